Context: an optimization exercise on an open-source flow, tuned for small area and a short achievable clock period. The choices shown serve that exercise and are no tape-out recipe.
RTL that was checked went through simulation tests only; none was proved equivalent to the original.
Runs are listed by start time; runs that overlapped did not see each other's results, and the first one shown may already differ from the original design.
The series may have gaps, and a smaller design here may also do less where the tests do not look.
Function not checked in run 2: the RTL went through the layout flow alone.
No activity file was given, so power comes from the tool's default toggle rates.

<file path="design/flow/run.sh">
#!/bin/bash
# synth_recipe.tcl (not shown) runs the flow's synth.tcl, then flattens the netlist and writes it again
# the make line also repeats each setting of config.mk as NAME=value (left out here)
make -C /OpenROAD-flow-scripts/flow DESIGN_CONFIG=/design/flow/config.mk WORK_HOME=/design/flow/orfs CLKGATE_MAP_FILE= SYNTH_SCRIPT=/design/flow/synth_recipe.tcl finish
</file>
<file path="design/flow/design.v">
package cacheGeomPkg;
	typedef logic [5-1:0] lineIndex;
	typedef logic [3-1:0] wordSel;
	typedef logic [23-1:0] tagValue;
	typedef struct packed {
		tagValue tag;
		lineIndex index;
		wordSel word;
		logic byteSel;
	} addrFields;
	typedef enum logic [3:0] {
		stReset = 4'd0,
		stSweep = 4'd1,
		stIdle = 4'd2,
		stLookup = 4'd3,
		stFillReq = 4'd4,
		stCasWait1 = 4'd5,
		stCasWait2 = 4'd6,
		stBurstFill = 4'd7,
		stFillDone = 4'd8,
		stWriteThru = 4'd9,
		stHitHold = 4'd10
	} seqState;
endpackage
package m68kBusPkg;
	typedef logic [32-1:0] busAddr;
	typedef logic [16-1:0] busWord;
	typedef enum logic {
		accWrite = 1'b0,
		accRead = 1'b1
	} accessKind;
endpackage
module cacheSequencer (
	input logic Clock,
	input logic Reset_L,
	input logic AS_L,
	input logic UDS_L,
	input logic LDS_L,
	input logic WE_L,
	input logic DramSelect,
	input m68kBusPkg::busAddr CpuAddr,
	input logic DramDtack_L,
	input logic CAS_Dram_L,
	input logic RAS_Dram_L,
	output logic DtackToCpu_L,
	output logic DramSel_L,
	output logic DramAS_L,
	output logic DramUDS_L,
	output logic DramLDS_L,
	output logic DramWE_L,
	output m68kBusPkg::busAddr DramAddr,
	output cacheGeomPkg::lineIndex SweepIndex,
	output logic SweepClear,
	output logic TagWrite,
	output logic PhaseWrite,
	output logic ValidSet,
	output logic ValidClear,
	output logic DataWrite,
	output logic Idle,
	output logic CaptureBurst,
	input logic Hit
);
	logic sRst, sSwp, sIdl, sLkp, sFrq, sCw1, sCw2, sBur, sFdn, sWt, sHh;
	logic hitQ;
	cacheGeomPkg::lineIndex count;
	cacheGeomPkg::addrFields cpuFields;
	logic cycleEnd;
	logic readCas;
	logic start;
	logic sweepLast;
	logic burstLast;
	assign cpuFields = cacheGeomPkg::addrFields'(CpuAddr);
	assign cycleEnd = AS_L || !DramSelect;
	assign readCas = !CAS_Dram_L && RAS_Dram_L;
	assign start = !AS_L && DramSelect;
	assign sweepLast = count == cacheGeomPkg::lineIndex'(32 - 1);
	assign burstLast = count[3-1:0] == cacheGeomPkg::wordSel'(8 - 1);
	always_ff @(posedge Clock or negedge Reset_L) begin
		if (!Reset_L) begin
			sRst <= 1'b1;
			sSwp <= 1'b0;
			sIdl <= 1'b0;
			sLkp <= 1'b0;
			sFrq <= 1'b0;
			sCw1 <= 1'b0;
			sCw2 <= 1'b0;
			sBur <= 1'b0;
			sFdn <= 1'b0;
			sWt <= 1'b0;
			sHh <= 1'b0;
			count <= '0;
		end else begin
			sRst <= 1'b0;
			sSwp <= sRst || (sSwp && !sweepLast);
			sIdl <= (sSwp && sweepLast) || (sIdl && !start) ||
				((sHh || sFdn || sWt) && cycleEnd);
			sLkp <= sIdl && start && WE_L;
			sWt <= (sIdl && start && !WE_L) || (sWt && !cycleEnd);
			sHh <= (sLkp && hitQ) || (sHh && !cycleEnd);
			sFrq <= (sLkp && !hitQ) || (sFrq && !readCas);
			sCw1 <= sFrq && readCas;
			sCw2 <= sCw1;
			sBur <= sCw2 || (sBur && !burstLast);
			sFdn <= (sBur && burstLast) || (sFdn && !cycleEnd);
			if (sRst || sCw2)
				count <= '0;
			else
				count <= count + cacheGeomPkg::lineIndex'(1);
		end
	end
	always_ff @(posedge Clock)
		hitQ <= Hit;
	assign DtackToCpu_L = sWt ? DramDtack_L : !((sLkp && hitQ) || sHh || sFdn);
	assign DramSel_L = !((sLkp && !hitQ) || sFrq || sCw1 || sCw2 || sBur || sWt);
	assign DramAddr = {CpuAddr[32-1:4], sWt ? CpuAddr[3:0] : 4'b0};
	assign DramAS_L = AS_L;
	assign DramWE_L = WE_L;
	assign DramUDS_L = UDS_L && sWt;
	assign DramLDS_L = LDS_L && sWt;
	assign SweepIndex = count;
	assign SweepClear = sSwp;
	assign TagWrite = sFdn;
	assign ValidSet = sFdn;
	assign ValidClear = sWt;
	assign DataWrite = sBur;
	assign PhaseWrite = sBur && burstLast;
	assign Idle = sIdl;
	assign CaptureBurst = sBur && (count[3-1:0] == cpuFields.word);
endmodule
module cacheTagStore (
	input logic Clock,
	input cacheGeomPkg::lineIndex LookupIndex,
	input cacheGeomPkg::lineIndex SweepIndex,
	input cacheGeomPkg::tagValue CpuTag,
	input logic TagWrite,
	input logic PhaseWrite,
	input cacheGeomPkg::wordSel PhaseValue,
	input logic SweepClear,
	input logic ValidSet,
	input logic ValidClear,
	output logic Hit,
	output cacheGeomPkg::wordSel LinePhase
);
	cacheGeomPkg::tagValue tagMem [32];
	cacheGeomPkg::wordSel phaseMem [32];
	logic [32-1:0] validMem;
	always_ff @(posedge Clock) begin
		for (int l = 0; l < 32; l++) begin
			if (TagWrite && LookupIndex == cacheGeomPkg::lineIndex'(l))
				tagMem[l] <= CpuTag;
			if (PhaseWrite && LookupIndex == cacheGeomPkg::lineIndex'(l))
				phaseMem[l] <= PhaseValue;
			if (SweepClear && SweepIndex == cacheGeomPkg::lineIndex'(l))
				validMem[l] <= 1'b0;
			else if (ValidSet && LookupIndex == cacheGeomPkg::lineIndex'(l))
				validMem[l] <= 1'b1;
			else if (ValidClear && LookupIndex == cacheGeomPkg::lineIndex'(l))
				validMem[l] <= 1'b0;
		end
	end
	assign Hit = validMem[LookupIndex] && (tagMem[LookupIndex] == CpuTag);
	assign LinePhase = phaseMem[LookupIndex];
endmodule
module cacheDataStore (
	input logic Clock,
	input m68kBusPkg::busWord DramDataIn,
	input cacheGeomPkg::lineIndex LookupIndex,
	input logic DataWrite,
	input cacheGeomPkg::wordSel ReadPos,
	output m68kBusPkg::busWord ReadWord
);
	m68kBusPkg::busWord ring [32][8];
	m68kBusPkg::busWord lineWords [8];
	always_ff @(posedge Clock) begin
		for (int l = 0; l < 32; l++) begin
			for (int k = 0; k < 8 - 1; k++)
				ring[l][k] <= ring[l][k + 1];
			if (DataWrite && LookupIndex == cacheGeomPkg::lineIndex'(l))
				ring[l][8 - 1] <= DramDataIn;
			else
				ring[l][8 - 1] <= ring[l][0];
		end
	end
	always_comb begin
		for (int k = 0; k < 8; k++)
			lineWords[k] = ring[LookupIndex][k];
	end
	assign ReadWord = lineWords[ReadPos];
endmodule
module m68kCacheTop (
	input logic Clock,
	input logic Reset_L,
	input logic AS_L,
	input logic UDS_L,
	input logic LDS_L,
	input logic WE_L,
	input logic DramSelect,
	input m68kBusPkg::busAddr CpuAddr,
	input m68kBusPkg::busWord CpuDataIn,
	output m68kBusPkg::busWord CpuDataOut,
	output logic DtackToCpu_L,
	output logic DramSel_L,
	output logic DramAS_L,
	output logic DramUDS_L,
	output logic DramLDS_L,
	output logic DramWE_L,
	output m68kBusPkg::busAddr DramAddr,
	output m68kBusPkg::busWord DramDataOut,
	input m68kBusPkg::busWord DramDataIn,
	input logic DramDtack_L,
	input logic CAS_Dram_L,
	input logic RAS_Dram_L
);
	cacheGeomPkg::addrFields cpuFields;
	cacheGeomPkg::lineIndex sweepIndex;
	logic sweepClear;
	logic tagWrite;
	logic phaseWrite;
	logic validSet;
	logic validClear;
	logic dataWrite;
	logic idle;
	logic captureBurst;
	logic hit;
	cacheGeomPkg::wordSel linePhase;
	cacheGeomPkg::wordSel readPos;
	m68kBusPkg::busWord readWord;
	cacheGeomPkg::wordSel ringPhase;
	m68kBusPkg::busWord dataQ;
	assign cpuFields = cacheGeomPkg::addrFields'(CpuAddr);
	assign DramDataOut = CpuDataIn;
	always_ff @(posedge Clock or negedge Reset_L) begin
		if (!Reset_L)
			ringPhase <= '0;
		else
			ringPhase <= ringPhase + cacheGeomPkg::wordSel'(1);
	end
	assign readPos = cpuFields.word + linePhase - ringPhase;
	always_ff @(posedge Clock) begin
		if (idle)
			dataQ <= readWord;
		else if (captureBurst)
			dataQ <= DramDataIn;
	end
	assign CpuDataOut = dataQ;
	cacheSequencer seq0 (
		.Clock(Clock),
		.Reset_L(Reset_L),
		.AS_L(AS_L),
		.UDS_L(UDS_L),
		.LDS_L(LDS_L),
		.WE_L(WE_L),
		.DramSelect(DramSelect),
		.CpuAddr(CpuAddr),
		.DramDtack_L(DramDtack_L),
		.CAS_Dram_L(CAS_Dram_L),
		.RAS_Dram_L(RAS_Dram_L),
		.DtackToCpu_L(DtackToCpu_L),
		.DramSel_L(DramSel_L),
		.DramAS_L(DramAS_L),
		.DramUDS_L(DramUDS_L),
		.DramLDS_L(DramLDS_L),
		.DramWE_L(DramWE_L),
		.DramAddr(DramAddr),
		.SweepIndex(sweepIndex),
		.SweepClear(sweepClear),
		.TagWrite(tagWrite),
		.PhaseWrite(phaseWrite),
		.ValidSet(validSet),
		.ValidClear(validClear),
		.DataWrite(dataWrite),
		.Idle(idle),
		.CaptureBurst(captureBurst),
		.Hit(hit)
	);
	cacheTagStore tags0 (
		.Clock(Clock),
		.LookupIndex(cpuFields.index),
		.SweepIndex(sweepIndex),
		.CpuTag(cpuFields.tag),
		.TagWrite(tagWrite),
		.PhaseWrite(phaseWrite),
		.PhaseValue(ringPhase + cacheGeomPkg::wordSel'(1)),
		.SweepClear(sweepClear),
		.ValidSet(validSet),
		.ValidClear(validClear),
		.Hit(hit),
		.LinePhase(linePhase)
	);
	cacheDataStore data0 (
		.Clock(Clock),
		.DramDataIn(DramDataIn),
		.LookupIndex(cpuFields.index),
		.DataWrite(dataWrite),
		.ReadPos(readPos),
		.ReadWord(readWord)
	);
endmodule
</file>
<file path="design/flow/config.mk">
export PLATFORM = sky130hd
export DESIGN_NAME = m68kCacheTop
export DESIGN_NICKNAME = m68kCacheTop
export VERILOG_FILES = /design/flow/design.v
export SDC_FILE = /design/flow/constraint.sdc
export NUM_CORES = 4
export LEC_CHECK = 0
export CAP_MARGIN = 20
export CORE_MARGIN = 2
export CORE_UTILIZATION = 45
export SLEW_MARGIN = 20
</file>
<file path="design/flow/constraint.sdc">
create_clock -name core_clock -period 10.0 [get_ports {Clock}]
set_input_delay 2.0000 -clock core_clock [delete_from_list [all_inputs] [get_ports {Clock}]]
set_output_delay 2.0000 -clock core_clock [all_outputs]
set_load 0.01 [all_outputs]
</file>
==> results of run 1 <==
==> cell usage in the layout, fill, tap and decap left out, types with 19 or more instances in the layout <==
cell type / count
nand3_1: 265
buf_4: 271
nor3_1: 95
a21oi_1: 191
mux2_2: 556
o2bb2ai_1: 22
nor2_1: 148
clkinvlp_4: 19
nor2_4: 36
a31oi_1: 20
o21ai_0: 65
clkinv_2: 109
clkbuf_8: 94
dfxtp_1: 4129
and3_2: 28
mux2i_1: 122
inv_1: 28
a2111oi_0: 25
clkinv_1: 23
clkdlybuf4s50_1: 102
a221oi_1: 141
bufinv_16: 52
clkbuf_1: 81
nor4_1: 92
buf_12: 27
a222oi_1: 47
a22oi_1: 1752
nand2_2: 34
edfxtp_1: 848
nand4_1: 271
nand2_1: 420
o22ai_1: 24
a22o_1: 144
diode_2: 42
and3_1: 75
clkbuf_16: 484
==> cell families (layout without fill, tap and decap cells) <==
kind of cell | after synthesis | in the layout
AOI/OAI and AO/OA | 2586 | 2586
xor gates and xnor gates | 17 | 17
buffers and inverters | 786 | 1342
adders and majority gates | 12 | 12
muxes | 693 | 693
other | 1 | 43
DFF | 4996 | 4996
and+or+nand+nor | 1602 | 1602
==> power by group through the flow <==
stage / Combinational, uW / Sequential, uW / Clock, uW
after floorplan: 885 / 22100 / 0
after global placement: 1970 / 22500 / 0
after detailed placement: 1970 / 22500 / 0
after CTS: 1980 / 22100 / 19100
after global routing: 2070 / 22200 / 19900
final: 2100 / 22200 / 19100
==> sequential cells by signal, summed over array words and instances, names as in the netlist, 3 cells and up <==
signal,cells
data0.ring,4096
dataQ,16
ringPhase,3
seq0.count,5
tags0.phaseMem,96
tags0.tagMem,736
tags0.validMem,32
==> critical path, cell delays in order <==
cell	delay (ns)
clkbuf_8	0.34
or2_2	0.76
buf_4	0.38
nor2_4	0.09
a22oi_1	0.28
nand4_1	0.15
or3_1	0.37
o32a_1	0.39
fa_1	0.49
inv_1	0.05
fa_4	0.75
buf_4	0.84
nand2_2	0.88
a211oi_1	0.47
o2111ai_1	0.22
nor3_1	0.29
nand4_1	0.12
a41oi_1	0.23
o31ai_1	0.10
==> through the flow <==
step | cells | total power (uW) | utilization, % | setup WS [ns] | hold slack (ns)
6_report | 15637 | 43400 | 52.2 | 1.44 | 0.293
5_1_grt | 15600 | 44100 | 52.2 | 1.39 | 0.309
4_1_cts | 15594 | 43200 | 52.2 | 1.60 | 0.301
3_5_place_dp | 14693 | 24500 | 47.1 | 0.605 | 0.333
3_3_place_gp | 14689 | 24500 | 47.0 | 0.551 | 0.330
2_1_floorplan | 10693 | 23000 | - | 3.13 | 0.323
==> per-layer routing <==
layer	up-vias	global-route usage [%]
met4	40	24.6
met3	2160	11.1
met2	9070	56.0
li1	40668	-
met5	-	0
met1	52176	51.2
==> worst max-delay path by stage <==
stage	from	endpoint	cells past startpoint
final	CpuAddr[5]	dataQ[4]$_DFFE_PP_	19
after global routing	CpuAddr[5]	dataQ[4]$_DFFE_PP_	19
after CTS	CpuAddr[5]	dataQ[7]$_DFFE_PP_	20
after detailed placement	CpuAddr[5]	dataQ[7]$_DFFE_PP_	20
after global placement	CpuAddr[7]	dataQ[7]$_DFFE_PP_	22
after floorplan	CpuAddr[6]	dataQ[1]$_DFFE_PP_	25
==> layout make-up <==
class	count	share of cell area [%]
multi-input cells	4911	21.3
flip-flops and latches	4996	63.5
clock buffers	660	8.00
clock inverters	241	1.82
repair buffers	409	2.16
well taps	4346	3.18
inverters	32	0.0702
diodes	42	0.0614
==> metrics.md, run 1 <==
| Metric | Value |
|---|---|
| Status | finished clean |
| Top_reg_cell synth | dfxtp_1 |
| Clock Skews | 0.0807 ns |
| Adder-cell share of the synthesized area | less than 1% |
| Max-slew headroom | 10.0% |
| Logic pwr share | between 4 and 5% |
| Hold depth | 0 |
| Kind of critical path | input pin to flop |
| Post-CTS Setup Bufs | 0 |
| Synth top area cells | dfxtp_1 (56%), edfxtp_1 (17%), a22oi_1 (8.9%), mux2_2 (4.2%), buf_2 (1.3%) |
| Row count | 210 |
| Actual transition at the worst max-transition pin | 1.35 ns |
| FF/Latch Area | about 110000 um^2 |
| Area share of the largest cell type after synthesis | a little under three fifths |
| Simple logic cell fraction of the synthesized area | around 5.5% |
| Most common cell in the synthesized netlist | dfxtp_1 |
| Startpoint Class | input pin |
| Yosys Warn Count | 8 |
| DRC | 0 |
| Xor/xnor cell area share of the yosys netlist | less than 1% |
| First-pass GRT wire length | 882000 um |
| FMAX | approximately 0.12 GHz |
| Sequential fraction of design power | 51.1% |
| Final slew viol count | 0 |
| Layout fillers | 27.1k |
| Worst-Skew Late Latency | 1.03 ns |
| R2r startpoint | tags0.phaseMem[16][1]$_DFFE_PP_ |
| Seq/Total Area, Yosys | about three quarters |
| WL met2 | 280000 um |
| Crit path arrival time | a little over 9 ns |
| R2R cell count | 15 |
| CTS root buffer | clkbuf_16 |
| Number of global-route vias before repair | about 100k |
| Post-Syn Area | ~150000 um^2 |
| Core area | about 330000 um^2 |
| Layout area overhead | 15.4% |
| Min-delay src | data0.ring[158][9]$_DFF_P_ |
| Uppermost layer routed | met5 |
| Die height | between 500 and 600 um |
| Met1 WL | 254000 um |
| Routed Antenna Nets | 0 |
| Crit path time final | between 8 and 9 ns |
| Number of flops mapped to enable cells by yosys | 848 |
| Nets@finish | 10.9k |
| Maximum vdd drop | 0.000184 V |
| Post-Syn Instances | 10.7k |
| Reg2reg end | dataQ[4]$_DFFE_PP_ |
| Hold Crit Endpoint | data0.ring[157][9]$_DFF_P_ |
| DP HPWL | around 420000 um |
| Multiplexer share of the synthesized area | roughly 5.3% |
| Max Cap Viol | 0 |
| Static Leak | roughly 0.064 uW |
| Clock slew at reported path FFs | 0.06 ns |
| Global placement routability congestion | 0.996 |
| Largest family of logic cells by synthesized area | compound AO/OA/AOI/OAI gates |
| Post-synth top cells | dfxtp_1 (4129), a22oi_1 (1752), edfxtp_1 (848), mux2_2 (556), nand2_1 (456) |
| Vias per cell | around 6.7 |
| Post-DR wirelength/cell | roughly 43 um |
| Yosys cell types | just under 100 |
| Net Sw Frac | about a quarter |
| Flop2flop setup slack | approximately 3.6 ns |
| Placement Cell Area | between 150000 and 200000 um^2 |
| Compound-Gate Fraction of Synth Area | approximately an eighth |
| Total CTS buffers | between 400 and 500 |
| Final TNS setup | 0 ns |
| Sw power | roughly 10000 uW |
| Yosys reg bits | 4996 |
| PwrDens | roughly 250 nW/um^2 |
| Post-synth top area cell | dfxtp_1 |
| Worst setup EP type | flop |
| Final hold violation count | 0 |
| RSZ-0062 raised after global routing | false |
| Hold WC Path Type | flop to flop |
| IO buf count | around 110 |
| DIE WIDTH | slightly below 600 um |
| Initial Utilization | between 40% and 50% |
| Hold-fix buffer count after cts | 0 |
| Boundary pin count | 144 |
| Multi-input combinational cell area | 36400 um^2 |
| Crit-path max FO | 35 |
| Routed vias | 104k |
| Antenna violations before repair | 78 |
| CTS Sinks | between 4k and 5k |
| Avg Cell Area, Syn | 13.9 um^2 |
| Post-cts resize count | 0 |
| Internal | ~33000 uW |
| Syn_nets | around 11k |
| CTS H-tree depth | 5 |
| Worst EP required | between 10 and 15 ns |
| GRT overflow | 0 |
| Routed WL | ~670000 um |
| Met3 wire len | 86300 um |
| Initial DRT Pass Iterations | 8 |
| Finish-stage setup viols | 0 |
| Power share of the clock group | roughly 44% |
| Final period util | a little under nine tenths |
| Ratio of cells with drive above 1 in the final layout | between 10% and 20% |
| CTS tree | done |
| Number of DRC markers in iteration 0 | 18.7k |
| Fraction of registers with async set/reset | less than 1% |
| GRT Overall Usage | about 39% |
| Design Area, Final | 171000 um^2 |
| Largest net degree at the start of global routing | 85 |
| Max clock buf depth | 4 |
| Die area | between 300000 and 400000 um^2 |
==> inputs of run 2 (changes only) <==
--- a/design/flow/design.v
+++ b/design/flow/design.v
@@ -51,8 +51,8 @@
 	output m68kBusPkg::busAddr DramAddr,
 	output cacheGeomPkg::lineIndex SweepIndex,
 	output logic SweepClear,
-	output logic TagWrite,
-	output logic PhaseWrite,
+	output logic EntryWrite,
+	output cacheGeomPkg::wordSel BurstWord,
 	output logic ValidSet,
 	output logic ValidClear,
 	output logic DataWrite,
@@ -119,37 +119,62 @@
 	assign DramLDS_L = LDS_L && sWt;
 	assign SweepIndex = count;
 	assign SweepClear = sSwp;
-	assign TagWrite = sFdn;
+	assign EntryWrite = sBur;
+	assign BurstWord = count[3-1:0];
 	assign ValidSet = sFdn;
 	assign ValidClear = sWt;
 	assign DataWrite = sBur;
-	assign PhaseWrite = sBur && burstLast;
 	assign Idle = sIdl;
 	assign CaptureBurst = sBur && (count[3-1:0] == cpuFields.word);
 endmodule
 module cacheTagStore (
 	input logic Clock,
+	input logic Reset_L,
 	input cacheGeomPkg::lineIndex LookupIndex,
 	input cacheGeomPkg::lineIndex SweepIndex,
 	input cacheGeomPkg::tagValue CpuTag,
-	input logic TagWrite,
-	input logic PhaseWrite,
-	input cacheGeomPkg::wordSel PhaseValue,
+	input logic EntryWrite,
+	input cacheGeomPkg::wordSel BurstWord,
 	input logic SweepClear,
 	input logic ValidSet,
 	input logic ValidClear,
 	output logic Hit,
-	output cacheGeomPkg::wordSel LinePhase
+	output cacheGeomPkg::wordSel LinePhase,
+	output cacheGeomPkg::wordSel RingPhase
 );
-	cacheGeomPkg::tagValue tagMem [32];
-	cacheGeomPkg::wordSel phaseMem [32];
+	localparam int EW = 23 + 3;
+	localparam int NR = 32 / 8;
+	logic [EW-1:0] ring [NR][8];
 	logic [32-1:0] validMem;
+	cacheGeomPkg::wordSel ringPhase;
+	logic [1:0] ringSel;
+	cacheGeomPkg::wordSel slot;
+	logic [EW-1:0] entry;
+	logic [EW-1:0] newEntry;
+	logic atPort;
+	always_ff @(posedge Clock or negedge Reset_L) begin
+		if (!Reset_L)
+			ringPhase <= '0;
+		else
+			ringPhase <= ringPhase + cacheGeomPkg::wordSel'(1);
+	end
+	assign RingPhase = ringPhase;
+	assign ringSel = LookupIndex[4:3];
+	assign slot = LookupIndex[2:0] - ringPhase;
+	assign newEntry = {CpuTag, ringPhase - BurstWord};
+	assign atPort = EntryWrite && (LookupIndex[2:0] == ringPhase);
+	always_ff @(posedge Clock) begin
+		for (int r = 0; r < NR; r++) begin
+			for (int k = 0; k < 8 - 1; k++)
+				ring[r][k] <= ring[r][k + 1];
+			if (atPort && ringSel == 2'(r))
+				ring[r][8 - 1] <= newEntry;
+			else
+				ring[r][8 - 1] <= ring[r][0];
+		end
+	end
 	always_ff @(posedge Clock) begin
 		for (int l = 0; l < 32; l++) begin
-			if (TagWrite && LookupIndex == cacheGeomPkg::lineIndex'(l))
-				tagMem[l] <= CpuTag;
-			if (PhaseWrite && LookupIndex == cacheGeomPkg::lineIndex'(l))
-				phaseMem[l] <= PhaseValue;
 			if (SweepClear && SweepIndex == cacheGeomPkg::lineIndex'(l))
 				validMem[l] <= 1'b0;
 			else if (ValidSet && LookupIndex == cacheGeomPkg::lineIndex'(l))
@@ -158,8 +183,9 @@
 				validMem[l] <= 1'b0;
 		end
 	end
-	assign Hit = validMem[LookupIndex] && (tagMem[LookupIndex] == CpuTag);
-	assign LinePhase = phaseMem[LookupIndex];
+	assign entry = ring[ringSel][slot];
+	assign Hit = validMem[LookupIndex] && (entry[EW-1:3] == CpuTag);
+	assign LinePhase = entry[3-1:0];
 endmodule
 module cacheDataStore (
 	input logic Clock,
@@ -214,28 +240,24 @@
 	cacheGeomPkg::addrFields cpuFields;
 	cacheGeomPkg::lineIndex sweepIndex;
 	logic sweepClear;
-	logic tagWrite;
-	logic phaseWrite;
+	logic entryWrite;
+	cacheGeomPkg::wordSel burstWord;
 	logic validSet;
 	logic validClear;
 	logic dataWrite;
 	logic idle;
 	logic captureBurst;
 	logic hit;
-	cacheGeomPkg::wordSel linePhase;
 	cacheGeomPkg::wordSel readPos;
-	m68kBusPkg::busWord readWord;
+	cacheGeomPkg::wordSel linePhase;
 	cacheGeomPkg::wordSel ringPhase;
+	cacheGeomPkg::wordSel wordOffset;
+	m68kBusPkg::busWord readWord;
 	m68kBusPkg::busWord dataQ;
 	assign cpuFields = cacheGeomPkg::addrFields'(CpuAddr);
 	assign DramDataOut = CpuDataIn;
-	always_ff @(posedge Clock or negedge Reset_L) begin
-		if (!Reset_L)
-			ringPhase <= '0;
-		else
-			ringPhase <= ringPhase + cacheGeomPkg::wordSel'(1);
-	end
-	assign readPos = cpuFields.word + linePhase - ringPhase;
+	assign wordOffset = cpuFields.word - ringPhase;
+	assign readPos = wordOffset + linePhase;
 	always_ff @(posedge Clock) begin
 		if (idle)
 			dataQ <= readWord;
@@ -264,8 +286,8 @@
 		.DramAddr(DramAddr),
 		.SweepIndex(sweepIndex),
 		.SweepClear(sweepClear),
-		.TagWrite(tagWrite),
-		.PhaseWrite(phaseWrite),
+		.EntryWrite(entryWrite),
+		.BurstWord(burstWord),
 		.ValidSet(validSet),
 		.ValidClear(validClear),
 		.DataWrite(dataWrite),
@@ -275,17 +297,18 @@
 	);
 	cacheTagStore tags0 (
 		.Clock(Clock),
+		.Reset_L(Reset_L),
 		.LookupIndex(cpuFields.index),
 		.SweepIndex(sweepIndex),
 		.CpuTag(cpuFields.tag),
-		.TagWrite(tagWrite),
-		.PhaseWrite(phaseWrite),
-		.PhaseValue(ringPhase + cacheGeomPkg::wordSel'(1)),
+		.EntryWrite(entryWrite),
+		.BurstWord(burstWord),
 		.SweepClear(sweepClear),
 		.ValidSet(validSet),
 		.ValidClear(validClear),
 		.Hit(hit),
-		.LinePhase(linePhase)
+		.LinePhase(linePhase),
+		.RingPhase(ringPhase)
 	);
 	cacheDataStore data0 (
 		.Clock(Clock),
--- a/design/flow/config.mk
+++ b/design/flow/config.mk
@@ -5,7 +5,9 @@
 export SDC_FILE = /design/flow/constraint.sdc
 export NUM_CORES = 4
 export LEC_CHECK = 0
+export ABC_CLOCK_PERIOD_IN_PS = 3000
 export CAP_MARGIN = 20
 export CORE_MARGIN = 2
-export CORE_UTILIZATION = 45
+export CORE_UTILIZATION = 55
+export SETUP_SLACK_MARGIN = 5
 export SLEW_MARGIN = 20
==> run 2 against run 1 <==
  * Setup slack gained 1.4 ns
  * Sequential power is essentially flat
  * Worst hold slack lost 0.023 ns
  * Final area shrank 4.0%
==> metrics.md, run 2 <==
| Metric | Value |
|---|---|
| Kind of critical path | input pin to flop |
| Max-slew headroom | 11.8% (+1.8 points) |
| Crit path time final | 7.12 ns (-1.43 ns) |
| Yosys cell types | 96 (-1.0%) |
| Reg2reg end | dataQ[13]$_DFFE_PP_ |
| Crit path capture | dataQ[13]$_DFFE_PP_ |
| Largest net degree at the start of global routing | 102 (+20%) |
| Seq/Total Area, Yosys | 71.0% (-2.2 points) |
| Number of flops mapped to enable cells by yosys | 16 (-98%) |
| GRT Overall Usage | 42.0% (+3.2 points) |
| Top reg by flops | data0.ring |
| R2r startpoint | tags0.ringPhase[0]$_DFF_PN0_ |
| Synth top area cells | dfxtp_1 (70%), a22oi_1 (10%), mux2_2 (5.1%), nand2_1 (1.5%), nand4_1 (1.1%) |
| Routed vias | 99.9k (-4.1%) |
| Commonest non-fill, non-tap cell in the layout | dfxtp_1 |
| Placement Cell Area | 146000 um^2 (-5.2%) |
| Post-synth top area cell | dfxtp_1 |
| Most frequent cells in the layout | dfxtp_1 (4961), a22oi_1 (1870), mux2_2 (644), nand2_1 (534), clkbuf_16 (484) |
| CTS Sinks | 4996 (unchanged) |
| Clock slew at reported path FFs | 0.06 ns (about the same) |
| Hold WC Path Type | flop to flop |
| Final hold violation count | 0 (unchanged) |
| Post-Syn Area | 141000 um^2 (-4.7%) |
| RSZ-0062 raised after global routing | true |
| Final Util | 64.2% (+12 points) |
| Layout area overhead | 16.4% |
| Maximum vdd drop | 0.000209 V (+13%) |
| Final slew viol count | 0 (unchanged) |
| Final period util | 71.2% (-14 points) |
| FF/Latch Area | 100000 um^2 (-7.7%) |
| IO buf count | 111 (unchanged) |
| Ratio of cells with drive above 1 in the final layout | 17.5% (+1.2 points) |
| CTS root buffer | clkbuf_16 |
| Core area | 256000 um^2 (-22%) |
| Avg Cell Area, Syn | 12.9 um^2 (-6.8%) |
| Sw power | 10100 uW (-3.8%) |
| Slack of the critical path | 2.88 ns (+1.43 ns) |
| Flop2flop setup slack | 3.58 ns (-0.05 ns) |
| Post-DR wirelength/cell | 38.1 um (-11%) |
| Power share of the clock group | 43.6% (-0.5 points) |
| Initial DRT Pass Iterations | 7 (-1) |
| GRT overflow | 0 (unchanged) |
| Crit-path slowest cell | fa_4 |
| Hold-fix buffer count after cts | 0 (unchanged) |
| Max reg flops | 4096 (unchanged) |
| Worst EP required | 10.74 ns (about the same) |
| Min-delay src | data0.ring[38][13]$_DFF_P_ |
| Die area | 261000 um^2 (-22%) |
| Final TNS setup | 0 ns (unchanged) |
| Syn_nets | 11.0k (+2.3%) |
| PwrDens | 261 nW/um^2 (+3.0%) |
| CTS H-tree depth | 5 (unchanged) |
| Logic pwr share | 5.3% (+0.5 points) |
| CTS tree | done |
| R2R cell count | 28 (+13) |
| Post-Syn Instances | 10.9k (+2.2%) |
| Die height | 511 um (-12%) |
| Status | finished clean |
| Actual transition at the worst max-transition pin | 1.31 ns (-0.0353 ns) |
| Routed WL | 566000 um (-15%) |
| Antenna violations before repair | 35 (-55%) |
| Sequential fraction of design power | 51.1% (about the same) |
| Nets@finish | 11.2k (+2.3%) |
| Crit-path max FO | 4 (-89%) |
| Fraction of registers with async set/reset | 0.380% (unchanged) |
| Most common cell in the synthesized netlist | dfxtp_1 |
| Max clock buf depth | 4 (unchanged) |
| DIE WIDTH | 511 um (-12%) |
| Global placement routability congestion | 0.995 (-0.12%) |
| Boundary pin count | 144 (unchanged) |
| Post-synth top cells | dfxtp_1 (4961), a22oi_1 (1872), mux2_2 (644), nand2_1 (573), clkbuf_1 (308) |
| Layout fillers | 19.3k (-29%) |
| FMAX | 0.140 GHz (+20%) |
| DRC | 0 (unchanged) |
| Vias per cell | 6.72 (+0.97%) |
| Row count | 186 (-11%) |
| WL met2 | 238000 um (-15%) |
| First-pass GRT wire length | 776000 um (-12%) |
| Critical Path Max Stage Delay | 0.64 ns (-0.24 ns) |
| Worst setup EP type | flop |
| Crit path arrival time | 7.87 ns (-1.42 ns) |
| Worst path most repeated cell | buf_6 |
| Startpoint Class | input pin |
| Worst Setup SP | CpuAddr[4] |
| DP HPWL | 360000 um (-15%) |
| Finish-stage setup viols | 0 (unchanged) |
| Area share of the largest cell type after synthesis | 70.3% (+15 points) |
| Total CTS buffers | 476 (-0.42%) |
| Number of global-route vias before repair | 97.9k (-2.2%) |
| Multi-input combinational cell area | 38400 um^2 (+5.6%) |
| Met1 WL | 220000 um (-13%) |
| Largest regs | data0.ring x4096, tags0.ring x832, tags0.validMem x32 |
| Clock Skews | 0.105 ns (+0.0246 ns) |
| Met3 wire len | 70700 um (-18%) |
| Number of DRC markers in iteration 0 | 15.8k (-15%) |
| Static Leak | 0.0645 uW (+1.0%) |
| Yosys reg bits | 4996 (unchanged) |
| Routed Antenna Nets | 0 (unchanged) |
| Net Sw Frac | 23.5% (-0.66 points) |
| Internal | 32800 uW (-0.21%) |
| Max Cap Viol | 0 (unchanged) |
| Top_reg_cell synth | dfxtp_1 |
| Worst-Skew Late Latency | 1.04 ns (about the same) |
| Yosys Warn Count | 7 (-1) |
| Design Area, Final | 164000 um^2 (-4.0%) |
| Uppermost layer routed | met5 |
| Initial Utilization | 55.2% (+9.9 points) |
| Setup WS pre-CTS | 0.819 ns (+0.214 ns) |
run 2: layout make-up:
cell class,count,area share [%]
Timing Repair Buffer,445,2.94
Clock inverter,167,1.41
Tap cell,3384,2.58
Antenna cell,21,0.0320
Clock buffer,685,8.58
Sequential cell,4996,61.0
Multi-Input combinational cell,5129,23.4
Inverter,29,0.0776
run 2: worst max-delay path: cells and delay by family:
kind,cells,cell delay [ns]
compound gates,9,1.89
fa+ha+maj,5,1.72
simple gates,4,0.90
buf+inv,9,0.89
xor+xnor,2,0.31
mux,1,0.15
run 2: metal layers:
| metal | GRT usage (%) | up-vias |
|---|---|---|
| met5 | 0 | - |
| met4 | 24.1 | 14 |
| met3 | 10.9 | 1919 |
| met2 | 61.0 | 7955 |
| met1 | 56.7 | 49287 |
| li1 | - | 40700 |
run 2: kinds of logic after synthesis:
kind of cell / after synthesis / synth area share [%]
compound gates: 2695 / 14.3
xor+xnor: 26 / 0.182
simple gates: 1659 / 5.95
fa+ha+maj: 17 / 0.172
other cells: 1 / 0.00266
mux: 727 / 5.87
flops: 4996 / 71.0
buf+inv: 811 / 2.56
run 2: stage by stage:
step                      total power, uW  cells  hold WS, ns
final                               42900  14856        0.271
after global routing                43800  14839        0.291
after CTS                           42700  14828        0.284
after detailed placement            24200  13904        0.328
after global placement              24100  13903        0.326
after floorplan                     22800  10932        0.323
run 2: worst min-delay path by stage:
stage,endpoint,slack (ns),depth (start not counted)
floorplan,tags0.ring[1][12]$_DFF_P_,0.32,0
global placement,data0.ring[106][13]$_DFF_P_,0.33,0
detailed placement,tags0.ring[28][22]$_DFF_P_,0.33,0
CTS,data0.ring[37][13]$_DFF_P_,0.28,0
global route,data0.ring[37][13]$_DFF_P_,0.29,0
finish,data0.ring[37][13]$_DFF_P_,0.27,0
run 2: power groups by stage:
| stage | Sequential (uW) | Clock (uW) | Combinational [uW] |
|---|---|---|---|
| 6_report | 21900 | 18700 | 2280 |
| 2_1_floorplan | 21800 | 0 | 989 |
| 4_1_cts | 21900 | 18700 | 2140 |
| 5_1_grt | 22000 | 19500 | 2280 |
| 3_3_place_gp | 22300 | 0 | 1840 |
| 3_5_place_dp | 22300 | 0 | 1870 |
run 2: what timing repair did:
action	in CTS	in global routing
pin swaps	44	26
resized for setup	222	41
endpoints found under the setup margin	136	26
gates cloned	13	1
setup buffers	59	5
==> inputs of run 3 (changes only) <==
--- a/design/flow/design.v
+++ b/design/flow/design.v
@@ -140,7 +140,8 @@
 	input logic ValidClear,
 	output logic Hit,
 	output cacheGeomPkg::wordSel LinePhase,
-	output cacheGeomPkg::wordSel RingPhase
+	output cacheGeomPkg::wordSel RingPhase,
+	output logic [8-1:0] PhaseHot
 );
 	localparam int EW = 23 + 3;
 	localparam int NR = 32 / 8;
@@ -148,7 +149,9 @@
 	logic [32-1:0] validMem;
 	cacheGeomPkg::wordSel ringPhase;
 	logic [1:0] ringSel;
-	cacheGeomPkg::wordSel slot;
+	logic [8-1:0] phaseHot;
+	logic [8-1:0] lowHot;
+	logic [8-1:0] slotHot;
 	logic [EW-1:0] entry;
 	logic [EW-1:0] newEntry;
 	logic atPort;
@@ -159,10 +162,21 @@
 			ringPhase <= ringPhase + cacheGeomPkg::wordSel'(1);
 	end
 	assign RingPhase = ringPhase;
+	assign PhaseHot = phaseHot;
 	assign ringSel = LookupIndex[4:3];
-	assign slot = LookupIndex[2:0] - ringPhase;
+	always_comb begin
+		for (int k = 0; k < 8; k++) begin
+			phaseHot[k] = ringPhase == cacheGeomPkg::wordSel'(k);
+			lowHot[k] = LookupIndex[2:0] == cacheGeomPkg::wordSel'(k);
+		end
+		for (int k = 0; k < 8; k++) begin
+			slotHot[k] = 1'b0;
+			for (int j = 0; j < 8; j++)
+				slotHot[k] = slotHot[k] | (phaseHot[j] & lowHot[(j + k) % 8]);
+		end
+	end
 	assign newEntry = {CpuTag, ringPhase - BurstWord};
-	assign atPort = EntryWrite && (LookupIndex[2:0] == ringPhase);
+	assign atPort = EntryWrite && |(lowHot & phaseHot);
 	always_ff @(posedge Clock) begin
 		for (int r = 0; r < NR; r++) begin
 			for (int k = 0; k < 8 - 1; k++)
@@ -183,7 +197,12 @@
 				validMem[l] <= 1'b0;
 		end
 	end
-	assign entry = ring[ringSel][slot];
+	always_comb begin
+		entry = '0;
+		for (int r = 0; r < NR; r++)
+			for (int k = 0; k < 8; k++)
+				entry = entry | (ring[r][k] & {EW{ringSel == 2'(r) && slotHot[k]}});
+	end
 	assign Hit = validMem[LookupIndex] && (entry[EW-1:3] == CpuTag);
 	assign LinePhase = entry[3-1:0];
 endmodule
@@ -192,7 +211,7 @@
 	input m68kBusPkg::busWord DramDataIn,
 	input cacheGeomPkg::lineIndex LookupIndex,
 	input logic DataWrite,
-	input cacheGeomPkg::wordSel ReadPos,
+	input logic [8-1:0] ReadPos,
 	output m68kBusPkg::busWord ReadWord
 );
 	m68kBusPkg::busWord ring [32][8];
@@ -208,10 +227,18 @@
 		end
 	end
 	always_comb begin
+		for (int k = 0; k < 8; k++) begin
+			lineWords[k] = '0;
+			for (int l = 0; l < 32; l++)
+				lineWords[k] = lineWords[k] |
+					(ring[l][k] & {16{LookupIndex == cacheGeomPkg::lineIndex'(l)}});
+		end
+	end
+	always_comb begin
+		ReadWord = '0;
 		for (int k = 0; k < 8; k++)
-			lineWords[k] = ring[LookupIndex][k];
+			ReadWord = ReadWord | (lineWords[k] & {16{ReadPos[k]}});
 	end
-	assign ReadWord = lineWords[ReadPos];
 endmodule
 module m68kCacheTop (
 	input logic Clock,
@@ -248,16 +275,33 @@
 	logic idle;
 	logic captureBurst;
 	logic hit;
-	cacheGeomPkg::wordSel readPos;
+	logic [8-1:0] readPos;
 	cacheGeomPkg::wordSel linePhase;
 	cacheGeomPkg::wordSel ringPhase;
-	cacheGeomPkg::wordSel wordOffset;
+	logic [8-1:0] phaseHot;
+	logic [8-1:0] wordHot;
+	logic [8-1:0] offsetHot;
+	logic [8-1:0] lineHot;
 	m68kBusPkg::busWord readWord;
 	m68kBusPkg::busWord dataQ;
 	assign cpuFields = cacheGeomPkg::addrFields'(CpuAddr);
 	assign DramDataOut = CpuDataIn;
-	assign wordOffset = cpuFields.word - ringPhase;
-	assign readPos = wordOffset + linePhase;
+	always_comb begin
+		for (int k = 0; k < 8; k++) begin
+			wordHot[k] = cpuFields.word == cacheGeomPkg::wordSel'(k);
+			lineHot[k] = linePhase == cacheGeomPkg::wordSel'(k);
+		end
+		for (int k = 0; k < 8; k++) begin
+			offsetHot[k] = 1'b0;
+			for (int j = 0; j < 8; j++)
+				offsetHot[k] = offsetHot[k] | (phaseHot[j] & wordHot[(j + k) % 8]);
+		end
+		for (int p = 0; p < 8; p++) begin
+			readPos[p] = 1'b0;
+			for (int j = 0; j < 8; j++)
+				readPos[p] = readPos[p] | (lineHot[j] & offsetHot[(p - j + 8) % 8]);
+		end
+	end
 	always_ff @(posedge Clock) begin
 		if (idle)
 			dataQ <= readWord;
@@ -308,7 +352,8 @@
 		.ValidClear(validClear),
 		.Hit(hit),
 		.LinePhase(linePhase),
-		.RingPhase(ringPhase)
+		.RingPhase(ringPhase),
+		.PhaseHot(phaseHot)
 	);
 	cacheDataStore data0 (
 		.Clock(Clock),
--- a/design/flow/config.mk
+++ b/design/flow/config.mk
@@ -8,6 +8,9 @@
 export ABC_CLOCK_PERIOD_IN_PS = 3000
 export CAP_MARGIN = 20
 export CORE_MARGIN = 2
-export CORE_UTILIZATION = 55
+export CORE_UTILIZATION = 50
+export CTS_BUF_LIST = sky130_fd_sc_hd__clkbuf_8
+export CTS_CLUSTER_DIAMETER = 50
+export CTS_CLUSTER_SIZE = 16
 export SETUP_SLACK_MARGIN = 5
 export SLEW_MARGIN = 20
==> run 3 against run 2 <==
  * Sequential share of layout area up 3.8 points
  * Clock skew down 0.027 ns
  * Via count down 5.4%
  * Sequential power about the same
  * Area after synthesis down 1.7%
  * Setup slack better by 2.1 ns
  * Final area down 5.9%
==> metrics.md, run 3 <==
| Metric | Value |
|---|---|
| Static Leak | 0.0589 uW (-8.6%) |
| Yosys cell types | 104 (+8.3%) |
| Hold WS | 0.300 ns (+0.0288 ns) |
| Max reg flops | 4096 (unchanged) |
| Fraction of registers with async set/reset | 0.380% (unchanged) |
| Yosys Warn Count | 7 (unchanged) |
| Largest net degree at the start of global routing | 82 (-20%) |
| Most common cell in the synthesized netlist | dfxtp_1 |
| Worst setup EP type | output port |
| DRC | 0 (unchanged) |
| Critical Path Max Stage Delay | 0.60 ns (-0.04 ns) |
| Boundary pin count | 144 (unchanged) |
| CTS tree | done |
| Largest family of logic cells by synthesized area | compound AO/OA/AOI/OAI gates |
| Number of DRC markers in iteration 0 | 13.6k (-14%) |
| Area share of the largest cell type after synthesis | 71.5% (+1.2 points) |
| GRT Overall Usage | 37.1% (-4.9 points) |
| Worst EP required | 8.00 ns (-2.74 ns) |
| Simple logic cell fraction of the synthesized area | 3.96% (-2.0 points) |
| Top reg by flops | data0.ring |
| Crit path time final | 4.98 ns (-2.14 ns) |
| R2r startpoint | tags0.ringPhase[2]$_DFF_PN0_ |
| Post-synth top area cell | dfxtp_1 |
| Vias per cell | 6.64 (-1.3%) |
| Routed vias | 94.5k (-5.4%) |
| Xor/xnor cell area share of the yosys netlist | 0.235% (+0.053 points) |
| Number of global-route vias before repair | 93.2k (-4.8%) |
| Row count | 193 (+3.8%) |
| Post-Syn Instances | 10.2k (-7.0%) |
| Total CTS buffers | 411 (-14%) |
| Max-slew headroom | 14.8% (+3.0 points) |
| CP delay by family, top | buffers and inverters |
| Crit-path slowest cell | clkdlybuf4s50_1 |
| Hold WC Path Type | flop to flop |
| Startpoint Class | input pin |
| Post-Syn Area | 139000 um^2 (-1.7%) |
| Max Cap Viol | 0 (unchanged) |
| Core area | 276000 um^2 (+8.0%) |
| RSZ-0062 raised after global routing | true |
| Die height | 531 um (+4.0%) |
| Global placement routability congestion | 0.962 (-3.3%) |
| Post-DR wirelength/cell | 37.9 um (-0.48%) |
| Worst-Skew Late Latency | 1.19 ns (+0.15 ns) |
| Finish-stage setup viols | 0 (unchanged) |
| Top_reg_cell synth | dfxtp_1 |
| Most frequent cells in the layout | dfxtp_1 (4961), a22oi_1 (1263), mux2_2 (611), a22o_1 (576), a221oi_1 (557) |
| Yosys reg bits | 4996 (unchanged) |
| IO buf count | 111 (unchanged) |
| CTS root buffer | clkbuf_8 |
| Synth top area cells | dfxtp_1 (71%), a22oi_1 (6.8%), mux2_2 (5.0%), a22o_1 (3.6%), a221oi_1 (3.5%) |
| Critical path cell sequence | clkdlybuf4s18_2 > clkdlybuf4s50_1 |
| Nets@finish | 10.3k (-7.4%) |
| Clock Skews | 0.0787 ns (-0.0266 ns) |
| Layout area overhead | 11.4% |
| Compound-Gate Fraction of Synth Area | 15.9% (+1.7 points) |
| Final TNS setup | 0 ns (unchanged) |
| Maximum vdd drop | 0.000132 V (-37%) |
| DP HPWL | 342000 um (-5.0%) |
| Min-delay src | data0.ring[215][3]$_DFF_P_ |
| First-pass GRT wire length | 737000 um (-5.0%) |
| CTS Sinks | 4996 (unchanged) |
| Number of flops mapped to enable cells by yosys | 16 (unchanged) |
| Critical path buffers and inverters | 2 (-7) |
| Post-synth top cells | dfxtp_1 (4961), a22oi_1 (1264), mux2_2 (614), a22o_1 (576), a221oi_1 (558) |
| Adder-cell share of the synthesized area | 0.141% (-0.031 points) |
| Seq/Total Area, Yosys | 72.2% (+1.2 points) |
| GRT overflow | 0 (unchanged) |
| PwrDens | 228 nW/um^2 (-13%) |
| Finished Layout Cells | 14.2k (-4.2%) |
| CTS H-tree depth | 5 (unchanged) |
| Crit-path max FO | 6 (+2) |
| Ratio of cells with drive above 1 in the final layout | 17.1% (-0.40 points) |
| Actual transition at the worst max-transition pin | 1.27 ns (-0.0424 ns) |
| DIE WIDTH | 531 um (+4.0%) |
| Crit path arrival time | 2.98 ns (-4.89 ns) |
| Final slew viol count | 0 (unchanged) |
| Final period util | 49.8% (-21 points) |
| Avg Cell Area, Syn | 13.7 um^2 (+5.7%) |
| Largest regs | data0.ring x4096, tags0.ring x832, tags0.validMem x32 |
| Syn_nets | 10.3k (-6.9%) |
| Routed WL | 540000 um (-4.7%) |
| Routed Antenna Nets | 0 (unchanged) |
| Initial Utilization | 50.2% (-4.9 points) |
| Die area | 282000 um^2 (+8.1%) |
| Initial DRT Pass Iterations | 8 (+1) |
| Clock slew at reported path FFs | 0.10 ns (+0.04 ns) |
| Multiplexer share of the synthesized area | 5.34% (-0.53 points) |
| Status | finished clean |
| Max clock buf depth | 4 (unchanged) |
| Commonest non-fill, non-tap cell in the layout | dfxtp_1 |
| Kind of critical path | input pin to output port |
| Final hold violation count | 0 (unchanged) |
| Placed Instances | 13.5k (-3.1%) |
| Design Area, Final | 155000 um^2 (-5.9%) |
| Worst Setup SP | CpuAddr[10] |
| Antenna violations before repair | 50 (+43%) |
| FMAX | 0.201 GHz (+43%) |
| Placement Cell Area | 145000 um^2 (-0.98%) |
-- run 3: cell count changes in the layout (fill, tap and decap cells not counted), moves of 318 or more --
cell,change
nand2_1,-443
clkbuf_8,+318
a22oi_1,-607
a22o_1,+447
a221oi_1,+435
clkbuf_16,-483
-- run 3: per-stage QoR --
step           utilization (%)  total power, uW  setup slack [ns]
2_1_floorplan                -            22400              4.79
3_3_place_gp              52.3            23400              2.37
3_5_place_dp              52.3            23400              2.31
4_1_cts                   55.8            35200              4.98
5_1_grt                   56.0            36100              5.00
6_report                  56.0            35300              5.02
-- run 3: final cells by class --
class,count,area [um^2]
flip-flops and latches,4996,100000
multi-input cells,4432,36900
inverters,15,56.3
well taps,3705,4640
diodes,12,30.0
repair buffers,400,4130
clock inverters,229,2620
clock buffers,444,6110
fillers,22591,122000
-- run 3: timing repair --
item | 4_1_cts | 5_1_grt
setup buffers | 38 | 30
pin swaps | 13 | 15
cloned | 2 | 1
resized for setup | 184 | 54
hold buffers | 0 | 0
endpoints found under the setup margin | 77 | 28
-- run 3: final timing paths --
| check | endpoint | slack, ns | cells past startpoint |
|---|---|---|---|
| min reg2reg | data0.ring[214][3]$_DFF_P_ | 0.30 | 0 |
| max reg2reg | dataQ[7]$_DFFE_PP_ | 5.06 | 16 |
| min | data0.ring[214][3]$_DFF_P_ | 0.30 | 0 |
| min in group asynchronous | seq0.sFrq$_DFF_PN0_ | 1.37 | 1 |
| max | DramAddr[10] | 5.02 | 2 |
| max in group asynchronous | seq0.sBur$_DFF_PN0_ | 7.89 | 1 |
-- run 3: logic make-up (layout without fill, tap and decap cells) --
| group | Yosys count | in the layout |
|---|---|---|
| DFF | 4996 | 4996 |
| AOI/OAI and AO/OA | 2764 | 2765 |
| and+or+nand+nor | 972 | 972 |
| buffers and inverters | 744 | 1088 |
| muxes | 646 | 646 |
| xor gates and xnor gates | 33 | 33 |
| adders and majority gates | 15 | 15 |
| other | 1 | 13 |
-- run 3: layer usage --
layer / share of wire [%] / track usage [%] / up-vias / wire length [um]
met4: 6.4 / 20.7 / 30 / 34600
met3: 12 / 9.96 / 1705 / 63700
met1: 40 / 49.4 / 47155 / 214000
li1: - / - / 38503 / -
met5: 0.038 / 0 / - / 207
met2: 42 / 54.7 / 7074 / 228000
-- run 3: report_power, final --
group	switching, uW	internal [uW]
Clock	6940	5290
Sequential	856	21000
Combinational	826	399
-- run 3: worst register-to-register path: stages, from the launching register on --
cell      delay, ns
dfrtp_1        0.40
buf_12         0.19
inv_1          0.20
ha_2           0.40
and2_1         0.36
o21ai_4        0.18
a31oi_4        0.41
buf_6          0.35
a22oi_1        0.15
and4_1         0.36
and2_4         0.27
nand2_2        0.23
o22ai_4        0.22
nor2_4         0.28
buf_4          0.22
o221ai_1       0.14
o32a_1         0.33
==> inputs of run 4 (changes only) <==
==> design/flow/flow/run.sh (new file) <==
#!/bin/bash
set -euo pipefail
echo "export SETUP_SLACK_MARGIN = 5.7" >> config.mk
export SETUP_SLACK_MARGIN=5.7
bash standard.sh > flow_make.log 2>&1
==> design/flow/standard.sh (new file) <==
#!/bin/bash
# synth_recipe.tcl (not shown) runs the flow's synth.tcl, then flattens the netlist and writes it again
# the make line also repeats each setting of config.mk as NAME=value (left out here)
make -C /OpenROAD-flow-scripts/flow DESIGN_CONFIG=/design/flow/config.mk WORK_HOME=/design/flow/orfs CLKGATE_MAP_FILE= SYNTH_SCRIPT=/design/flow/synth_recipe.tcl "${@:-finish}"
--- a/design/flow/config.mk
+++ b/design/flow/config.mk
@@ -12,5 +12,5 @@
 export CTS_BUF_LIST = sky130_fd_sc_hd__clkbuf_8
 export CTS_CLUSTER_DIAMETER = 50
 export CTS_CLUSTER_SIZE = 16
-export SETUP_SLACK_MARGIN = 5
 export SLEW_MARGIN = 20
+export SETUP_SLACK_MARGIN = 5.7
removed: design/flow/run.sh
==> run 4 against run 3 <==
  * Clock skew rose by 0.0068 ns
  * Utilization rose by 1.2 points
  * Total power barely moved
  * Non-clock buffer count rose by 209
  * Critical path depth rose by 12
  * Critical path type is now input pin to flop
  * Clock-buffer cell count rose by 8
  * Worst hold slack improved by 0.019 ns
  * Clock power barely moved
  * Sequential share of layout area fell by 1.3 points
  * Wire length rose by 2.2%
  * Highest routed layer unchanged
==> metrics.md, run 4 <==
| Metric | Value |
|---|---|
| Status | finished clean |
| Clock slew at reported path FFs | 0.11 ns (about the same) |
| Crit path time final | 4.65 ns (-0.331 ns) |
| Static Leak | 0.0606 uW (+2.9%) |
| Seq/Total Area, Yosys | 72.2% (unchanged) |
| Crit-path max FO | 8 (+2) |
| Routed WL | 552000 um (+2.2%) |
| Actual transition at the worst max-transition pin | 1.21 ns (-0.0590 ns) |
| Row count | 193 (unchanged) |
| Boundary pin count | 144 (unchanged) |
| Synth top area cells | dfxtp_1 (71%), a22oi_1 (6.8%), mux2_2 (5.0%), a22o_1 (3.6%), a221oi_1 (3.5%) |
| Finish-stage setup viols | 0 (unchanged) |
| DRC | 0 (unchanged) |
| GRT overflow | 0 (unchanged) |
| PwrDens | 223 nW/um^2 (-2.2%) |
| Kind of critical path | input pin to flop |
| Most frequent cells in the layout | dfxtp_1 (4961), a22oi_1 (1257), mux2_2 (611), a22o_1 (575), a221oi_1 (555) |
| Post-synth top cells | dfxtp_1 (4961), a22oi_1 (1264), mux2_2 (614), a22o_1 (576), a221oi_1 (558) |
| Post-DR wirelength/cell | 38.2 um (+0.68%) |
| CTS Sinks | 4996 (unchanged) |
| Most common cell in the synthesized netlist | dfxtp_1 |
| Final TNS setup | 0 ns (unchanged) |
| Final slew viol count | 0 (unchanged) |
| Initial DRT Pass Iterations | 9 (+1) |
| Die height | 531 um (unchanged) |
| Avg Cell Area, Syn | 13.7 um^2 (unchanged) |
| IO buf count | 111 (unchanged) |
| RSZ-0062 raised after global routing | true |
| Top reg by flops | data0.ring |
| Largest regs | data0.ring x4096, tags0.ring x832, tags0.validMem x32 |
| Commonest non-fill, non-tap cell in the layout | dfxtp_1 |
| Vias per cell | 6.64 (+0.11%) |
| Worst EP required | 10.93 ns (+2.93 ns) |
| Yosys Warn Count | 7 (unchanged) |
| Layout fillers | 22.0k (-2.4%) |
| Global placement routability congestion | 0.957 (-0.50%) |
| Maximum vdd drop | 0.000175 V (+33%) |
| DIE WIDTH | 531 um (unchanged) |
| Clock Skews | 0.0855 ns (+0.00681 ns) |
| FMAX | 0.215 GHz (+7.1%) |
| Post-Syn Instances | 10.2k (unchanged) |
| Total CTS buffers | 409 (-0.49%) |
| Routed vias | 96.0k (+1.6%) |
| Final period util | 46.5% (-3.3 points) |
| Max reg flops | 4096 (unchanged) |
| Area share of the largest cell type after synthesis | 71.5% (unchanged) |
| Yosys reg bits | 4996 (unchanged) |
| Hold-fix buffer count after cts | 0 (unchanged) |
| Hold WC Path Type | flop to flop |
| Max clock buf depth | 4 (unchanged) |
| Top_reg_cell synth | dfxtp_1 |
| Initial Utilization | 50.2% (unchanged) |
| CTS tree | done |
| DP HPWL | 343000 um (+0.43%) |
| Post-synth top area cell | dfxtp_1 |
| Routed Antenna Nets | 0 (unchanged) |
| Max Cap Viol | 0 (unchanged) |
| First-pass GRT wire length | 752000 um (+2.0%) |
| Final hold violation count | 0 (unchanged) |
| Core area | 276000 um^2 (unchanged) |
| Syn_nets | 10.3k (unchanged) |
| Yosys cell types | 104 (unchanged) |
| Layout area overhead | 13.8% |
| Largest net degree at the start of global routing | 87 (+6.1%) |
| Startpoint Class | input pin |
| Crit path arrival time | 5.58 ns (+2.60 ns) |
| Nets@finish | 10.6k (+2.0%) |
| Final Util | 57.1% (+1.2 points) |
| Die area | 282000 um^2 (unchanged) |
| Worst setup EP type | flop |
| CTS root buffer | clkbuf_8 |
| Number of DRC markers in iteration 0 | 15.1k (+11%) |
| Number of flops mapped to enable cells by yosys | 16 (unchanged) |
| Max-slew headroom | 19.0% (+4.2 points) |
| CTS H-tree depth | 5 (unchanged) |
| Ratio of cells with drive above 1 in the final layout | 20.0% (+2.9 points) |
| GRT Overall Usage | 37.8% (+0.69 points) |
| Antenna violations before repair | 52 (+4.0%) |
| Post-Syn Area | 139000 um^2 (unchanged) |
| Fraction of registers with async set/reset | 0.380% (unchanged) |
| Number of global-route vias before repair | 94.6k (+1.6%) |
| Worst-Skew Late Latency | 1.19 ns (about the same) |
run 4: changes by cell type in the layout (fill, tap and decap cells not counted), sizes merged, moves of 4 or more:
cell	before	now
buf	299	544
clkdlybuf4s50	68	19
bufbuf	1	22
clkdlybuf4s15	17	0
clkbuf	447	462
inv	112	99
bufinv	40	31
clkinv	56	63
diode	12	19
clkinvlp	36	41
dlygate4sd2	10	14
run 4: metrics by stage:
stage / hold slack [ns] / cells / power [uW] / instance area [um^2] / worst slack, ns
finish: 0.318 / 14446 / 35300 / 158000 / 5.35
global route: 0.324 / 14432 / 36100 / 158000 / 5.34
CTS: 0.319 / 14371 / 35100 / 157000 / 5.44
detailed placement: 0.335 / 13495 / 23400 / 145000 / 1.60
global placement: 0.333 / 13494 / 23400 / 145000 / 1.64
floorplan: 0.325 / 10171 / 22400 / 140000 / 4.79
run 4: cells by family after synthesis:
logic type,share of synthesized area (%)
other,0.00270
AOI/OAI and AO/OA,15.9
xor gates and xnor gates,0.235
adders and majority gates,0.141
DFF,72.2
and+or+nand+nor,3.96
muxes,5.34
buffers and inverters,2.20
run 4: critical path, stage by stage:
cell	delay [ns]
buf_16	0.13
xnor2_4	0.21
mux2i_4	0.34
buf_4	0.17
o21ai_4	0.11
a2111o_1	0.43
nor4_4	0.48
and2_4	0.26
o22ai_2	0.09
a211o_4	0.48
nor2_4	0.19
buf_12	0.16
o221ai_1	0.11
o32a_1	0.38
run 4: report_power, final:
group	internal, uW	switching, uW
logic	489	888
clock network	5100	6930
registers	21000	860
run 4: worst paths after layout:
check / slack [ns] / to / startpoint / depth (start not counted)
min in group asynchronous: 1.38 / tags0.ringPhase[1]$_DFF_PN0_ / Reset_L / 1
min reg2reg: 0.32 / data0.ring[64][3]$_DFF_P_ / data0.ring[65][3]$_DFF_P_ / 0
max in group asynchronous: 7.93 / seq0.sIdl$_DFF_PN0_ / Reset_L / 1
max reg2reg: 5.44 / dataQ[11]$_DFFE_PP_ / tags0.ringPhase[0]$_DFF_PN0_ / 14
min: 0.32 / data0.ring[64][3]$_DFF_P_ / data0.ring[65][3]$_DFF_P_ / 0
max: 5.35 / dataQ[15]$_DFFE_PP_ / CpuAddr[6] / 14
run 4: area by class of cell:
cell class	count	area (um^2)	area share, %
Antenna cell	19	47.5	0.0301
Tap cell	3705	4640	2.93
Timing Repair Buffer	609	6880	4.35
Inverter	15	60.1	0.0380
Clock buffer	452	6220	3.94
Multi-Input combinational cell	4431	37600	23.8
Sequential cell	4996	100000	63.5
Clock inverter	219	2320	1.47
run 4: timing repair:
action,CTS,global route
endpoints found under the setup margin,697,50
setup buffers,182,49
gates cloned,23,7
gates resized for setup,662,114
pin swaps,76,60
run 4: layer usage:
layer  share of wire (%)  wire length (um)  up-vias  track usage [%]
met1                  39            215000    47673             50.3
met3                  12             66100     1830             9.62
met4                 6.2             34300       26             20.3
met2                  43            237000     7476             56.5
li1                    -                 -    38980                -
met5               0.036               196        -            0.154
==> inputs of run 5 (changes only) <==
--- a/design/flow/design.v
+++ b/design/flow/design.v
@@ -52,7 +52,7 @@
 	output cacheGeomPkg::lineIndex SweepIndex,
 	output logic SweepClear,
 	output logic EntryWrite,
-	output cacheGeomPkg::wordSel BurstWord,
+	output logic PhaseWrite,
 	output logic ValidSet,
 	output logic ValidClear,
 	output logic DataWrite,
@@ -62,6 +62,9 @@
 );
 	logic sRst, sSwp, sIdl, sLkp, sFrq, sCw1, sCw2, sBur, sFdn, sWt, sHh;
 	logic hitQ;
+	logic selStatesQ;
+	logic dtackStatesQ;
+	logic nWt, nHh, nFrq, nCw1, nCw2, nBur, nFdn;
 	cacheGeomPkg::lineIndex count;
 	cacheGeomPkg::addrFields cpuFields;
 	logic cycleEnd;
@@ -75,6 +78,13 @@
 	assign start = !AS_L && DramSelect;
 	assign sweepLast = count == cacheGeomPkg::lineIndex'(32 - 1);
 	assign burstLast = count[3-1:0] == cacheGeomPkg::wordSel'(8 - 1);
+	assign nWt = (sIdl && start && !WE_L) || (sWt && !cycleEnd);
+	assign nHh = (sLkp && hitQ) || (sHh && !cycleEnd);
+	assign nFrq = (sLkp && !hitQ) || (sFrq && !readCas);
+	assign nCw1 = sFrq && readCas;
+	assign nCw2 = sCw1;
+	assign nBur = sCw2 || (sBur && !burstLast);
+	assign nFdn = (sBur && burstLast) || (sFdn && !cycleEnd);
 	always_ff @(posedge Clock or negedge Reset_L) begin
 		if (!Reset_L) begin
 			sRst <= 1'b1;
@@ -88,6 +98,8 @@
 			sFdn <= 1'b0;
 			sWt <= 1'b0;
 			sHh <= 1'b0;
+			selStatesQ <= 1'b0;
+			dtackStatesQ <= 1'b0;
 			count <= '0;
 		end else begin
 			sRst <= 1'b0;
@@ -95,13 +107,15 @@
 			sIdl <= (sSwp && sweepLast) || (sIdl && !start) ||
 				((sHh || sFdn || sWt) && cycleEnd);
 			sLkp <= sIdl && start && WE_L;
-			sWt <= (sIdl && start && !WE_L) || (sWt && !cycleEnd);
-			sHh <= (sLkp && hitQ) || (sHh && !cycleEnd);
-			sFrq <= (sLkp && !hitQ) || (sFrq && !readCas);
-			sCw1 <= sFrq && readCas;
-			sCw2 <= sCw1;
-			sBur <= sCw2 || (sBur && !burstLast);
-			sFdn <= (sBur && burstLast) || (sFdn && !cycleEnd);
+			sWt <= nWt;
+			sHh <= nHh;
+			sFrq <= nFrq;
+			sCw1 <= nCw1;
+			sCw2 <= nCw2;
+			sBur <= nBur;
+			sFdn <= nFdn;
+			selStatesQ <= nFrq || nCw1 || nCw2 || nBur || nWt;
+			dtackStatesQ <= nHh || nFdn;
 			if (sRst || sCw2)
 				count <= '0;
 			else
@@ -110,8 +124,8 @@
 	end
 	always_ff @(posedge Clock)
 		hitQ <= Hit;
-	assign DtackToCpu_L = sWt ? DramDtack_L : !((sLkp && hitQ) || sHh || sFdn);
-	assign DramSel_L = !((sLkp && !hitQ) || sFrq || sCw1 || sCw2 || sBur || sWt);
+	assign DtackToCpu_L = sWt ? DramDtack_L : !((sLkp && hitQ) || dtackStatesQ);
+	assign DramSel_L = !((sLkp && !hitQ) || selStatesQ);
 	assign DramAddr = {CpuAddr[32-1:4], sWt ? CpuAddr[3:0] : 4'b0};
 	assign DramAS_L = AS_L;
 	assign DramWE_L = WE_L;
@@ -120,7 +134,7 @@
 	assign SweepIndex = count;
 	assign SweepClear = sSwp;
 	assign EntryWrite = sBur;
-	assign BurstWord = count[3-1:0];
+	assign PhaseWrite = sBur && burstLast;
 	assign ValidSet = sFdn;
 	assign ValidClear = sWt;
 	assign DataWrite = sBur;
@@ -134,7 +148,7 @@
 	input cacheGeomPkg::lineIndex SweepIndex,
 	input cacheGeomPkg::tagValue CpuTag,
 	input logic EntryWrite,
-	input cacheGeomPkg::wordSel BurstWord,
+	input logic PhaseWrite,
 	input logic SweepClear,
 	input logic ValidSet,
 	input logic ValidClear,
@@ -143,10 +157,11 @@
 	output cacheGeomPkg::wordSel RingPhase,
 	output logic [8-1:0] PhaseHot
 );
-	localparam int EW = 23 + 3;
+	localparam int EW = 23;
 	localparam int NR = 32 / 8;
 	logic [EW-1:0] ring [NR][8];
 	logic [32-1:0] validMem;
+	cacheGeomPkg::wordSel phaseMem [32];
 	cacheGeomPkg::wordSel ringPhase;
 	logic [1:0] ringSel;
 	logic [8-1:0] phaseHot;
@@ -175,7 +190,7 @@
 				slotHot[k] = slotHot[k] | (phaseHot[j] & lowHot[(j + k) % 8]);
 		end
 	end
-	assign newEntry = {CpuTag, ringPhase - BurstWord};
+	assign newEntry = CpuTag;
 	assign atPort = EntryWrite && |(lowHot & phaseHot);
 	always_ff @(posedge Clock) begin
 		for (int r = 0; r < NR; r++) begin
@@ -188,6 +203,11 @@
 		end
 	end
 	always_ff @(posedge Clock) begin
+		for (int l = 0; l < 32; l++)
+			if (PhaseWrite && LookupIndex == cacheGeomPkg::lineIndex'(l))
+				phaseMem[l] <= ringPhase + cacheGeomPkg::wordSel'(1);
+	end
+	always_ff @(posedge Clock) begin
 		for (int l = 0; l < 32; l++) begin
 			if (SweepClear && SweepIndex == cacheGeomPkg::lineIndex'(l))
 				validMem[l] <= 1'b0;
@@ -203,8 +223,13 @@
 			for (int k = 0; k < 8; k++)
 				entry = entry | (ring[r][k] & {EW{ringSel == 2'(r) && slotHot[k]}});
 	end
-	assign Hit = validMem[LookupIndex] && (entry[EW-1:3] == CpuTag);
-	assign LinePhase = entry[3-1:0];
+	assign Hit = validMem[LookupIndex] && (entry == CpuTag);
+	always_comb begin
+		LinePhase = '0;
+		for (int l = 0; l < 32; l++)
+			LinePhase = LinePhase |
+				(phaseMem[l] & {3{LookupIndex == cacheGeomPkg::lineIndex'(l)}});
+	end
 endmodule
 module cacheDataStore (
 	input logic Clock,
@@ -268,7 +293,7 @@
 	cacheGeomPkg::lineIndex sweepIndex;
 	logic sweepClear;
 	logic entryWrite;
-	cacheGeomPkg::wordSel burstWord;
+	logic phaseWrite;
 	logic validSet;
 	logic validClear;
 	logic dataWrite;
@@ -331,7 +356,7 @@
 		.SweepIndex(sweepIndex),
 		.SweepClear(sweepClear),
 		.EntryWrite(entryWrite),
-		.BurstWord(burstWord),
+		.PhaseWrite(phaseWrite),
 		.ValidSet(validSet),
 		.ValidClear(validClear),
 		.DataWrite(dataWrite),
@@ -346,7 +371,7 @@
 		.SweepIndex(sweepIndex),
 		.CpuTag(cpuFields.tag),
 		.EntryWrite(entryWrite),
-		.BurstWord(burstWord),
+		.PhaseWrite(phaseWrite),
 		.SweepClear(sweepClear),
 		.ValidSet(validSet),
 		.ValidClear(validClear),
==> run 5 against run 4 <==
  * Fmax up 2.2%
  * Largest cell class unchanged
  * Non-clock buffer count down 22
  * Largest power group unchanged
  * Critical path depth grew 1
  * Still clean
==> metrics.md, run 5 <==
| Metric | Value |
|---|---|
| Most frequent cells in the layout | dfxtp_1 (4864), a22oi_1 (2045), mux2_2 (624), nand2_1 (565), clkbuf_8 (447) |
| Min-delay src | tags0.ring[17][15]$_DFF_P_ |
| DP HPWL | 331000 um (-3.7%) |
| Total CTS buffers | 414 (+1.2%) |
| Ratio of cells with drive above 1 in the final layout | 18.6% (-1.4 points) |
| PwrDens | 223 nW/um^2 (-0.24%) |
| Final hold violation count | 0 (unchanged) |
| Layout area overhead | 13.2% |
| Multi-input combinational cell area | 38600 um^2 (+2.6%) |
| Avg Cell Area, Syn | 13.1 um^2 (-4.2%) |
| Post-Syn Instances | 10.8k (+6.2%) |
| Layout fillers | 22.7k (+3.1%) |
| Row count | 195 (+1.0%) |
| Antenna violations before repair | 41 (-21%) |
| DRC | 0 (unchanged) |
| FMAX | 0.220 GHz (+2.2%) |
| Routed vias | 99.0k (+3.2%) |
| Slack of the critical path | 5.45 ns (+0.100 ns) |
| Crit-path max FO | 6 (-2) |
| R2R cell count | 14 (unchanged) |
| Routed Antenna Nets | 0 (unchanged) |
| Max-slew headroom | 15.6% (-3.4 points) |
| Post-DR wirelength/cell | 37.4 um (-2.0%) |
| Crit path time final | 4.55 ns (-0.100 ns) |
| Max clock buf depth | 4 (unchanged) |
| Final TNS setup | 0 ns (unchanged) |
| Static Leak | 0.0620 uW (+2.3%) |
| Placed Instances | 14.1k (+4.6%) |
| Finished Layout Cells | 15.1k (+4.5%) |
| R2r startpoint | tags0.ringPhase[2]$_DFF_PN0_ |
| Largest regs | data0.ring x4096, tags0.ring x736, tags0.phaseMem x96 |
| RSZ-0062 raised after global routing | true |
| Max reg flops | 4096 (unchanged) |
| GRT Overall Usage | 37.6% (-0.25 points) |
| Crit path arrival time | 5.67 ns (+0.09 ns) |
| Design Area, Final | 160000 um^2 (+1.3%) |
| Core area | 282000 um^2 (+1.9%) |
| Hold WC Path Type | flop to flop |
| Yosys reg bits | 4998 (+0.040%) |
| CTS tree | done |
| Post-Syn Area | 141000 um^2 (+1.8%) |
| Finish-stage setup viols | 0 (unchanged) |
| Post-synth top cells | dfxtp_1 (4865), a22oi_1 (2068), mux2_2 (625), nand2_1 (609), clkbuf_1 (480) |
| Worst-Skew Late Latency | 1.21 ns (+0.02 ns) |
| Fraction of registers with async set/reset | 0.420% (+0.040 points) |
| Vias per cell | 6.56 (-1.3%) |
| FF/Latch Area | 101000 um^2 (+1.0%) |
| Placement Cell Area | 147000 um^2 (+1.2%) |
| Synth top area cells | dfxtp_1 (69%), a22oi_1 (11%), mux2_2 (5.0%), edfxtp_1 (2.4%), nand2_1 (1.6%) |
| GRT overflow | 0 (unchanged) |
| First-pass GRT wire length | 762000 um (+1.4%) |
| DIE WIDTH | 536 um (+0.89%) |
| Yosys cell types | 93 (-11%) |
| Kind of critical path | input pin to flop |
| Number of flops mapped to enable cells by yosys | 112 (+96) |
| Hold-fix buffer count after cts | 0 (unchanged) |
| CTS Sinks | 4998 (+0.040%) |
| Clock Skews | 0.106 ns (+0.0208 ns) |
| Seq/Total Area, Yosys | 71.6% (-0.56 points) |
| Max Cap Viol | 0 (unchanged) |
| Yosys Warn Count | 8 (+1) |
| Final period util | 45.5% (-1.0 points) |
| Global placement routability congestion | 0.962 (+0.50%) |
| Top reg by flops | data0.ring |
| Largest net degree at the start of global routing | 119 (+37%) |
| Commonest non-fill, non-tap cell in the layout | dfxtp_1 |
| Initial DRT Pass Iterations | 9 (unchanged) |
| CTS root buffer | clkbuf_8 |
| Die area | 287000 um^2 (+1.8%) |
| Die height | 536 um (+0.89%) |
| CTS H-tree depth | 5 (unchanged) |
| Hold WS | 0.270 ns (-0.0478 ns) |
| Top_reg_cell synth | dfxtp_1 |
| Status | finished clean |
| Syn_nets | 10.9k (+6.2%) |
| Area share of the largest cell type after synthesis | 68.9% (-2.6 points) |
| Number of DRC markers in iteration 0 | 15.3k (+0.94%) |
| Routed WL | 565000 um (+2.4%) |
| Worst Setup SP | CpuAddr[4] |
| Actual transition at the worst max-transition pin | 1.27 ns (+0.0569 ns) |
| IO buf count | 111 (unchanged) |
| Startpoint Class | input pin |
| Number of global-route vias before repair | 97.7k (+3.3%) |
| Boundary pin count | 144 (unchanged) |
| Worst setup EP type | flop |
| Worst EP required | 11.12 ns (+0.19 ns) |
| Nets@finish | 11.2k (+5.7%) |
| Final slew viol count | 0 (unchanged) |
| Post-synth top area cell | dfxtp_1 |
| Setup WS pre-CTS | 2.66 ns (+1.06 ns) |
| Maximum vdd drop | 0.000128 V (-27%) |
| Most common cell in the synthesized netlist | dfxtp_1 |
| Clock slew at reported path FFs | 0.10 ns (about the same) |
| Hold depth | 0 (unchanged) |
| Initial Utilization | 50.2% (-0.057 points) |
-- run 5: cell types whose count changed after synthesis, sizes merged, moves of 96 or more --
cell,delta
nand3,-156
nor2,+193
a22o,-445
a22oi,+805
dfxtp,-96
edfxtp,+96
nand2,+476
a221oi,-456
-- run 5: critical path: stages --
cell      delay, ns
buf_12         0.10
buf_12         0.12
buf_12         0.13
buf_6          0.13
mux2i_4        0.24
nor3_2         0.12
a221o_2        0.36
buf_12         0.15
and3_1         0.18
a2111o_1       0.38
or4_4          0.56
o21ai_2        0.12
nand4b_1       0.24
or4_4          0.61
nor4_2         0.21
-- run 5: timing repair --
| action | 4_1_cts | 5_1_grt |
|---|---|---|
| cloned | 35 | 12 |
| resized for setup | 612 | 145 |
| setup buffers | 161 | 79 |
| setup endpoints to repair | 655 | 42 |
| pin swaps | 55 | 54 |
-- run 5: worst paths after layout --
check,to,slack [ns]
min in group asynchronous,seq0.sFrq$_DFF_PN0_,1.22
worst min-delay path,tags0.ring[16][15]$_DFF_P_,0.27
worst min register to register,tags0.ring[16][15]$_DFF_P_,0.27
worst max-delay path,seq0.hitQ$_DFF_P_,5.45
worst max register to register,seq0.hitQ$_DFF_P_,5.57
max in group asynchronous,seq0.sIdl$_DFF_PN0_,8.37
-- run 5: area by class of cell --
cell class	count	area share, %
timing repair buffer	587	4.32
tap	3743	2.93
inverter	27	0.0664
antenna	27	0.0422
clock inverter	233	1.46
multi-input combinational	5042	24.1
sequential	4998	63.3
clock buffer	446	3.83
-- run 5: report_power, final --
| group | switching, uW | internal [uW] |
|---|---|---|
| sequential | 917 | 21100 |
| clock | 7010 | 4950 |
| combinational | 1070 | 584 |
-- run 5: kinds of logic after synthesis --
| family | synth area share (%) |
|---|---|
| AOI/OAI and AO/OA | 14.6 |
| adders and majority gates | 0.115 |
| xor gates and xnor gates | 0.0557 |
| muxes | 5.66 |
| DFF | 71.6 |
| and+or+nand+nor | 5.68 |
| buffers and inverters | 2.25 |
| other | 0.00265 |
-- run 5: per-stage QoR --
| stage | power [uW] | util, % |
|---|---|---|
| floorplan | 22600 | - |
| global placement | 23700 | 52.0 |
| detailed placement | 23700 | 52.0 |
| CTS | 35400 | 56.3 |
| global route | 36500 | 56.8 |
| finish | 35700 | 56.8 |
-- run 5: per-layer routing --
metal  up-vias  share of wire (%)  GRT usage, %
li1      40515                  -             -
met1     48611                 37          47.1
met2      7816                 43          56.6
met3      2045                 12          10.9
met4        34                7.6          24.3
met5         -              0.039         0.150
==> inputs of run 6 (changes only) <==
==> design/flow/flow/run.sh (replaced) <==
#!/bin/bash
set -euo pipefail
echo "export SETUP_SLACK_MARGIN = 5.7" >> config.mk
export SETUP_SLACK_MARGIN=5.7
export PRE_IO_PLACEMENT_TCL="$PWD/flow/io_pairs.tcl"
bash standard.sh > flow_make.log 2>&1
==> design/flow/flow/io_pairs.tcl (new file) <==
# keep each input next to the output it drives straight through
proc my_pair {a b} {
  set_io_pin_constraint -pin_names [list $a $b] -group -order
}
for {set i 0} {$i < 32} {incr i} {
  my_pair "CpuAddr\[$i\]" "DramAddr\[$i\]"
}
for {set i 0} {$i < 16} {incr i} {
  my_pair "CpuDataIn\[$i\]" "DramDataOut\[$i\]"
}
my_pair UDS_L DramUDS_L
my_pair LDS_L DramLDS_L
my_pair AS_L DramAS_L
my_pair WE_L DramWE_L
my_pair DramDtack_L DtackToCpu_L
==> run 6 against run 5 <==
  * Sequential cell count unchanged
  * Global-route usage rose by 0.062 points
  * Register-to-register slack improved by 0.11 ns
  * Clock power is essentially flat
  * Via count is 0.91% lower
  * Area after synthesis did not move
  * Die area is the same
  * Utilization down 0.30 points
  * Synthesized cell count stayed put
  * Sequential share of layout area increased by 0.34 points
  * Fmax is 0.45% higher
  * Critical path type unchanged
  * Critical endpoint is now dataQ[0]$_DFFE_PP_
  * Largest power group unchanged
==> metrics.md, run 6 <==
| Metric | Value |
|---|---|
| Status | finished clean |
| Critical path cell sequence | buf_16 > buf_12 > or3b_4 > nor2_4 > buf_4 > buf_4 > a22oi_1 > nand4_1 > nor2_1 > nand2_1 > a22oi_2 > a31oi_1 |
| Crit-path slowest cell | buf_4 |
| Fraction of registers with async set/reset | 0.420% (unchanged) |
| Layout fillers | 22.9k (+0.71%) |
| Row count | 195 (unchanged) |
| RSZ-0062 raised after global routing | true |
| PwrDens | 226 nW/um^2 (+1.3%) |
| Max clock buf depth | 4 (unchanged) |
| Initial DRT Pass Iterations | 9 (unchanged) |
| Simple logic cell fraction of the synthesized area | 5.68% (unchanged) |
| Max reg flops | 4096 (unchanged) |
| IO buf count | 111 (unchanged) |
| CTS Sinks | 4998 (unchanged) |
| Number of flops mapped to enable cells by yosys | 112 (unchanged) |
| Clock Skews | 0.0936 ns (-0.0127 ns) |
| Worst-Skew Late Latency | 1.18 ns (-0.03 ns) |
| Total power draw | 35900 uW (+0.74%) |
| Hold WC Path Type | flop to flop |
| Hold-fix buffer count after cts | 0 (unchanged) |
| Post-Syn Area | 141000 um^2 (unchanged) |
| Critical Path Max Stage Delay | 0.69 ns (+0.08 ns) |
| Crit path time final | 4.53 ns (-0.0206 ns) |
| Setup WS pre-CTS | 2.73 ns (+0.0665 ns) |
| Worst path most repeated cell | buf_4 |
| Min-delay src | data0.ring[222][7]$_DFF_P_ |
| R2r startpoint | tags0.ringPhase[0]$_DFF_PN0_ |
| Worst EP required | 10.96 ns (-0.16 ns) |
| Final hold violation count | 0 (unchanged) |
| First-pass GRT wire length | 763000 um (about the same) |
| Routed WL | 557000 um (-1.4%) |
| Adder-cell share of the synthesized area | 0.115% (unchanged) |
| DP HPWL | 339000 um (+2.4%) |
| Top reg by flops | data0.ring |
| Xor/xnor cell area share of the yosys netlist | 0.0557% (unchanged) |
| Crit path arrival time | 5.49 ns (-0.18 ns) |
| Slack of the critical path | 5.47 ns (+0.0206 ns) |
| Compound-Gate Fraction of Synth Area | 14.6% (unchanged) |
| Boundary pin count | 144 (unchanged) |
| Nets@finish | 11.1k (-0.67%) |
| Top_reg_cell synth | dfxtp_1 |
| Largest regs | data0.ring x4096, tags0.ring x736, tags0.phaseMem x96 |
| Post-Syn Instances | 10.8k (unchanged) |
| Die height | 536 um (unchanged) |
| Global placement routability congestion | 0.958 (-0.41%) |
| Routed Antenna Nets | 0 (unchanged) |
| Core area | 282000 um^2 (unchanged) |
| Startpoint Class | input pin |
| Finish-stage setup viols | 0 (unchanged) |
| Clock slew at reported path FFs | 0.10 ns (about the same) |
| DIE WIDTH | 536 um (unchanged) |
| Post-synth top cells | dfxtp_1 (4865), a22oi_1 (2068), mux2_2 (625), nand2_1 (609), clkbuf_1 (480) |
| Layout area overhead | 12.6% |
| Yosys cell types | 93 (unchanged) |
| Number of DRC markers in iteration 0 | 14.3k (-6.7%) |
| Commonest non-fill, non-tap cell in the layout | dfxtp_1 |
| Die area | 287000 um^2 (unchanged) |
| Most frequent cells in the layout | dfxtp_1 (4864), a22oi_1 (2048), mux2_2 (625), nand2_1 (565), clkbuf_8 (451) |
| Vias per cell | 6.53 (-0.37%) |
| Final period util | 45.3% (-0.21 points) |
| Ratio of cells with drive above 1 in the final layout | 18.2% (-0.36 points) |
| Number of global-route vias before repair | 97.4k (-0.39%) |
| Placed Instances | 14.1k (+0.11%) |
| Yosys reg bits | 4998 (unchanged) |
| Seq/Total Area, Yosys | 71.6% (unchanged) |
| GRT Overall Usage | 37.6% (+0.062 points) |
| Syn_nets | 10.9k (unchanged) |
| Yosys Warn Count | 8 (unchanged) |
| Most common cell in the synthesized netlist | dfxtp_1 |
| Synth top area cells | dfxtp_1 (69%), a22oi_1 (11%), mux2_2 (5.0%), edfxtp_1 (2.4%), nand2_1 (1.6%) |
| Static Leak | 0.0616 uW (-0.69%) |
| Initial Utilization | 50.2% (unchanged) |
| Finished Layout Cells | 15.0k (-0.54%) |
| Largest net degree at the start of global routing | 100 (-16%) |
| DRC | 0 (unchanged) |
| CTS root buffer | clkbuf_8 |
| GRT overflow | 0 (unchanged) |
| Routed vias | 98.1k (-0.91%) |
| Largest family of logic cells by synthesized area | compound AO/OA/AOI/OAI gates |
| FF/Latch Area | 101000 um^2 (about the same) |
| Final slew viol count | 0 (unchanged) |
| Crit-path max FO | 38 (+32) |
| Max Cap Viol | 0 (unchanged) |
| Worst Setup SP | CpuAddr[6] |
| Total CTS buffers | 417 (+0.72%) |
| Area share of the largest cell type after synthesis | 68.9% (unchanged) |
| FMAX | 0.221 GHz (+0.45%) |
| Post-synth top area cell | dfxtp_1 |
| Avg Cell Area, Syn | 13.1 um^2 (unchanged) |
| Placement Cell Area | 147000 um^2 (about the same) |
| Antenna violations before repair | 37 (-9.8%) |
| Max-slew headroom | 14.7% (-0.89 points) |
| Worst setup EP type | flop |
| Post-DR wirelength/cell | 37.1 um (-0.85%) |
| Final TNS setup | 0 ns (unchanged) |
| Kind of critical path | input pin to flop |
| Design Area, Final | 159000 um^2 (-0.53%) |
| Maximum vdd drop | 0.000108 V (-16%) |
| Multi-input combinational cell area | 38500 um^2 (-0.12%) |
| Actual transition at the worst max-transition pin | 1.28 ns (+0.0134 ns) |
| CTS tree | done |
| Multiplexer share of the synthesized area | 5.66% (unchanged) |
| CTS H-tree depth | 5 (unchanged) |
## run 6: final cells by class
| cell class | count | area share [%] |
|---|---|---|
| sequential | 4998 | 63.6 |
| multi-input combinational | 5042 | 24.2 |
| clock buffer | 451 | 3.90 |
| timing repair buffer | 508 | 3.68 |
| tap | 3743 | 2.94 |
| clock inverter | 242 | 1.61 |
| inverter | 27 | 0.0691 |
| antenna | 9 | 0.0141 |
| timing repair inverter | 1 | 0.00314 |
## run 6: timing repair
item,in CTS,in global routing
cloned,28,2
endpoints found under the setup margin,572,49
setup buffers,113,50
pin swaps,48,53
gates resized for setup,602,119
## run 6: path summary, 6_finish.rpt
check	endpoint	slack, ns	depth (start not counted)
min in group asynchronous	seq0.count[4]$_DFF_PN0_	1.28	2
setup reg to reg	seq0.hitQ$_DFF_P_	5.68	13
hold / removal	data0.ring[221][7]$_DFF_P_	0.29	0
setup / recovery	dataQ[0]$_DFFE_PP_	5.47	12
max in group asynchronous	seq0.sWt$_DFF_PN0_	8.38	2
hold reg to reg	data0.ring[221][7]$_DFF_P_	0.29	0
## run 6: routing by layer
metal	global-route usage [%]	up-vias	share of wire (%)
li1	-	40388	-
met1	48.5	48193	38
met2	56.2	7645	43
met3	10.8	1867	12
met4	22.4	28	6.8
met5	0	-	0.040
## run 6: kinds of logic after synthesis
| logic type | after synthesis |
|---|---|
| AND/OR/NAND/NOR | 1638 |
| buffers and inverters | 764 |
| adder cells (fa/ha/maj) | 13 |
| other | 1 |
| flip-flops | 4998 |
| XOR/XNOR | 9 |
| AO/OA/AOI/OAI | 2690 |
| multiplexers | 691 |
## run 6: where the power goes
part	switching [uW]	leakage [uW]	internal, uW	total [uW]
sequential	901	0.0406	21100	22000
clock	7090	0.00453	5140	12200
combinational	1070	0.0164	582	1650
## run 6: stage by stage
| step | util, % | hold slack [ns] |
|---|---|---|
| final | 56.5 | 0.294 |
| after global routing | 56.5 | 0.308 |
| after CTS | 56.1 | 0.283 |
| after detailed placement | 52.0 | 0.331 |
| after global placement | 52.0 | 0.329 |
| after floorplan | - | 0.323 |
## run 6: critical path, delay by kind of cell
family	cells	cell delay [ns]
buf+inv	4	1.47
simple gates	5	1.31
compound gates	3	0.60
==> inputs of run 7 (changes only) <==
--- a/design/flow/design.v
+++ b/design/flow/design.v
@@ -63,7 +63,7 @@
 	logic sRst, sSwp, sIdl, sLkp, sFrq, sCw1, sCw2, sBur, sFdn, sWt, sHh;
 	logic hitQ;
 	logic selStatesQ;
-	logic dtackStatesQ;
+	logic dtackQ;
 	logic nWt, nHh, nFrq, nCw1, nCw2, nBur, nFdn;
 	cacheGeomPkg::lineIndex count;
 	cacheGeomPkg::addrFields cpuFields;
@@ -99,7 +99,7 @@
 			sWt <= 1'b0;
 			sHh <= 1'b0;
 			selStatesQ <= 1'b0;
-			dtackStatesQ <= 1'b0;
+			dtackQ <= 1'b1;
 			count <= '0;
 		end else begin
 			sRst <= 1'b0;
@@ -115,7 +115,7 @@
 			sBur <= nBur;
 			sFdn <= nFdn;
 			selStatesQ <= nFrq || nCw1 || nCw2 || nBur || nWt;
-			dtackStatesQ <= nHh || nFdn;
+			dtackQ <= !((sIdl && start && WE_L && Hit) || nHh || nFdn);
 			if (sRst || sCw2)
 				count <= '0;
 			else
@@ -124,7 +124,7 @@
 	end
 	always_ff @(posedge Clock)
 		hitQ <= Hit;
-	assign DtackToCpu_L = sWt ? DramDtack_L : !((sLkp && hitQ) || dtackStatesQ);
+	assign DtackToCpu_L = sWt ? DramDtack_L : dtackQ;
 	assign DramSel_L = !((sLkp && !hitQ) || selStatesQ);
 	assign DramAddr = {CpuAddr[32-1:4], sWt ? CpuAddr[3:0] : 4'b0};
 	assign DramAS_L = AS_L;
@@ -171,17 +171,19 @@
 	logic [EW-1:0] newEntry;
 	logic atPort;
 	always_ff @(posedge Clock or negedge Reset_L) begin
-		if (!Reset_L)
+		if (!Reset_L) begin
 			ringPhase <= '0;
-		else
+			phaseHot <= 8'(1);
+		end else begin
 			ringPhase <= ringPhase + cacheGeomPkg::wordSel'(1);
+			phaseHot <= {phaseHot[8-2:0], phaseHot[8-1]};
+		end
 	end
 	assign RingPhase = ringPhase;
 	assign PhaseHot = phaseHot;
 	assign ringSel = LookupIndex[4:3];
 	always_comb begin
 		for (int k = 0; k < 8; k++) begin
-			phaseHot[k] = ringPhase == cacheGeomPkg::wordSel'(k);
 			lowHot[k] = LookupIndex[2:0] == cacheGeomPkg::wordSel'(k);
 		end
 		for (int k = 0; k < 8; k++) begin
==> run 7 against run 6 <==
  * Still clean on timing, DRC and antenna
  * Sequential power is essentially flat
  * Utilization grew 0.35 points
  * Worst hold slack gained 0.014 ns
  * Area after synthesis grew 0.54%
  * Critical path depth grew 1
  * Global-route usage grew 0.079 points
  * Wire length grew 0.75%
==> metrics.md, run 7 <==
| Metric | Value |
|---|---|
| Post-Syn Instances | 10.9k (+1.2%) |
| Min-delay src | data0.ring[201][12]$_DFF_P_ |
| Yosys cell types | 93 (unchanged) |
| Total CTS buffers | 420 (+0.72%) |
| Yosys reg bits | 5006 (+0.16%) |
| Top_reg_cell synth | dfxtp_1 |
| Critical path cell sequence | buf_16 > buf_16 > mux2_4 > mux4_2 > a32oi_1 > o2111ai_1 > or4_4 > or3_4 > a211oi_2 > nand4_1 > nor4_4 > buf_6 > a211oi_2 |
| Finish-stage setup viols | 0 (unchanged) |
| Routed vias | 99.2k (+1.1%) |
| CTS tree | done |
| Initial DRT Pass Iterations | 9 (unchanged) |
| Vias per cell | 6.54 (+0.12%) |
| Post-synth top cells | dfxtp_1 (4865), a22oi_1 (1931), mux2_2 (629), nand2_1 (626), clkbuf_1 (435) |
| Boundary pin count | 144 (unchanged) |
| Clock Skews | 0.104 ns (+0.0103 ns) |
| Static Leak | 0.0617 uW (+0.15%) |
| PwrDens | 221 nW/um^2 (-1.9%) |
| Crit-path max FO | 7 (-82%) |
| Max Cap Viol | 0 (unchanged) |
| Final period util | 45.8% (+0.54 points) |
| Kind of critical path | input pin to flop |
| Routed WL | 562000 um (+0.75%) |
| Routed Antenna Nets | 0 (unchanged) |
| Hold WC Path Type | flop to flop |
| Most common cell in the synthesized netlist | dfxtp_1 |
| Ratio of cells with drive above 1 in the final layout | 18.5% (+0.27 points) |
| IO buf count | 111 (unchanged) |
| Most frequent cells in the layout | dfxtp_1 (4865), a22oi_1 (1930), mux2_2 (622), nand2_1 (584), clkbuf_8 (449) |
| Clock slew at reported path FFs | 0.10 ns (about the same) |
| Worst Setup SP | CpuAddr[4] |
| Max reg flops | 4096 (unchanged) |
| Largest regs | data0.ring x4096, tags0.ring x736, tags0.phaseMem x96 |
| Largest net degree at the start of global routing | 93 (-7.0%) |
| Final hold violation count | 0 (unchanged) |
| Antenna violations before repair | 41 (+11%) |
| GRT Overall Usage | 37.7% (+0.079 points) |
| GRT overflow | 0 (unchanged) |
| Synth top area cells | dfxtp_1 (69%), a22oi_1 (10%), mux2_2 (5.0%), edfxtp_1 (2.4%), nand2_1 (1.7%) |
| Seq/Total Area, Yosys | 71.4% (-0.24 points) |
| Final Util | 56.9% (+0.35 points) |
| CTS H-tree depth | 5 (unchanged) |
| Setup WS pre-CTS | 2.07 ns (-0.654 ns) |
| Die area | 289000 um^2 (+0.53%) |
| Fraction of registers with async set/reset | 0.579% (+0.16 points) |
| Status | finished clean |
| Nets@finish | 11.2k (+1.3%) |
| Syn_nets | 11.0k (+1.2%) |
| Slack of the critical path | 5.42 ns (-0.0537 ns) |
| First-pass GRT wire length | 767000 um (+0.51%) |
| Finished Layout Cells | 15.2k (+0.99%) |
| Placement Cell Area | 147000 um^2 (+0.55%) |
| Critical Path Max Stage Delay | 0.63 ns (-0.06 ns) |
| Post-Syn Area | 142000 um^2 (+0.54%) |
| DIE WIDTH | 537 um (+0.27%) |
| CTS Sinks | 5006 (+0.16%) |
| R2r startpoint | tags0.phaseHot[7]$_DFF_PN0_ |
| Yosys Warn Count | 8 (unchanged) |
| Core area | 283000 um^2 (+0.26%) |
| DP HPWL | 348000 um (+2.8%) |
| Design Area, Final | 161000 um^2 (+0.87%) |
| Crit path arrival time | 5.63 ns (+0.14 ns) |
| Post-synth top area cell | dfxtp_1 |
| Layout area overhead | 13.0% |
| Die height | 537 um (+0.27%) |
| Layout fillers | 23.0k (+0.26%) |
| Hold-fix buffer count after cts | 0 (unchanged) |
| Final slew viol count | 0 (unchanged) |
| Number of global-route vias before repair | 98.2k (+0.92%) |
| Actual transition at the worst max-transition pin | 1.20 ns (-0.0848 ns) |
| Maximum vdd drop | 0.000133 V (+23%) |
| Avg Cell Area, Syn | 13.0 um^2 (-0.70%) |
| Placed Instances | 14.2k (+0.81%) |
| Number of flops mapped to enable cells by yosys | 112 (unchanged) |
| DRC | 0 (unchanged) |
| Max-slew headroom | 19.7% (+5.0 points) |
| Number of DRC markers in iteration 0 | 14.3k (-0.035%) |
| Final TNS setup | 0 ns (unchanged) |
| Crit-path slowest cell | mux4_2 |
| Area share of the largest cell type after synthesis | 68.5% (-0.37 points) |
| Row count | 195 (unchanged) |
| Top reg by flops | data0.ring |
| CTS root buffer | clkbuf_8 |
| Global placement routability congestion | 0.956 (-0.26%) |
| Commonest non-fill, non-tap cell in the layout | dfxtp_1 |
| Max clock buf depth | 4 (unchanged) |
| Crit path time final | 4.58 ns (+0.0537 ns) |
| FMAX | 0.218 GHz (-1.2%) |
| Worst setup EP type | flop |
| Post-DR wirelength/cell | 37.0 um (-0.24%) |
| Initial Utilization | 50.3% (+0.14 points) |
| RSZ-0062 raised after global routing | true |
| Worst-Skew Late Latency | 1.19 ns (about the same) |
| Startpoint Class | input pin |
| Worst EP required | 11.04 ns (+0.08 ns) |
==> run 7: critical path, delay by kind of cell <==
kind | cells | cell delay, ns
and+or+nand+nor | 4 | 1.52
muxes | 2 | 0.99
AOI/OAI and AO/OA | 4 | 0.63
buffers and inverters | 3 | 0.46
==> run 7: layout make-up <==
type	instances	area, um^2	share of cell area [%]
Antenna cell	10	25.0	0.0156
Clock buffer	449	6180	3.85
Timing Repair Buffer	537	6290	3.91
Inverter	23	100	0.0623
Sequential cell	5006	101000	63.2
Clock inverter	244	2550	1.59
Multi-Input combinational cell	5157	39300	24.5
Tap cell	3743	4680	2.92
==> run 7: through the flow <==
stage	power, uW	hold slack, ns
floorplan	22400	0.323
global placement	23400	0.330
detailed placement	23400	0.331
CTS	35400	0.314
global route	36400	0.318
finish	35600	0.308
==> run 7: logic make-up (layout without fill, tap and decap cells) <==
group / count (synthesis) / after routing / synth area share, %
multiplexers: 727 / 731 / 5.91
AND/OR/NAND/NOR: 1703 / 1707 / 5.90
flip-flops: 5006 / 5006 / 71.4
buffers and inverters: 783 / 1253 / 2.27
adder cells (fa/ha/maj): 8 / 8 / 0.0704
other: 1 / 11 / 0.00264
XOR/XNOR: 12 / 12 / 0.0739
AO/OA/AOI/OAI: 2698 / 2698 / 14.4
==> run 7: per-layer routing <==
layer  vias up  wire, um  GRT usage (%)
li1      40832         -              -
met1     48918    211000           48.2
met2      7420    243000           57.0
met3      2006     62700           8.29
met4        32     45400           26.1
met5         -       198              0
==> run 7: where the power goes <==
| group | leakage, uW | switching [uW] | internal, uW |
|---|---|---|---|
| registers | 0.0407 | 779 | 21000 |
| clock network | 0.00455 | 7060 | 5140 |
| logic | 0.0165 | 1020 | 570 |
==> run 7: path summary, 6_finish.rpt <==
path | endpoint | slack (ns) | cells after the start
max | seq0.dtackQ$_DFF_PN1_ | 5.42 | 13
min | data0.ring[200][12]$_DFF_P_ | 0.31 | 0
max reg2reg | seq0.dtackQ$_DFF_PN1_ | 5.97 | 12
min reg2reg | data0.ring[200][12]$_DFF_P_ | 0.31 | 0
max in group asynchronous | seq0.sIdl$_DFF_PN0_ | 8.44 | 1
min in group asynchronous | seq0.selStatesQ$_DFF_PN0_ | 0.96 | 1
==> run 7: timing repair <==
action	CTS	global route
setup buffers	139	52
resized for setup	636	100
pin swaps	63	42
gates cloned	33	1
setup endpoints to repair	602	32
==> inputs of run 8 (changes only) <==
--- a/design/flow/config.mk
+++ b/design/flow/config.mk
@@ -8,7 +8,7 @@
 export ABC_CLOCK_PERIOD_IN_PS = 3000
 export CAP_MARGIN = 20
 export CORE_MARGIN = 2
-export CORE_UTILIZATION = 50
+export CORE_UTILIZATION = 60
 export CTS_BUF_LIST = sky130_fd_sc_hd__clkbuf_8
 export CTS_CLUSTER_DIAMETER = 50
 export CTS_CLUSTER_SIZE = 16
==> run 8 against run 7 <==
  * Setup slack worse by 0.028 ns
  * Global-route usage rose by 6.6 points
  * Cell count is 4.4% lower
  * Critical path depth fell by 1
  * Sequential cell count unchanged
  * Die area decreased by 17%
  * Register-to-register slack worse by 0.04 ns
  * Largest power group unchanged
  * Highest routed layer unchanged
==> metrics.md, run 8 <==
| Metric | Value |
|---|---|
| Syn_nets | 11.0k (unchanged) |
| CTS root buffer | clkbuf_8 |
| R2R cell count | 13 (+1) |
| Clock Skews | 0.0818 ns (-0.0221 ns) |
| Max reg flops | 4096 (unchanged) |
| GRT Overall Usage | 44.3% (+6.6 points) |
| Final period util | 46.1% (+0.28 points) |
| R2r startpoint | tags0.phaseHot[7]$_DFF_PN0_ |
| Final Util | 67.4% (+11 points) |
| Largest net degree at the start of global routing | 91 (-2.2%) |
| Fraction of registers with async set/reset | 0.579% (unchanged) |
| Most common cell in the synthesized netlist | dfxtp_1 |
| Avg Cell Area, Syn | 13.0 um^2 (unchanged) |
| Top_reg_cell synth | dfxtp_1 |
| Max Cap Viol | 0 (unchanged) |
| Vias per cell | 6.91 (+5.7%) |
| Global placement routability congestion | 0.991 (+3.7%) |
| Hold-fix buffer count after cts | 0 (unchanged) |
| Max clock buf depth | 4 (unchanged) |
| Post-synth top cells | dfxtp_1 (4865), a22oi_1 (1931), mux2_2 (629), nand2_1 (626), clkbuf_1 (435) |
| RSZ-0062 raised after global routing | true |
| Crit-path max FO | 68 (+61) |
| Status | finished clean |
| CTS tree | done |
| Largest regs | data0.ring x4096, tags0.ring x736, tags0.phaseMem x96 |
| Static Leak | 0.0610 uW (-1.1%) |
| Top reg by flops | data0.ring |
| Setup WS pre-CTS | 2.57 ns (+0.499 ns) |
| Finish-stage setup viols | 0 (unchanged) |
| Number of flops mapped to enable cells by yosys | 112 (unchanged) |
| PwrDens | 218 nW/um^2 (-1.5%) |
| Kind of critical path | input pin to flop |
| CTS H-tree depth | 5 (unchanged) |
| Synth top area cells | dfxtp_1 (69%), a22oi_1 (10%), mux2_2 (5.0%), edfxtp_1 (2.4%), nand2_1 (1.7%) |
| Number of global-route vias before repair | 97.6k (-0.70%) |
| Maximum vdd drop | 0.000182 V (+37%) |
| Die height | 491 um (-8.6%) |
| First-pass GRT wire length | 756000 um (-1.4%) |
| Final hold violation count | 0 (unchanged) |
| Row count | 178 (-8.7%) |
| Final TNS setup | 0 ns (unchanged) |
| Crit path time final | 4.61 ns (+0.0275 ns) |
| Antenna violations before repair | 43 (+4.9%) |
| Reg2reg end | seq0.dtackQ$_DFF_PN1_ |
| Routed WL | 554000 um (-1.4%) |
| Max-slew headroom | 19.5% (-0.24 points) |
| GRT overflow | 0 (unchanged) |
| Number of DRC markers in iteration 0 | 15.8k (+11%) |
| DRC | 0 (unchanged) |
| Worst EP required | 10.85 ns (-0.19 ns) |
| Boundary pin count | 144 (unchanged) |
| Design Area, Final | 159000 um^2 (-1.3%) |
| CTS Sinks | 5006 (unchanged) |
| Post-Syn Area | 142000 um^2 (unchanged) |
| Most frequent cells in the layout | dfxtp_1 (4865), a22oi_1 (1927), mux2_2 (622), nand2_1 (582), clkbuf_8 (440) |
| Worst-Skew Late Latency | 1.15 ns (-0.04 ns) |
| Crit path capture | dataQ[9]$_DFFE_PP_ |
| Final slew viol count | 0 (unchanged) |
| Initial DRT Pass Iterations | 11 (+2) |
| Crit path arrival time | 5.46 ns (-0.17 ns) |
| Yosys reg bits | 5006 (unchanged) |
| Worst Setup SP | CpuAddr[6] |
| Slack of the critical path | 5.39 ns (-0.0275 ns) |
| DP HPWL | 348000 um (about the same) |
| Core area | 235000 um^2 (-17%) |
| DIE WIDTH | 491 um (-8.6%) |
| Initial Utilization | 60.4% (+10 points) |
| Actual transition at the worst max-transition pin | 1.20 ns (+0.00853 ns) |
| Worst setup EP type | flop |
| IO buf count | 111 (unchanged) |
| Yosys cell types | 93 (unchanged) |
| Seq/Total Area, Yosys | 71.4% (unchanged) |
| Total CTS buffers | 408 (-2.9%) |
| Flop2flop setup slack | 5.93 ns (-0.04 ns) |
| Clock slew at reported path FFs | 0.11 ns (about the same) |
| Ratio of cells with drive above 1 in the final layout | 18.0% (-0.56 points) |
| Yosys Warn Count | 8 (unchanged) |
| Die area | 241000 um^2 (-17%) |
| Post-Syn Instances | 10.9k (unchanged) |
| Layout fillers | 17.3k (-25%) |
| Post-synth top area cell | dfxtp_1 |
| Startpoint Class | input pin |
| Placement Cell Area | 147000 um^2 (-0.44%) |
| Commonest non-fill, non-tap cell in the layout | dfxtp_1 |
| Nets@finish | 11.2k (-0.18%) |
| Routed Antenna Nets | 0 (unchanged) |
| Hold WC Path Type | flop to flop |
| Routed vias | 100k (+1.1%) |
| Area share of the largest cell type after synthesis | 68.5% (unchanged) |
| Layout area overhead | 11.6% |
| FMAX | 0.217 GHz (-0.60%) |
| Post-DR wirelength/cell | 38.2 um (+3.1%) |
## run 8: cells by family (layout without fill, tap and decap cells)
group                    after synthesis  after routing  share of synthesized area [%]
flip-flops                          5006           5006                           71.4
other                                  1             32                        0.00264
multiplexers                         727            729                           5.91
XOR/XNOR                              12             12                         0.0739
buffers and inverters                783           1166                           2.27
adder cells (fa/ha/maj)                8              8                         0.0704
AO/OA/AOI/OAI                       2698           2698                           14.4
AND/OR/NAND/NOR                     1703           1706                           5.90
## run 8: metrics by stage
step           cells  hold slack (ns)  power, uW
2_1_floorplan  10938            0.323      22400
3_3_place_gp   13658            0.328      23400
3_5_place_dp   13659            0.329      23400
4_1_cts        14444            0.299      34300
5_1_grt        14484            0.321      35300
6_report       14507            0.309      34600
## run 8: cell type report
class / instances / area, um^2 / share of cell area [%]
Inverter: 23 / 104 / 0.0655
Clock buffer: 440 / 6060 / 3.82
Timing Repair Buffer: 532 / 6140 / 3.87
Tap cell: 3150 / 3940 / 2.48
Sequential cell: 5006 / 101000 / 64.0
Clock inverter: 171 / 1540 / 0.968
Multi-Input combinational cell: 5154 / 39300 / 24.8
Antenna cell: 31 / 77.6 / 0.0489
## run 8: worst min-delay path by stage
stage	from	end	slack, ns	cells after the start
finish	data0.ring[183][12]$_DFF_P_	data0.ring[182][12]$_DFF_P_	0.31	0
floorplan	tags0.ring[31][4]$_DFF_P_	tags0.ring[30][4]$_DFF_P_	0.32	0
global route	tags0.ring[26][9]$_DFF_P_	tags0.ring[25][9]$_DFF_P_	0.32	0
global placement	tags0.ring[27][13]$_DFF_P_	tags0.ring[26][13]$_DFF_P_	0.33	0
detailed placement	tags0.ring[31][4]$_DFF_P_	tags0.ring[30][4]$_DFF_P_	0.33	0
CTS	tags0.ring[26][9]$_DFF_P_	tags0.ring[25][9]$_DFF_P_	0.30	0
## run 8: repair_timing
item	in CTS	in global routing
gates cloned	25	2
endpoints found under the hold margin	0	0
gates resized for setup	628	149
setup endpoints to repair	653	39
setup buffers	149	30
pin swaps	75	38
## run 8: power by group
part           leakage, uW  internal (uW)  switching (uW)
clock              0.00401           4540            6680
combinational       0.0163            559            1030
sequential          0.0407          21000             794
## run 8: metal layers
metal | vias to the layer above | part of all wire (%) | track usage (%)
met4 | 18 | 7.3 | 27.4
met2 | 8396 | 42 | 63.6
li1 | 40685 | - | -
met1 | 49170 | 37 | 58.8
met5 | - | 0.022 | 0
met3 | 2010 | 14 | 13.1
## run 8: worst max-delay path: stages
cell and delay [ns]:
buf_16 0.14, buf_16 0.17, or3b_4 0.31, nor2_4 0.06, buf_12 0.23, buf_16 0.32, a22o_1 0.22, a221oi_1 0.29
nand4_1 0.59, a22oi_2 0.45, nand3_1 0.14, o41a_1 0.33
==> inputs of run 9 (changes only) <==
--- a/design/flow/design.v
+++ b/design/flow/design.v
@@ -63,7 +63,7 @@
 	logic sRst, sSwp, sIdl, sLkp, sFrq, sCw1, sCw2, sBur, sFdn, sWt, sHh;
 	logic hitQ;
 	logic selStatesQ;
-	logic dtackQ;
+	logic dtackStatesQ;
 	logic nWt, nHh, nFrq, nCw1, nCw2, nBur, nFdn;
 	cacheGeomPkg::lineIndex count;
 	cacheGeomPkg::addrFields cpuFields;
@@ -99,7 +99,7 @@
 			sWt <= 1'b0;
 			sHh <= 1'b0;
 			selStatesQ <= 1'b0;
-			dtackQ <= 1'b1;
+			dtackStatesQ <= 1'b0;
 			count <= '0;
 		end else begin
 			sRst <= 1'b0;
@@ -115,7 +115,7 @@
 			sBur <= nBur;
 			sFdn <= nFdn;
 			selStatesQ <= nFrq || nCw1 || nCw2 || nBur || nWt;
-			dtackQ <= !((sIdl && start && WE_L && Hit) || nHh || nFdn);
+			dtackStatesQ <= nHh || nFdn;
 			if (sRst || sCw2)
 				count <= '0;
 			else
@@ -124,7 +124,7 @@
 	end
 	always_ff @(posedge Clock)
 		hitQ <= Hit;
-	assign DtackToCpu_L = sWt ? DramDtack_L : dtackQ;
+	assign DtackToCpu_L = sWt ? DramDtack_L : !((sLkp && hitQ) || dtackStatesQ);
 	assign DramSel_L = !((sLkp && !hitQ) || selStatesQ);
 	assign DramAddr = {CpuAddr[32-1:4], sWt ? CpuAddr[3:0] : 4'b0};
 	assign DramAS_L = AS_L;
@@ -171,19 +171,17 @@
 	logic [EW-1:0] newEntry;
 	logic atPort;
 	always_ff @(posedge Clock or negedge Reset_L) begin
-		if (!Reset_L) begin
+		if (!Reset_L)
 			ringPhase <= '0;
-			phaseHot <= 8'(1);
-		end else begin
+		else
 			ringPhase <= ringPhase + cacheGeomPkg::wordSel'(1);
-			phaseHot <= {phaseHot[8-2:0], phaseHot[8-1]};
-		end
 	end
 	assign RingPhase = ringPhase;
 	assign PhaseHot = phaseHot;
 	assign ringSel = LookupIndex[4:3];
 	always_comb begin
 		for (int k = 0; k < 8; k++) begin
+			phaseHot[k] = ringPhase == cacheGeomPkg::wordSel'(k);
 			lowHot[k] = LookupIndex[2:0] == cacheGeomPkg::wordSel'(k);
 		end
 		for (int k = 0; k < 8; k++) begin
==> design/flow/flow/run.sh (replaced) <==
#!/bin/bash
set -euo pipefail
echo "export SETUP_SLACK_MARGIN = 5.7" >> config.mk
export SETUP_SLACK_MARGIN=5.7
bash standard.sh > flow_make.log 2>&1
removed: design/flow/flow/io_pairs.tcl
==> run 9 against run 8 <==
  * Worst hold slack worse by 0.013 ns
  * Sequential share of layout area hardly changed
  * Area after synthesis is 0.53% lower
  * Wire length is 0.83% lower
  * Global-route usage is 0.057 points lower
  * Non-clock buffer count is 58 higher
  * Combinational power hardly changed
  * Register-to-register slack worse by 0.34 ns
==> metrics.md, run 9 <==
| Metric | Value |
|---|---|
| Synth top area cells | dfxtp_1 (69%), a22oi_1 (11%), mux2_2 (5.0%), edfxtp_1 (2.4%), nand2_1 (1.6%) |
| Critical path buffers and inverters | 5 (+1) |
| Critical Path Max Stage Delay | 0.56 ns (-0.03 ns) |
| Max reg flops | 4096 (unchanged) |
| Row count | 178 (unchanged) |
| Static Leak | 0.0615 uW (+0.84%) |
| RSZ-0062 raised after global routing | true |
| Largest regs | data0.ring x4096, tags0.ring x736, tags0.phaseMem x96 |
| Post-DR wirelength/cell | 38.0 um (-0.35%) |
| Final period util | 45.6% (-0.47 points) |
| Vias per cell | 6.86 (-0.79%) |
| Max-slew headroom | 7.08% (-12 points) |
| Kind of critical path | input pin to flop |
| Top_reg_cell synth | dfxtp_1 |
| Core area | 235000 um^2 (-0.28%) |
| Sw power | 8580 uW (+0.89%) |
| Final TNS setup | 0 ns (unchanged) |
| Antenna violations before repair | 42 (-2.3%) |
| First-pass GRT wire length | 744000 um (-1.6%) |
| Worst EP required | 11.10 ns (+0.25 ns) |
| Total CTS buffers | 409 (+0.25%) |
| Ratio of cells with drive above 1 in the final layout | 18.3% (+0.31 points) |
| Die height | 489 um (-0.26%) |
| Logic pwr share | 4.6% (about the same) |
| Most frequent cells in the layout | dfxtp_1 (4864), a22oi_1 (2046), mux2_2 (623), nand2_1 (566), clkbuf_8 (434) |
| Finished Layout Cells | 14.4k (-0.48%) |
| Routed vias | 99.0k (-1.3%) |
| Crit path arrival time | 5.67 ns (+0.21 ns) |
| Routed Antenna Nets | 0 (unchanged) |
| Finish-stage setup viols | 0 (unchanged) |
| Avg Cell Area, Syn | 13.1 um^2 (+0.70%) |
| CTS tree | done |
| Clock Skews | 0.101 ns (+0.0196 ns) |
| Yosys Warn Count | 8 (unchanged) |
| DIE WIDTH | 489 um (-0.26%) |
| CTS root buffer | clkbuf_8 |
| Area share of the largest cell type after synthesis | 68.9% (+0.37 points) |
| CTS Sinks | 4998 (-0.16%) |
| IO buf count | 111 (unchanged) |
| Worst-Skew Late Latency | 1.19 ns (+0.04 ns) |
| Status | finished clean |
| Max clock buf depth | 4 (unchanged) |
| Critical path cell sequence | buf_16 > buf_16 > buf_4 > buf_4 > mux2i_2 > or3_4 > a41oi_4 > buf_12 > a22o_1 > a221o_1 > or4_4 > or4_4 > xnor2_4 > o2111ai_2 > nor4_2 |
| Layout area overhead | 12.0% |
| Maximum vdd drop | 0.000164 V (-9.8%) |
| FMAX | 0.219 GHz (+1.0%) |
| Placed Instances | 13.5k (-0.97%) |
| Yosys cell types | 93 (unchanged) |
| GRT Overall Usage | 44.2% (-0.057 points) |
| Nets@finish | 11.2k (-0.44%) |
| Layout fillers | 17.2k (-0.57%) |
| Internal | 26300 uW (+0.94%) |
| Initial Utilization | 60.2% (-0.15 points) |
| Number of global-route vias before repair | 97.2k (-0.34%) |
| Top reg by flops | data0.ring |
| Boundary pin count | 144 (unchanged) |
| Startpoint Class | input pin |
| Post-synth top area cell | dfxtp_1 |
| Multi-input combinational cell area | 38500 um^2 (-1.8%) |
| Hold depth | 0 (unchanged) |
| Syn_nets | 10.9k (-1.2%) |
| Fraction of registers with async set/reset | 0.420% (-0.16 points) |
| DP HPWL | 329000 um (-5.4%) |
| FF/Latch Area | 101000 um^2 (-0.19%) |
| Power share of the clock group | 32.3% (about the same) |
| Final Util | 67.5% (+0.093 points) |
| Hold WC Path Type | flop to flop |
| CTS H-tree depth | 5 (unchanged) |
| Sequential fraction of design power | 63.1% (about the same) |
| Number of flops mapped to enable cells by yosys | 112 (unchanged) |
| Worst setup EP type | flop |
| Crit path depth | 15 (+3) |
| Post-synth top cells | dfxtp_1 (4865), a22oi_1 (2068), mux2_2 (625), nand2_1 (609), clkbuf_1 (480) |
| Crit-path slowest cell | or4_4 |
| Actual transition at the worst max-transition pin | 1.39 ns (+0.190 ns) |
| Number of DRC markers in iteration 0 | 14.9k (-5.4%) |
| CP delay by family, top | simple AND/OR/NAND/NOR gates |
| Post-Syn Area | 141000 um^2 (-0.53%) |
| Routed WL | 549000 um (-0.83%) |
| Commonest non-fill, non-tap cell in the layout | dfxtp_1 |
| DRC | 0 (unchanged) |
| Clock slew at reported path FFs | 0.11 ns (about the same) |
| R2R cell count | 15 (+2) |
| Global placement routability congestion | 0.966 (-2.5%) |
| Most common cell in the synthesized netlist | dfxtp_1 |
| Seq/Total Area, Yosys | 71.6% (+0.24 points) |
| PwrDens | 220 nW/um^2 (+1.1%) |
| Hold-fix buffer count after cts | 0 (unchanged) |
| Total power draw | 34900 uW (+0.92%) |
| Post-Syn Instances | 10.8k (-1.2%) |
| GRT overflow | 0 (unchanged) |
| Initial DRT Pass Iterations | 9 (-2) |
| Largest net degree at the start of global routing | 104 (+14%) |
| Yosys reg bits | 4998 (-0.16%) |
| Crit-path max FO | 9 (-87%) |
| Crit path time final | 4.56 ns (-0.0472 ns) |
| Net Sw Frac | 24.6% (about the same) |
| Final hold violation count | 0 (unchanged) |
| Final slew viol count | 0 (unchanged) |
| Die area | 240000 um^2 (-0.53%) |
| Max Cap Viol | 0 (unchanged) |
==> run 9: cell families after synthesis <==
logic type      Yosys count  share of synthesized area, %
flops                  4998                          71.6
xor+xnor                  9                        0.0557
fa+ha+maj                13                         0.115
simple gates           1638                          5.68
other cells               1                       0.00265
compound gates         2690                          14.6
buf+inv                 764                          2.25
mux                     691                          5.66
==> run 9: path summary, 6_finish.rpt <==
check                      slack [ns]                      endpoint                    startpoint
setup / recovery                 5.44             seq0.hitQ$_DFF_P_                    CpuAddr[4]
hold / removal                   0.30   data0.ring[110][12]$_DFF_P_   data0.ring[111][12]$_DFF_P_
setup reg to reg                 5.59             seq0.hitQ$_DFF_P_  tags0.ringPhase[2]$_DFF_PN0_
hold reg to reg                  0.30   data0.ring[110][12]$_DFF_P_   data0.ring[111][12]$_DFF_P_
max in group asynchronous        8.42  tags0.ringPhase[0]$_DFF_PN0_                       Reset_L
min in group asynchronous        1.23           seq0.sCw1$_DFF_PN0_                       Reset_L
==> run 9: layout make-up <==
| class | count | share of cell area, % |
|---|---|---|
| well taps | 3150 | 2.49 |
| repair inverters | 1 | 0.00316 |
| diodes | 33 | 0.0521 |
| inverters | 27 | 0.0711 |
| repair buffers | 590 | 4.28 |
| flip-flops and latches | 4998 | 64.0 |
| clock buffers | 433 | 3.76 |
| clock inverters | 162 | 1.05 |
| multi-input cells | 5044 | 24.3 |
==> run 9: per-stage QoR <==
step | worst slack [ns] | area (um^2) | hold slack [ns]
CTS | 5.48 | 157000 | 0.289
global route | 5.40 | 158000 | 0.308
detailed placement | 2.72 | 146000 | 0.330
finish | 5.44 | 158000 | 0.297
global placement | 2.71 | 146000 | 0.329
floorplan | 4.94 | 142000 | 0.323
==> run 9: worst reg2reg max path: stages, from the launching register on <==
cell and delay, ns:
dfrtp_1 0.35, buf_6 0.32, clkinvlp_4 0.30, ha_2 0.37, nor3b_1 0.22, o21ai_4 0.16
buf_4 0.18, a41oi_4 0.27, buf_6 0.30, a32o_1 0.25, a221oi_1 0.22, nand4_1 0.16
nor4_1 0.31, o22ai_1 0.17, or4_4 0.58, nor4_2 0.27
==> run 9: per-layer routing <==
layer / part of all wire, % / track usage (%) / vias to the layer above / wire (um)
met4: 8.1 / 30.3 / 30 / 44700
met2: 42 / 65.1 / 8059 / 233000
met1: 37 / 56.8 / 48278 / 203000
li1: - / - / 40441 / -
met3: 12 / 12.3 / 2210 / 68200
met5: 0.039 / 0 / - / 214
==> run 9: what timing repair did <==
item | in CTS | in global routing
resized for setup | 664 | 120
cloned | 29 | 7
endpoints found under the setup margin | 580 | 41
setup buffers | 183 | 63
pin swaps | 64 | 69
==> run 9: power by group through the flow <==
stage	combinational (uW)	sequential, uW	clock, uW
2_1_floorplan	675	22000	0
3_3_place_gp	1240	22400	0
3_5_place_dp	1250	22400	0
4_1_cts	1440	22000	11200
5_1_grt	1590	22100	12000
6_report	1590	22000	11300

## separate check: timing with driven ports
The results above use ideal ports. As a check the final layouts listed here were re-extracted and re-timed, cells and wires unchanged.
Step 1 (the two cells are an assumption about what drives the block):
set clk [get_ports {Clock}]
set_driving_cell -lib_cell sky130_fd_sc_hd__clkbuf_16 $clk
set_driving_cell -lib_cell sky130_fd_sc_hd__buf_2 [delete_from_list [all_inputs] $clk]
Step 2 adds t to the input delays and takes it off the output delays; t is the mean of the earliest and latest rising clock arrival at the registers after step 1. Input paths then give back, and output paths get back, about the clock's delay inside the block.
Three values: ideal, step 1, step 2; two values: the first two.
run | t, ns | setup slack, ns | latest minus earliest clock arrival (ns) | slew at the worst register clock pin (ns) | worst slew at a driven data input, ns
run 1 | 1.118 | 1.442 / 1.533 / 0.416 | 0.100 / 0.099 | 0.07 / 0.07 | 0.18
run 2 | 1.097 | 2.876 / 2.915 / 1.817 | 0.124 / 0.125 | 0.07 / 0.07 | 0.30
run 3 | 1.235 | 5.019 / 4.951 / 3.858 | 0.082 / 0.082 | 0.11 / 0.11 | 0.14
run 4 | 1.250 | 5.350 / 5.245 / 3.995 | 0.093 / 0.093 | 0.11 / 0.11 | 0.25
run 5 | 1.255 | 5.450 / 5.408 / 4.192 | 0.112 / 0.112 | 0.11 / 0.11 | 0.22
run 6 | 1.224 | 5.470 / 5.370 / 4.146 | 0.128 / 0.128 | 0.11 / 0.11 | 0.25
run 7 | 1.232 | 5.417 / 5.233 / 4.001 | 0.107 / 0.107 | 0.11 / 0.11 | 0.41
run 8 | 1.207 | 5.389 / 5.243 / 4.036 | 0.084 / 0.085 | 0.11 / 0.11 | 0.40
run 9 | 1.220 | 5.436 / 5.297 / 4.078 | 0.101 / 0.101 | 0.11 / 0.11 | 0.44
After both steps setup and hold are still met in every run listed. The setup slack of run 7, which loses most, moves by -0.184 ns with the drivers and by -1.416 ns with both steps.
